Background: an optimization exercise with open tools, aiming at small area. Do not read the settings as production practice.
The RTL was checked by simulation tests, not by an equivalence proof against the original design.
Order is by start time. A run may have started before the one above it ended, and the first run may already hold edits.
Some runs may be left out. An edit can pass the tests and still lose a function that they never use.
No activity file was given, so power comes from the tool's default toggle rates.

==> design/flow/design.v <==
package def_pkg;
  localparam int BLOCK_W = 128;
  typedef logic [BLOCK_W-1:0] block;
endpackage
module aes_rsp_fifo
#(
  parameter int DEPTH = 8,
  parameter int WIDTH = 130
) (
  input  logic                     clock,
  input  logic                     reset_n,
  input  logic                     push,
  input  logic [WIDTH-1:0]         push_data,
  input  logic                     pop,
  output logic [WIDTH-1:0]         pop_data,
  output logic                     full,
  output logic                     empty,
  output logic [$clog2(DEPTH):0]   count
);
  localparam int PTR_W = $clog2(DEPTH);
  localparam int CNT_W = PTR_W + 1;
  logic [WIDTH-1:0] mem [DEPTH];
  logic [PTR_W-1:0] wr_ptr;
  logic [PTR_W-1:0] rd_ptr;
  logic             do_push;
  logic             do_pop;
  assign full     = (count == CNT_W'(DEPTH));
  assign empty    = (count == '0);
  assign do_pop   = pop & ~empty;
  assign do_push  = push & (~full | do_pop);
  assign pop_data = mem[rd_ptr];
  always_ff @(posedge clock or negedge reset_n) begin
    if (!reset_n) begin
      wr_ptr <= '0;
      rd_ptr <= '0;
      count  <= '0;
      for (int i = 0; i < DEPTH; i++) mem[i] <= '0;
    end else begin
      if (do_push) begin
        mem[wr_ptr] <= push_data;
        wr_ptr      <= wr_ptr + PTR_W'(1);
      end
      if (do_pop) rd_ptr <= rd_ptr + PTR_W'(1);
      if (do_push && !do_pop)      count <= count + CNT_W'(1);
      else if (!do_push && do_pop) count <= count - CNT_W'(1);
    end
  end
endmodule
import def_pkg::*;
module aes_req_arbiter
#(
  parameter int N_REQ      = 4,
  parameter int LATENCY    = 41,
  parameter int FIFO_DEPTH = 8
) (
  input  logic                          clock,
  input  logic                          reset_n,
  input  logic [N_REQ-1:0]              i_req_valid,
  input  logic [N_REQ*BLOCK_W-1:0]      i_req_state,
  input  logic [N_REQ*BLOCK_W-1:0]      i_req_key,
  output logic [N_REQ-1:0]              o_req_ready,
  output logic                          o_core_tx_en,
  output logic [BLOCK_W-1:0]            o_core_state,
  output logic [BLOCK_W-1:0]            o_core_key,
  input  logic                          i_core_tx_en,
  input  logic [BLOCK_W-1:0]            i_core_state,
  output logic                          o_rsp_valid,
  output logic [$clog2(N_REQ)-1:0]      o_rsp_id,
  output logic [BLOCK_W-1:0]            o_rsp_state,
  input  logic                          i_rsp_ready,
  output logic [$clog2(FIFO_DEPTH):0]   o_outstanding,
  output logic                          o_err
);
  localparam int ID_W  = $clog2(N_REQ);
  localparam int CNT_W = $clog2(FIFO_DEPTH) + 1;
  typedef struct packed {
    logic [ID_W-1:0] id;
    logic [BLOCK_W-1:0] state;
  } rsp_entry_t;
  logic [ID_W-1:0]  rr_ptr;
  logic [ID_W-1:0]  gnt_id;
  logic             gnt_any;
  logic             credit_ok;
  logic [BLOCK_W-1:0] gnt_state;
  logic [BLOCK_W-1:0] gnt_key;
  logic [ID_W-1:0]  core_id_q;
  logic             tag_v  [LATENCY];
  logic [ID_W-1:0]  tag_id [LATENCY];
  logic             push;
  logic             pop;
  rsp_entry_t       push_entry;
  rsp_entry_t       head_entry;
  logic             fifo_full;
  logic             fifo_empty;
  logic [CNT_W-1:0] fifo_count;
  logic             unused_fifo_status;
  assign credit_ok = (o_outstanding < CNT_W'(FIFO_DEPTH));
  always_comb begin
    gnt_any     = 1'b0;
    gnt_id      = '0;
    o_req_ready = '0;
    for (int i = 0; i < N_REQ; i++) begin
      int              idx;
      logic [ID_W-1:0] idx_b;
      idx = int'(rr_ptr) + i;
      if (idx >= N_REQ) idx = idx - N_REQ;
      idx_b = ID_W'(idx);
      if (!gnt_any && i_req_valid[idx_b] && credit_ok && reset_n) begin
        gnt_any = 1'b1;
        gnt_id  = idx_b;
      end
    end
    if (gnt_any) o_req_ready[gnt_id] = 1'b1;
  end
  always_comb begin
    gnt_state = '0;
    gnt_key   = '0;
    for (int r = 0; r < N_REQ; r++) begin
      if (gnt_any && gnt_id == ID_W'(r)) begin
        gnt_state = i_req_state[r*BLOCK_W +: BLOCK_W];
        gnt_key   = i_req_key[r*BLOCK_W +: BLOCK_W];
      end
    end
  end
  always_ff @(posedge clock or negedge reset_n) begin
    if (!reset_n) begin
      rr_ptr       <= '0;
      o_core_tx_en <= 1'b0;
      o_core_state <= '0;
      o_core_key   <= '0;
      core_id_q    <= '0;
    end else begin
      if (gnt_any) rr_ptr <= (int'(gnt_id) + 1 >= N_REQ) ? '0 : gnt_id + ID_W'(1);
      o_core_tx_en <= gnt_any;
      o_core_state <= gnt_state;
      o_core_key   <= gnt_key;
      core_id_q    <= gnt_any ? gnt_id : '0;
    end
  end
  always_ff @(posedge clock or negedge reset_n) begin
    if (!reset_n) begin
      for (int i = 0; i < LATENCY; i++) begin
        tag_v[i]  <= 1'b0;
        tag_id[i] <= '0;
      end
    end else begin
      tag_v[0]  <= o_core_tx_en;
      tag_id[0] <= core_id_q;
      for (int i = 1; i < LATENCY; i++) begin
        tag_v[i]  <= tag_v[i-1];
        tag_id[i] <= tag_id[i-1];
      end
    end
  end
  assign push             = i_core_tx_en & tag_v[LATENCY-1];
  assign push_entry.id    = tag_id[LATENCY-1];
  assign push_entry.state = i_core_state;
  assign pop              = o_rsp_valid & i_rsp_ready;
  always_ff @(posedge clock or negedge reset_n) begin
    if (!reset_n) begin
      o_err         <= 1'b0;
      o_outstanding <= '0;
    end else begin
      if (i_core_tx_en != tag_v[LATENCY-1]) o_err <= 1'b1;
      if (gnt_any && !pop)      o_outstanding <= o_outstanding + CNT_W'(1);
      else if (!gnt_any && pop) o_outstanding <= o_outstanding - CNT_W'(1);
    end
  end
  aes_rsp_fifo #(
    .DEPTH (FIFO_DEPTH),
    .WIDTH (ID_W + BLOCK_W)
  ) u_rsp_fifo (
    .clock     (clock),
    .reset_n   (reset_n),
    .push      (push),
    .push_data (push_entry),
    .pop       (pop),
    .pop_data  (head_entry),
    .full      (fifo_full),
    .empty     (fifo_empty),
    .count     (fifo_count)
  );
  assign unused_fifo_status = ^{fifo_full, fifo_count};
  assign o_rsp_valid = ~fifo_empty;
  assign o_rsp_id    = o_rsp_valid ? head_entry.id : '0;
  assign o_rsp_state = o_rsp_valid ? head_entry.state : '0;
endmodule
==> design/flow/run.sh <==
#!/bin/bash
# synth_recipe.tcl (not shown) runs the flow's synth.tcl, then flattens the netlist and writes it again
# the make line also repeats each setting of config.mk as NAME=value (left out here)
make -C /OpenROAD-flow-scripts/flow DESIGN_CONFIG=/design/flow/config.mk WORK_HOME=/design/flow/orfs CLKGATE_MAP_FILE= SYNTH_SCRIPT=/design/flow/synth_recipe.tcl finish
==> design/flow/config.mk <==
export PLATFORM = sky130hd
export DESIGN_NAME = aes_req_arbiter
export DESIGN_NICKNAME = aes_req_arbiter
export VERILOG_FILES = /design/flow/design.v
export SDC_FILE = /design/flow/constraint.sdc
export NUM_CORES = 4
export LEC_CHECK = 0
export CAP_MARGIN = 20
export CORE_AREA = 10 10 590 590
export DIE_AREA = 0 0 600 600
export SLEW_MARGIN = 20
==> design/flow/constraint.sdc <==
create_clock -name core_clock -period 7.0 [get_ports {clock}]
set_input_delay 1.4000 -clock core_clock [delete_from_list [all_inputs] [get_ports {clock}]]
set_output_delay 1.4000 -clock core_clock [all_outputs]
set_load 0.01 [all_outputs]
==> results.toml, run 1 <==
[clock_network]
clk_root_buffer_cell = "sky130_fd_sc_hd__clkbuf_16"
clk_latency_ps = 850
clockBufferDepth = 4
post_cts_resized = 0
cts_made_buffers = 178
sinks_on_the_clock_net = 1439
clock_pin_slew_reported_for_the_worst_setup_and_hold_paths_after_clock_tree_synthesis_ps = 60
htreeDepth = 4
cts_tree = "built"
ctsHoldBuffers = 0
post_cts.repair.setup_buffers = 0

[global_routing]
top_usage_layer = "met2"
grt.met3_usage_pct = 6.13
grt_max_degree = 203
grt_pass1_wl_mm = 581
grt-ovfl-total = 0
antenna_found_initial = 315
number_of_global_route_vias_before_repair = 55600
globalRouteMet2Util_pct = 40.2
use_met1_pct = 29.7
groute.usage.overall_pct = 24.2

[routing]
route.detailed.drc = 0
route.final.wire_length_mm = 459
initial_drt_markers = 5282
dr_total_vias = 55100
route.antenna.remaining_nets = 0
drt-wirelength-per-cell_um = 40.3
drt_pre_antenna_iters = 7
vias_per_cell = 4.84

[worst_setup_path]
crit_chain = "buf_16 > or3b_1 > o22ai_1 > a21oi_1 > a211oi_1 > ha_4 > nor2b_1 > clkdlybuf4s50_1"
worst_r2r_path_depth = 12
worstReg2RegStart = "o_outstanding[3]"
critical_path.slowest_cell = "sky130_fd_sc_hd__a211oi_1"
crit_path_max_incr_delay_ps = 740
start_kind = "input pin"
path_class = "in -> out"
critPathBufInv = 2
timing.reg2reg.setup_slack_ps = 1880
setup.worst_path.end_class = "output pin"
path_delay_family = "compound AO/OA/AOI/OAI gates"
cp_max_fo = 48
worstReg2RegEnd = "o_core_key[95]"
worst-endpoint-required_ps = 5600
crit_arrival_ps = 4960

[placement]
placement.io_buffers = 1556
place.gp.congestion = 1.06
placedCellCount = 10800
place_hpwl_mm = 365

[logic_synthesis]
syn_area_um2 = 67100
post_synth.cell_area_avg_um2 = 12.7
async_flop_share_pct = 100
synth_enable_flop_cells = 0
synth_ff_type = "sky130_fd_sc_hd__dfrtp_1"
netlist-cell-type-count = 49
postSynthRegisterBits = 1439
syn_nets = 6454
synthesis.instances = 5268
yosysSeqAreaShare_pct = 53.7
synth.yosys.warnings = 5

[sta]
setup_violations = 0
fmaxAchievable_mhz = 157
timing.final.max_slew_violations = 0
worst-slew-pin-transition_ps = 1320
fin_crit_sh_pct = 90.9
tns_ps = 0
final.setup_skew_ps = 87.0
post-route-min-period_ps = 6360
grt_setup_unrepaired = "false"
relSlewSlack_pct = 12.2
hold_viol_final = 0

[finish]
area_delta_synth_final_pct = 39.5
layout.cells.most_common_list = "1540 x sky130_fd_sc_hd__clkdlybuf4s50_1, 1438 x sky130_fd_sc_hd__dfrtp_1, 1105 x sky130_fd_sc_hd__mux2_2"
multi_input_gate_area_in_the_final_layout_um2 = 27700
fillCellCount = 34400
non_filler_cells_final = 11400
most_common_cell_after_layout_fill_and_taps_aside = "sky130_fd_sc_hd__clkdlybuf4s50_1"
final_nets = 7823
layout-drive-gt1-share_pct = 25.4
area_used_by_sequential_logic_in_the_layout_um2 = 36000

[floorplan]
floorplan.rows = 212
fp.dieArea_um2 = 360000
boundaryPins = 1557
dieWidth_um = 600
initial_utilization_pct = 20.1
fp.coreArea_um2 = 334000
die_h_um = 600

[status]
outcome = "no timing/DRC/antenna violations"

[run]
drv.max_cap_violation_count = 0

[pwr]
switching_share_pct = 42.3
irDropWorstVdd_mv = 0.486
combPwrFrac_pct = 48.8
total_switching_power_mw = 18.9
power_density_nw_per_um2 = 477
power_frac_clock_pct = 21.9
design_power_total_mw = 44.7
cellLeakagePower_nw = 42.3
share_seq_of_total_power_pct = 29.2
internal_power_mw = 25.8

[min_path]
min_path_type = "reg -> reg"
holdPathStages = 0
min_to = "tag_id[19][0]"
worst_hold_startpoint = "tag_id[18][0]"
layout make-up:
type / instances / area share, %
sequential: 1439 / 38.5
multi-input combinational: 3100 / 29.6
timing repair buffer: 1651 / 17.8
tap: 4387 / 5.87
clock buffer: 241 / 5.42
clock inverter: 78 / 1.15
inverter: 267 / 1.07
antenna: 216 / 0.578
flip-flops by register name, summed over array words and instances (netlist names):
signal / flops
u_rsp_fifo.mem: 1040
o_core_key: 128
o_core_state: 128
tag_id: 82
tag_v: 41
o_outstanding: 4
u_rsp_fifo.count: 4
u_rsp_fifo.rd_ptr: 3
u_rsp_fifo.wr_ptr: 3
core_id_q: 2
rr_ptr: 2
o_core_tx_en: 1
o_err: 1
cell families after synthesis:
logic type / count (synthesis) / synth area share, %
flip-flops: 1439 / 53.7
multiplexers: 1313 / 22.0
AO/OA/AOI/OAI: 1060 / 13.9
buffers and inverters: 729 / 5.31
AND/OR/NAND/NOR: 693 / 4.50
adder cells (fa/ha/maj): 26 / 0.507
XOR/XNOR: 8 / 0.104
worst max-delay path by stage:
stage                      to  slack (ps)  cells after the start  startpoint
3_3_place_gp   o_req_ready[1]         500                      8     reset_n
2_1_floorplan  o_req_ready[2]        1890                      9     reset_n
4_1_cts        o_req_ready[1]         620                      8     reset_n
3_5_place_dp   o_req_ready[1]         620                      8     reset_n
6_report       o_req_ready[1]         640                      8     reset_n
5_1_grt        o_req_ready[1]         530                      8     reset_n
routing by layer:
metal / up-vias / wire length (um)
li1: 22400 / -
met1: 29100 / 183000
met2: 2604 / 218000
met3: 829 / 32800
met4: 102 / 24100
met5: - / 715
cell usage after synthesis (all sizes together) (2+ instances only):
cell    count  share of area, %
a211o     258               3.4
a211oi      2             0.022
a21o        4             0.045
a21oi     261               3.0
a221oi    256               3.3
a222oi    130               1.9
buf       213               2.4
clkbuf    249               1.4
dfrtp    1439                54
fa          2             0.060
ha         24              0.45
inv       267               1.5
mux2     1305                22
mux2i       8              0.12
nand2     525               2.9
nand2b      2             0.019
nand3       8             0.075
nand4     132               1.2
nor2        8             0.045
nor2b       8             0.075
o211a     132               2.0
o211ai      2             0.022
o21ai       6             0.045
o22ai       4             0.047
or3         2             0.019
xnor2       8              0.10
power by group through the flow:
| stage | Clock [mW] | Combinational (mW) | Sequential, mW |
|---|---|---|---|
| 2_1_floorplan | 0 | 12.0 | 12.1 |
| 3_3_place_gp | 0 | 21.5 | 13.0 |
| 3_5_place_dp | 0 | 21.7 | 13.2 |
| 4_1_cts | 10.1 | 21.8 | 13.0 |
| 5_1_grt | 10.4 | 22.9 | 13.3 |
| 6_report | 9.80 | 21.8 | 13.1 |
through the flow:
stage | util [%] | instance area, um2 | setup WS, ps | hold WS (ps)
detailed placement | 26.0 | 86800 | 624 | 335
floorplan | - | 67100 | 1890 | 331
global route | 28.0 | 93500 | 529 | 282
CTS | 27.8 | 93000 | 622 | 268
finish | 28.0 | 93600 | 639 | 267
global placement | 26.0 | 86800 | 505 | 331
==> inputs of run 2 (changes only) <==
==> design/flow/design.v (replaced) <==
package def_pkg;
  localparam int BLOCK_W = 128;
  typedef logic [BLOCK_W-1:0] block;
endpackage
module aes_rsp_fifo
#(
  parameter int DEPTH = 8,
  parameter int WIDTH = 130
) (
  input  logic                     clock,
  input  logic                     reset_n,
  input  logic                     push,
  input  logic [WIDTH-1:0]         push_data,
  input  logic                     pop,
  output logic [WIDTH-1:0]         pop_data,
  output logic                     valid
);
  logic [WIDTH-1:0] mem [DEPTH];
  logic [DEPTH-1:0] wr_oh;
  logic [DEPTH-1:0] rd_oh;
  logic [DEPTH-1:0] rd_next;
  assign rd_next = {rd_oh[DEPTH-2:0], rd_oh[DEPTH-1]};
  always_comb begin
    pop_data = '0;
    for (int i = 0; i < DEPTH; i++)
      pop_data = pop_data | (mem[i] & {WIDTH{rd_oh[i]}});
  end
  always_ff @(posedge clock) begin
    for (int i = 0; i < DEPTH; i++)
      if (push && wr_oh[i]) mem[i] <= push_data;
  end
  always_ff @(posedge clock or negedge reset_n) begin
    if (!reset_n) begin
      wr_oh <= DEPTH'(1);
      rd_oh <= DEPTH'(1);
      valid <= 1'b0;
    end else begin
      if (push) wr_oh <= {wr_oh[DEPTH-2:0], wr_oh[DEPTH-1]};
      if (pop)  rd_oh <= rd_next;
      if (push)                           valid <= 1'b1;
      else if (pop && rd_next == wr_oh)   valid <= 1'b0;
    end
  end
endmodule
import def_pkg::*;
module aes_req_arbiter
#(
  parameter int N_REQ      = 4,
  parameter int LATENCY    = 41,
  parameter int FIFO_DEPTH = 8
) (
  input  logic                          clock,
  input  logic                          reset_n,
  input  logic [N_REQ-1:0]              i_req_valid,
  input  logic [N_REQ*BLOCK_W-1:0]      i_req_state,
  input  logic [N_REQ*BLOCK_W-1:0]      i_req_key,
  output logic [N_REQ-1:0]              o_req_ready,
  output logic                          o_core_tx_en,
  output logic [BLOCK_W-1:0]            o_core_state,
  output logic [BLOCK_W-1:0]            o_core_key,
  input  logic                          i_core_tx_en,
  input  logic [BLOCK_W-1:0]            i_core_state,
  output logic                          o_rsp_valid,
  output logic [$clog2(N_REQ)-1:0]      o_rsp_id,
  output logic [BLOCK_W-1:0]            o_rsp_state,
  input  logic                          i_rsp_ready,
  output logic [$clog2(FIFO_DEPTH):0]   o_outstanding,
  output logic                          o_err
);
  localparam int ID_W  = $clog2(N_REQ);
  localparam int CNT_W = $clog2(FIFO_DEPTH) + 1;
  localparam int PTR_W = $clog2(FIFO_DEPTH);
  logic [ID_W-1:0]    rr_ptr;
  logic [ID_W-1:0]    gnt_id;
  logic               gnt_any;
  logic               credit_ok;
  logic [BLOCK_W-1:0] gnt_state;
  logic [BLOCK_W-1:0] gnt_key;
  logic [LATENCY-1:0] tag_v;
  logic               expect_rsp;
  logic               push;
  logic               pop;
  logic [ID_W-1:0]    iq     [FIFO_DEPTH];
  logic [PTR_W-1:0]   iq_wp;
  logic [PTR_W-1:0]   iq_rp;
  assign credit_ok = ~o_outstanding[CNT_W-1];
  always_comb begin
    gnt_any     = 1'b0;
    gnt_id      = '0;
    o_req_ready = '0;
    for (int i = 0; i < N_REQ; i++) begin
      logic [ID_W-1:0] idx_b;
      idx_b = rr_ptr + ID_W'(i);
      if (!gnt_any && i_req_valid[idx_b] && credit_ok && reset_n) begin
        gnt_any = 1'b1;
        gnt_id  = idx_b;
      end
    end
    if (gnt_any) o_req_ready[gnt_id] = 1'b1;
  end
  always_comb begin
    gnt_state = '0;
    gnt_key   = '0;
    for (int r = 0; r < N_REQ; r++) begin
      if (o_req_ready[r]) begin
        gnt_state = gnt_state | i_req_state[r*BLOCK_W +: BLOCK_W];
        gnt_key   = gnt_key   | i_req_key[r*BLOCK_W +: BLOCK_W];
      end
    end
  end
  always_ff @(posedge clock) begin
    o_core_state <= gnt_state;
    o_core_key   <= gnt_key;
  end
  always_ff @(posedge clock or negedge reset_n) begin
    if (!reset_n) begin
      rr_ptr       <= '0;
      o_core_tx_en <= 1'b0;
      tag_v        <= '0;
    end else begin
      if (gnt_any) rr_ptr <= gnt_id + ID_W'(1);
      o_core_tx_en <= gnt_any;
      tag_v        <= {tag_v[LATENCY-2:0], o_core_tx_en};
    end
  end
  assign expect_rsp = tag_v[LATENCY-1];
  always_ff @(posedge clock) begin
    if (gnt_any) iq[iq_wp] <= gnt_id;
  end
  always_ff @(posedge clock or negedge reset_n) begin
    if (!reset_n) begin
      iq_wp <= '0;
      iq_rp <= '0;
    end else begin
      if (gnt_any)    iq_wp <= iq_wp + PTR_W'(1);
      if (expect_rsp) iq_rp <= iq_rp + PTR_W'(1);
    end
  end
  assign push = i_core_tx_en & expect_rsp;
  assign pop  = o_rsp_valid & i_rsp_ready;
  always_ff @(posedge clock or negedge reset_n) begin
    if (!reset_n) begin
      o_err         <= 1'b0;
      o_outstanding <= '0;
    end else begin
      if (i_core_tx_en != expect_rsp) o_err <= 1'b1;
      if (gnt_any && !pop)      o_outstanding <= o_outstanding + CNT_W'(1);
      else if (!gnt_any && pop) o_outstanding <= o_outstanding - CNT_W'(1);
    end
  end
  aes_rsp_fifo #(
    .DEPTH (FIFO_DEPTH),
    .WIDTH (ID_W + BLOCK_W)
  ) u_rsp_fifo (
    .clock     (clock),
    .reset_n   (reset_n),
    .push      (push),
    .push_data ({iq[iq_rp], i_core_state}),
    .pop       (pop),
    .pop_data  ({o_rsp_id, o_rsp_state}),
    .valid     (o_rsp_valid)
  );
endmodule
==> run 2 against run 1 <==
Still clean on timing, DRC and antenna. Fmax increased by 6.1%. Die area unchanged. Clock power down 12%. Register-to-register slack better by 90 ps. Synthesized cell count is 39% lower. Sequential power is 9.9% lower. Total power is 37% lower. Via count fell by 27%. Flip-flop and latch count is 55 lower. Critical path depth is 1 lower. Critical path type unchanged.
==> results.toml, run 2 <==
[routing]
route.detailed.drc = 0
route.antenna.remaining_nets = 0
met1Wirelength_mm = 151
drt_pre_antenna_iters = 6
initial_drt_markers = 4400
top_layer_used_by_detailed_routing = "met5"
met3_length_mm = 28.5
dr_total_vias = 40200
route.met2.wl_mm = 193
drt-wirelength-per-cell_um = 42.2
vias_per_cell = 4.30
route.final.wire_length_mm = 394

[logic_synthesis]
netlist-cell-type-count = 47
ys_top_cells_by_count = "1056 x sky130_fd_sc_hd__edfxtp_1, 1032 x sky130_fd_sc_hd__a22oi_1, 259 x sky130_fd_sc_hd__a21oi_1, 256 x sky130_fd_sc_hd__dfxtp_1, 236 x sky130_fd_sc_hd__clkbuf_1"
yosysSeqAreaShare_pct = 76.1
syn_nets = 4378
post_synth.cell_area_avg_um2 = 15.8
library_cell_with_the_highest_instance_count_after_synthesis = "sky130_fd_sc_hd__edfxtp_1"
postSynthRegisterBits = 1384
async_flop_share_pct = 5.20
netlist_top_cells_area = "sky130_fd_sc_hd__edfxtp_1 62%, sky130_fd_sc_hd__a22oi_1 15%, sky130_fd_sc_hd__dfxtp_1 10%"
syn_area_um2 = 50800
synth.yosys.warnings = 3
synth_largest_type_area_fraction_pct = 62.4
synthesis.instances = 3207
synth_ff_type = "sky130_fd_sc_hd__edfxtp_1"
synth.largest_area_cell = "sky130_fd_sc_hd__edfxtp_1"
synth_enable_flop_cells = 1056

[sta]
hold_viol_final = 0
post-route-min-period_ps = 5990
fmaxAchievable_mhz = 167
fin_crit_sh_pct = 85.6
final.setup_skew_ps = 62.0
timing.final.max_slew_violations = 0
tns_ps = 0
relSlewSlack_pct = 26.6
setup_violations = 0
worst-slew-pin-transition_ps = 1100
grt_setup_unrepaired = "false"

[worst_setup_path]
path_class = "in -> out"
crit_arrival_ps = 4590
start_kind = "input pin"
cp_max_fo = 8
setup.worst_path.end_class = "output pin"
worst-endpoint-required_ps = 5600
timing.reg2reg.setup_slack_ps = 1970

[finish]
non_filler_cells_final = 9350
design_area_um2 = 77200
max_reg_flops = 1040
most_common_cell_after_layout_fill_and_taps_aside = "sky130_fd_sc_hd__clkdlybuf4s50_1"
registers.top_by_ff_count = "u_rsp_fifo.mem"
fillCellCount = 35100
final_nets = 5906
layout.cells.most_common_list = "1534 x sky130_fd_sc_hd__clkdlybuf4s50_1, 1056 x sky130_fd_sc_hd__edfxtp_1, 1032 x sky130_fd_sc_hd__a22oi_1"
layout_top_registers = "u_rsp_fifo.mem x1040, o_core_key x128, o_core_state x128"
area_delta_synth_final_pct = 51.9
layout-drive-gt1-share_pct = 8.10

[clock_network]
post_cts.repair.setup_buffers = 0
clk_root_buffer_cell = "sky130_fd_sc_hd__clkbuf_16"
sinks_on_the_clock_net = 1384
cts_made_buffers = 167
clock_pin_slew_reported_for_the_worst_setup_and_hold_paths_after_clock_tree_synthesis_ps = 60
htreeDepth = 4
post_cts_resized = 0
clockBufferDepth = 4
ctsHoldBuffers = 0
clk_latency_ps = 870
cts_tree = "built"

[floorplan]
initial_utilization_pct = 15.2
boundaryPins = 1557
die_h_um = 600
fp.coreArea_um2 = 334000
fp.dieArea_um2 = 360000
dieWidth_um = 600
floorplan.rows = 212

[placement]
place_area_um2 = 71600
placedCellCount = 8953
placement.io_buffers = 1556
place.gp.congestion = 0.974
place_hpwl_mm = 313

[global_routing]
groute.usage.overall_pct = 20.7
antenna_found_initial = 266
number_of_global_route_vias_before_repair = 39700
grt_max_degree = 112
grt-ovfl-total = 0
grt_pass1_wl_mm = 480

[pwr]
power_density_nw_per_um2 = 364
irDropWorstVdd_mv = 0.355
cellLeakagePower_nw = 24.5

[status]
outcome = "no timing/DRC/antenna violations"

[min_path]
min_path_type = "reg -> reg"

[run]
drv.max_cap_violation_count = 0
run 2: where the power goes:
part           leakage, nW  switching [mW]  total [mW]  internal [mW]
Combinational         9.41            4.87        7.66           2.79
Clock                 2.59            3.74        8.64           4.91
Sequential            12.5            2.08        11.8           9.73
run 2: logic make-up (layout without fill, tap and decap cells):
group / count (synthesis) / in the layout / synth area share, %
AO/OA/AOI/OAI: 1311 / 1311 / 18.1
XOR/XNOR: 15 / 15 / 0.259
adder cells (fa/ha/maj): 11 / 11 / 0.286
buffers and inverters: 276 / 1933 / 2.34
flip-flops: 1384 / 1384 / 76.1
multiplexers: 32 / 32 / 0.810
other: 0 / 99 / 0
AND/OR/NAND/NOR: 178 / 178 / 2.15
run 2: path summary, 6_finish.rpt:
path,start,endpoint,depth (start not counted)
worst min register to register,tag_v[18],tag_v[19],0
min in group asynchronous,reset_n,o_err,1
worst max register to register,rr_ptr[0],o_core_state[57],8
max in group asynchronous,reset_n,tag_v[18],2
worst min-delay path,tag_v[18],tag_v[19],0
worst max-delay path,i_req_valid[1],o_req_ready[0],7
run 2: worst max-delay path, cell delays in order:
cell	delay, ps
sky130_fd_sc_hd__clkdlybuf4s50_1	590
sky130_fd_sc_hd__mux4_2	630
sky130_fd_sc_hd__a21boi_0	190
sky130_fd_sc_hd__o31ai_1	720
sky130_fd_sc_hd__ha_4	270
sky130_fd_sc_hd__and2_1	210
sky130_fd_sc_hd__clkdlybuf4s50_1	590
run 2: final cells by class:
cell class,instances,area [um2],share of cell area (%)
clock inverters,81,807,1.05
repair buffers,1631,16400,21.2
clock buffers,217,4510,5.84
flip-flops and latches,1384,38700,50.1
multi-input cells,1547,11100,14.3
well taps,4387,5490,7.11
inverters,4,15.0,0.0195
diodes,99,248,0.321
run 2: metal layers:
metal	track usage [%]	up-vias
li1	-	16500
met1	24.5	20500
met2	35.8	2474
met3	4.83	695
met4	9.04	48
met5	0	-
run 2: through the flow:
step	hold WS (ps)	setup WS [ps]	power, mW	util (%)
3_3_place_gp	338	740	19.9	21.4
5_1_grt	352	847	29.0	23.1
2_1_floorplan	331	1410	12.8	-
4_1_cts	349	1040	28.6	23.0
3_5_place_dp	335	782	19.9	21.4
6_report	328	1010	28.1	23.1
==> inputs of run 3 (changes only) <==
==> design/flow/flow/run.sh (new file) <==
#!/bin/bash
# Standard ORFS layout, with every port buffered by the smallest buffer cell.
set -euo pipefail
export BUFFER_PORTS_ARGS="-buffer_cell sky130_fd_sc_hd__buf_1"
bash standard.sh > standard_flow.log 2>&1
==> design/flow/standard.sh (new file) <==
#!/bin/bash
# synth_recipe.tcl (not shown) runs the flow's synth.tcl, then flattens the netlist and writes it again
# the make line also repeats each setting of config.mk as NAME=value (left out here)
make -C /OpenROAD-flow-scripts/flow DESIGN_CONFIG=/design/flow/config.mk WORK_HOME=/design/flow/orfs CLKGATE_MAP_FILE= SYNTH_SCRIPT=/design/flow/synth_recipe.tcl "${@:-finish}"
--- a/design/flow/config.mk
+++ b/design/flow/config.mk
@@ -7,5 +7,5 @@
 export LEC_CHECK = 0
 export CAP_MARGIN = 20
-export CORE_AREA = 10 10 590 590
-export DIE_AREA = 0 0 600 600
+export CORE_AREA = 5 5 355 355
+export DIE_AREA = 0 0 360 360
 export SLEW_MARGIN = 20
removed: design/flow/run.sh
==> run 3 against run 2 <==
The run now fails in I/O pin placement. Synthesized area did not move. Synthesized cell count did not move.
==> results.toml, run 3 <==
[status]
outcome = "stopped before the end"
outcome.stop_stage = "I/O pin placement"
flow.first_error = "[ERROR PPL-0024] Number of IO pins (1557) exceeds maximum number of available positions (1300). Increase the die perimeter from 1440.00um to 2117.52um."

[logic_synthesis]
synth-adder-area-share_pct = 0.286
synth_simple_gate_area_share_pct = 2.15
async_flop_share_pct = 5.20
syn_nets = 4378
postSynthRegisterBits = 1384
library_cell_with_the_highest_instance_count_after_synthesis = "sky130_fd_sc_hd__edfxtp_1"
ys_top_cells_by_count = "1056 x sky130_fd_sc_hd__edfxtp_1, 1032 x sky130_fd_sc_hd__a22oi_1, 259 x sky130_fd_sc_hd__a21oi_1, 256 x sky130_fd_sc_hd__dfxtp_1, 236 x sky130_fd_sc_hd__clkbuf_1"
yosys.area_share.xor_xnor_pct = 0.259
synthesis.instances = 3207
netlist-cell-type-count = 47
synth_comb_area_leader = "compound AO/OA/AOI/OAI gates"
synth.yosys.warnings = 3
yosysSeqAreaShare_pct = 76.1
synth.largest_area_cell = "sky130_fd_sc_hd__edfxtp_1"
syn_area_um2 = 50800
synth_compound_area_share_pct = 18.1
synth.area.mux_share_pct = 0.810
post_synth.cell_area_avg_um2 = 15.8
synth_enable_flop_cells = 1056
netlist_top_cells_area = "sky130_fd_sc_hd__edfxtp_1 62%, sky130_fd_sc_hd__a22oi_1 15%, sky130_fd_sc_hd__dfxtp_1 10%"
synth_ff_type = "sky130_fd_sc_hd__edfxtp_1"
synth_largest_type_area_fraction_pct = 62.4

[floorplan]
floorplan.rows = 128
initial_utilization_pct = 41.7
dieWidth_um = 360
die_h_um = 360
run 3: cell counts after synthesis:
Identical to the previous run, type by type.
run 3: cell families after synthesis:
logic type | after synthesis
XOR/XNOR | 15
buffers and inverters | 276
AND/OR/NAND/NOR | 178
multiplexers | 32
adder cells (fa/ha/maj) | 11
AO/OA/AOI/OAI | 1311
flip-flops | 1384
==> inputs of run 4 (changes only) <==
==> design/flow/flow/run.sh (replaced) <==
#!/bin/bash
# Standard ORFS layout, with every port buffered by the smallest buffer cell.
# IO pins go on the top and bottom edges (met2), one routing track apart.
set -euo pipefail
export BUFFER_PORTS_ARGS="-buffer_cell sky130_fd_sc_hd__buf_1"
export PLACE_PINS_ARGS="-min_distance 1 -min_distance_in_tracks -exclude left:* -exclude right:*"
bash standard.sh > standard_flow.log 2>&1
--- a/design/flow/config.mk
+++ b/design/flow/config.mk
@@ -7,5 +7,8 @@
 export LEC_CHECK = 0
 export CAP_MARGIN = 20
-export CORE_AREA = 5 5 355 355
-export DIE_AREA = 0 0 360 360
+export CORE_AREA = 5 5 435 245
+export CTS_BUF_LIST = sky130_fd_sc_hd__clkbuf_4 sky130_fd_sc_hd__clkbuf_8
+export CTS_CLUSTER_DIAMETER = 60
+export CTS_CLUSTER_SIZE = 30
+export DIE_AREA = 0 0 440 250
 export SLEW_MARGIN = 20
==> run 4 against run 3 <==
Synthesized area did not move. Synthesized cell count is the same. The flow stops in global routing.
==> results.toml, run 4 <==
[clock_network]
sinks_on_the_clock_net = 1384
clockBufferDepth = 3
post_cts.repair.setup_buffers = 0
ctsHoldBuffers = 0
cts_made_buffers = 58
clk_root_buffer_cell = "sky130_fd_sc_hd__clkbuf_8"
htreeDepth = 2
post_cts_resized = 0

[global_routing]
grt_pass1_wl_mm = 366
grt_max_degree = 188
grt-ovfl-total = 16
groute.usage.overall_pct = 50.4
number_of_global_route_vias_before_repair = 40900

[placement]
placement.io_buffers = 1556
place_hpwl_mm = 206
place.gp.congestion = 1.23

[floorplan]
boundaryPins = 1557
floorplan.rows = 88
die_h_um = 250
dieWidth_um = 440
initial_utilization_pct = 49.4

[logic_synthesis]
library_cell_with_the_highest_instance_count_after_synthesis = "sky130_fd_sc_hd__edfxtp_1"
synthesis.instances = 3207
synth_enable_flop_cells = 1056
synth_largest_type_area_fraction_pct = 62.4
synth.yosys.warnings = 3
syn_area_um2 = 50800
post_synth.cell_area_avg_um2 = 15.8
postSynthRegisterBits = 1384
synth.largest_area_cell = "sky130_fd_sc_hd__edfxtp_1"
netlist-cell-type-count = 47
yosysSeqAreaShare_pct = 76.1
netlist_top_cells_area = "sky130_fd_sc_hd__edfxtp_1 62%, sky130_fd_sc_hd__a22oi_1 15%, sky130_fd_sc_hd__dfxtp_1 10%"
ys_top_cells_by_count = "1056 x sky130_fd_sc_hd__edfxtp_1, 1032 x sky130_fd_sc_hd__a22oi_1, 259 x sky130_fd_sc_hd__a21oi_1, 256 x sky130_fd_sc_hd__dfxtp_1, 236 x sky130_fd_sc_hd__clkbuf_1"
async_flop_share_pct = 5.20
synth_ff_type = "sky130_fd_sc_hd__edfxtp_1"
syn_nets = 4378

[status]
outcome = "stopped before the end"
outcome.stop_stage = "global routing"
flow.first_error = "[ERROR GRT-0116] Global routing finished with congestion. Check the congestion regions in the DRC Viewer."
## run 4: cell counts after synthesis
Identical to the previous run, type by type.
## run 4: worst max-delay path by stage
stage / to / slack, ps / depth (start not counted)
after global placement: o_req_ready[1] / 1610 / 8
after floorplan: u_rsp_fifo.mem[0][0] / 1410 / 4
after detailed placement: o_req_ready[1] / 1560 / 8
after CTS: o_req_ready[1] / 1560 / 8
## run 4: power groups by stage
stage	registers, mW	logic (mW)	clock network, mW
global placement	11.3	4.92	0
CTS	11.1	4.96	3.67
floorplan	10.5	2.34	0
detailed placement	11.3	4.95	0
## run 4: stage by stage
step                instances  setup slack [ps]  power (mW)  hold slack, ps  instance area [um2]
CTS                      6030              1560        19.8             368                59200
detailed placement       5921              1560        16.3             335                57800
global placement         5921              1610        16.3             331                57800
floorplan                3207              1410        12.8             331                50800
## run 4: logic make-up after synthesis
| group | count (synthesis) | synth area share [%] |
|---|---|---|
| AOI/OAI and AO/OA | 1311 | 18.1 |
| xor gates and xnor gates | 15 | 0.259 |
| adders and majority gates | 11 | 0.286 |
| and+or+nand+nor | 178 | 2.15 |
| buffers and inverters | 276 | 2.34 |
| DFF | 1384 | 76.1 |
| muxes | 32 | 0.810 |
## run 4: per-layer routing
metal	track usage, %	overflow
met5	2.79	0
met4	65.8	6
met3	15.2	0
met2	74.7	10
met1	50.4	0
==> inputs of run 5 (changes only) <==
--- a/design/flow/config.mk
+++ b/design/flow/config.mk
@@ -8,7 +8,7 @@
 export CAP_MARGIN = 20
 export CORE_AREA = 5 5 435 245
-export CTS_BUF_LIST = sky130_fd_sc_hd__clkbuf_4 sky130_fd_sc_hd__clkbuf_8
-export CTS_CLUSTER_DIAMETER = 60
-export CTS_CLUSTER_SIZE = 30
+export CTS_BUF_LIST = sky130_fd_sc_hd__clkbuf_8
+export CTS_CLUSTER_DIAMETER = 100
+export CTS_CLUSTER_SIZE = 50
 export DIE_AREA = 0 0 440 250
 export SLEW_MARGIN = 20
==> run 5 against run 4 <==
The run again fails in global routing. Synthesized cell count unchanged. Synthesized area is the same.
==> results.toml, run 5 <==
[status]
outcome = "stopped before the end"
outcome.stop_stage = "global routing"
flow.first_error = "[ERROR GRT-0116] Global routing finished with congestion. Check the congestion regions in the DRC Viewer."

[logic_synthesis]
synth_enable_flop_cells = 1056
netlist_top_cells_area = "sky130_fd_sc_hd__edfxtp_1 62%, sky130_fd_sc_hd__a22oi_1 15%, sky130_fd_sc_hd__dfxtp_1 10%"
synth_largest_type_area_fraction_pct = 62.4
syn_area_um2 = 50800
yosysSeqAreaShare_pct = 76.1
ys_top_cells_by_count = "1056 x sky130_fd_sc_hd__edfxtp_1, 1032 x sky130_fd_sc_hd__a22oi_1, 259 x sky130_fd_sc_hd__a21oi_1, 256 x sky130_fd_sc_hd__dfxtp_1, 236 x sky130_fd_sc_hd__clkbuf_1"
post_synth.cell_area_avg_um2 = 15.8
library_cell_with_the_highest_instance_count_after_synthesis = "sky130_fd_sc_hd__edfxtp_1"
syn_nets = 4378
synth.yosys.warnings = 3
synth.largest_area_cell = "sky130_fd_sc_hd__edfxtp_1"
synthesis.instances = 3207
async_flop_share_pct = 5.20
netlist-cell-type-count = 47
postSynthRegisterBits = 1384
synth_ff_type = "sky130_fd_sc_hd__edfxtp_1"

[floorplan]
initial_utilization_pct = 49.4
floorplan.rows = 88
boundaryPins = 1557
dieWidth_um = 440
die_h_um = 250

[global_routing]
grt-ovfl-total = 15
grt_max_degree = 188
number_of_global_route_vias_before_repair = 40600
grt_pass1_wl_mm = 364
groute.usage.overall_pct = 50.2

[clock_network]
sinks_on_the_clock_net = 1384
post_cts.repair.setup_buffers = 0
ctsHoldBuffers = 0
cts_made_buffers = 34
post_cts_resized = 0
clk_root_buffer_cell = "sky130_fd_sc_hd__clkbuf_8"
clockBufferDepth = 3
htreeDepth = 2

[placement]
place_hpwl_mm = 206
placement.io_buffers = 1556
place_area_um2 = 57800
place.gp.congestion = 1.23
## run 5: cell counts after synthesis
Identical to the previous run, type by type.
## run 5: logic make-up after synthesis
| kind of cell | after synthesis | synth area share (%) |
|---|---|---|
| compound gates | 1311 | 18.1 |
| xor+xnor | 15 | 0.259 |
| fa+ha+maj | 11 | 0.286 |
| buf+inv | 276 | 2.34 |
| flops | 1384 | 76.1 |
| mux | 32 | 0.810 |
| simple gates | 178 | 2.15 |
## run 5: worst min-delay path by stage
stage | startpoint | endpoint | slack [ps]
after CTS | tag_v[4] | tag_v[5] | 380
after floorplan | tag_v[9] | tag_v[10] | 330
after global placement | tag_v[35] | tag_v[36] | 330
after detailed placement | tag_v[33] | tag_v[34] | 330
## run 5: per-layer routing
layer,GRT overflow,track usage (%)
met1,0,49.8
met5,0,3.92
met4,3,65.0
met2,12,74.9
met3,0,15.1
## run 5: stage by stage
| stage | cells | hold WS (ps) | setup WS [ps] | power [mW] | util (%) |
|---|---|---|---|---|---|
| 4_1_cts | 5982 | 379 | 1530 | 18.9 | 56.8 |
| 3_5_place_dp | 5921 | 335 | 1560 | 16.3 | 56.2 |
| 3_3_place_gp | 5921 | 331 | 1610 | 16.3 | 56.2 |
| 2_1_floorplan | 3207 | 331 | 1410 | 12.8 | - |
## run 5: power groups by stage
stage | Combinational (mW) | Clock [mW] | Sequential [mW]
after global placement | 4.92 | 0 | 11.3
after floorplan | 2.34 | 0 | 10.5
after CTS | 4.96 | 2.81 | 11.1
after detailed placement | 4.95 | 0 | 11.3
==> inputs of run 6 (changes only) <==
==> design/flow/flow/run.sh (replaced) <==
#!/bin/bash
# Standard ORFS layout, with every port buffered by the smallest buffer cell.
set -euo pipefail
export BUFFER_PORTS_ARGS="-buffer_cell sky130_fd_sc_hd__buf_1"
bash standard.sh > standard_flow.log 2>&1
--- a/design/flow/config.mk
+++ b/design/flow/config.mk
@@ -7,8 +7,8 @@
 export LEC_CHECK = 0
 export CAP_MARGIN = 20
-export CORE_AREA = 5 5 435 245
+export CORE_AREA = 5 5 445 445
 export CTS_BUF_LIST = sky130_fd_sc_hd__clkbuf_8
-export CTS_CLUSTER_DIAMETER = 100
-export CTS_CLUSTER_SIZE = 50
-export DIE_AREA = 0 0 440 250
+export CTS_CLUSTER_DIAMETER = 40
+export CTS_CLUSTER_SIZE = 12
+export DIE_AREA = 0 0 450 450
 export SLEW_MARGIN = 20
==> run 6 against run 5 <==
The run now finishes clean. Synthesized area stayed put. Synthesized cell count stayed put.
==> results.toml, run 6 <==
[placement]
place_hpwl_mm = 311
place.gp.congestion = 1.07
place_area_um2 = 59400
dp_slack_ps = 1440
placedCellCount = 7065
placement.io_buffers = 1556

[logic_synthesis]
synth_ff_type = "sky130_fd_sc_hd__edfxtp_1"
synth_enable_flop_cells = 1056
syn_nets = 4378
synth.largest_area_cell = "sky130_fd_sc_hd__edfxtp_1"
netlist_top_cells_area = "sky130_fd_sc_hd__edfxtp_1 62%, sky130_fd_sc_hd__a22oi_1 15%, sky130_fd_sc_hd__dfxtp_1 10%"
synth_simple_gate_area_share_pct = 2.15
synth_largest_type_area_fraction_pct = 62.4
syn_area_um2 = 50800
synth.area.mux_share_pct = 0.810
library_cell_with_the_highest_instance_count_after_synthesis = "sky130_fd_sc_hd__edfxtp_1"
ys_top_cells_by_count = "1056 x sky130_fd_sc_hd__edfxtp_1, 1032 x sky130_fd_sc_hd__a22oi_1, 259 x sky130_fd_sc_hd__a21oi_1, 256 x sky130_fd_sc_hd__dfxtp_1, 236 x sky130_fd_sc_hd__clkbuf_1"
synth_comb_area_leader = "compound AO/OA/AOI/OAI gates"
post_synth.cell_area_avg_um2 = 15.8
yosys.area_share.xor_xnor_pct = 0.259
yosysSeqAreaShare_pct = 76.1
synth-adder-area-share_pct = 0.286
synthesis.instances = 3207
async_flop_share_pct = 5.20
synth.yosys.warnings = 3
synth_compound_area_share_pct = 18.1
netlist-cell-type-count = 47
postSynthRegisterBits = 1384

[global_routing]
grt_pass1_wl_mm = 473
number_of_global_route_vias_before_repair = 39400
groute.usage.overall_pct = 36.7
grt_max_degree = 139
antenna_found_initial = 290
grt-ovfl-total = 0

[finish]
multi_input_gate_area_in_the_final_layout_um2 = 11000
non_filler_cells_final = 7563
layout_top_registers = "u_rsp_fifo.mem x1040, o_core_key x128, o_core_state x128"
registers.top_by_ff_count = "u_rsp_fifo.mem"
area_used_by_sequential_logic_in_the_layout_um2 = 38700
final_standard_cell_utilization_of_the_core_pct = 33.7
area_delta_synth_final_pct = 27.8
fillCellCount = 19300
final_nets = 5930
design_area_um2 = 64900
max_reg_flops = 1040
most_common_cell_after_layout_fill_and_taps_aside = "sky130_fd_sc_hd__buf_1"
layout.cells.most_common_list = "1521 x sky130_fd_sc_hd__buf_1, 1056 x sky130_fd_sc_hd__edfxtp_1, 1032 x sky130_fd_sc_hd__a22oi_1"
layout-drive-gt1-share_pct = 10.3

[clock_network]
clock_pin_slew_reported_for_the_worst_setup_and_hold_paths_after_clock_tree_synthesis_ps = 80
cts_made_buffers = 218
cts_tree = "built"
sinks_on_the_clock_net = 1384
clk_latency_ps = 1000
ctsHoldBuffers = 0
htreeDepth = 4
clk_root_buffer_cell = "sky130_fd_sc_hd__clkbuf_8"
post_cts.repair.setup_buffers = 0
post_cts_resized = 0
clockBufferDepth = 3

[sta]
relSlewSlack_pct = 16.1
hold_viol_final = 0
worst-slew-pin-transition_ps = 1260
fmaxAchievable_mhz = 175
worst_case_setup_margin_in_the_final_layout_ps = 1300
post-route-min-period_ps = 5700
setup_violations = 0
timing.final.max_slew_violations = 0
fin_crit_sh_pct = 81.5
grt_setup_unrepaired = "false"
tns_ps = 0
final.setup_skew_ps = 125

[worst_setup_path]
path_class = "reg -> out"
setup.worst_path.end_class = "output pin"
crit_path_max_incr_delay_ps = 670
start_kind = "flop"
worst-endpoint-required_ps = 5600
crit_arrival_ps = 4300
crit_chain = "mux4_2 > a31o_1 > o21ai_1 > o31a_1 > ha_4 > and2_1 > buf_1"
critical_path.slowest_cell = "sky130_fd_sc_hd__mux4_2"
cp_max_fo = 27

[routing]
drt_pre_antenna_iters = 8
route.antenna.remaining_nets = 0
drt-wirelength-per-cell_um = 51.2
route.final.wire_length_mm = 388
initial_drt_markers = 6361
route.detailed.drc = 0
dr_total_vias = 43000
vias_per_cell = 5.68

[run]
drv.max_cap_violation_count = 0

[pwr]
irDropWorstVdd_mv = 0.280
power_density_nw_per_um2 = 406
cellLeakagePower_nw = 20.4

[floorplan]
fp.dieArea_um2 = 203000
dieWidth_um = 450
initial_utilization_pct = 26.4
die_h_um = 450
fp.coreArea_um2 = 193000
boundaryPins = 1557
floorplan.rows = 161

[min_path]
min_path_type = "reg -> reg"

[status]
outcome = "no timing/DRC/antenna violations"
## run 6: cell counts after synthesis
Identical to the previous run, type by type.
## run 6: power by group
group	leakage (nW)	internal (mW)	switching (mW)	total, mW
clock	2.65	4.31	3.85	8.17
sequential	12.5	9.72	0.862	10.6
combinational	5.27	1.53	6.09	7.63
## run 6: area by class of cell
class	count	area share, %
antenna	94	0.362
clock buffer	233	4.94
clock inverter	171	3.08
inverter	4	0.0231
multi-input combinational	1547	17.0
sequential	1384	59.6
tap	2526	4.87
timing repair buffer	1604	10.1
## run 6: layer usage
layer,global-route usage [%],vias to the layer above,part of all wire [%]
li1,-,16600,-
met1,44.8,22000,37
met2,53.4,3513,42
met3,22.0,750,16
met4,13.0,144,4.2
met5,0,-,0.24
## run 6: worst paths after layout
path,start,to,slack [ps],cells past startpoint
hold / removal,tag_v[34],tag_v[35],340,0
hold reg to reg,tag_v[34],tag_v[35],340,0
setup / recovery,rr_ptr[0],o_req_ready[1],1300,7
min in group asynchronous,reset_n,o_outstanding[0],670,2
setup reg to reg,rr_ptr[0],o_core_state[4],2220,9
max in group asynchronous,reset_n,u_rsp_fifo.rd_oh[3],5580,2
## run 6: cells by family after synthesis
family                     Yosys count
xor gates and xnor gates            15
AOI/OAI and AO/OA                 1311
buffers and inverters              276
muxes                               32
DFF                               1384
and+or+nand+nor                    178
adders and majority gates           11
## run 6: critical path: cells and delay by family, from the launching register on
family          cells  cell delay, ps
compound gates      3             980
mux                 1             670
flops               1             630
fa+ha+maj           1             550
simple gates        1             250
buf+inv             1             170
## run 6: stage by stage
step           power (mW)  hold slack [ps]
2_1_floorplan        12.8              331
3_3_place_gp         18.1              336
6_report             26.4              338
5_1_grt              27.1              341
3_5_place_dp         18.1              336
4_1_cts              26.2              333
==> inputs of run 7 (changes only) <==
--- a/design/flow/config.mk
+++ b/design/flow/config.mk
@@ -8,7 +8,7 @@
 export CAP_MARGIN = 20
 export CORE_AREA = 5 5 445 445
-export CTS_BUF_LIST = sky130_fd_sc_hd__clkbuf_8
-export CTS_CLUSTER_DIAMETER = 40
-export CTS_CLUSTER_SIZE = 12
+export CTS_BUF_LIST = sky130_fd_sc_hd__clkbuf_16
+export CTS_CLUSTER_DIAMETER = 50
+export CTS_CLUSTER_SIZE = 20
 export DIE_AREA = 0 0 450 450
 export SLEW_MARGIN = 20
==> run 7 against run 6 <==
Flip-flop and latch count unchanged. Fmax rose by 2.5%. Sequential power hardly changed. Still clean. Total power increased by 1.1%. Core utilization about the same. Final cell count shrank 1.4%. Synthesized area did not move. Count of clock-buffer cells in the layout is 80 lower.
==> results.toml, run 7 <==
[finish]
most_common_cell_after_layout_fill_and_taps_aside = "sky130_fd_sc_hd__buf_1"
registers.top_by_ff_count = "u_rsp_fifo.mem"
layout_top_registers = "u_rsp_fifo.mem x1040, o_core_key x128, o_core_state x128"
final_nets = 5863
area_delta_synth_final_pct = 27.9
max_reg_flops = 1040
non_filler_cells_final = 7455
layout.cells.most_common_list = "1521 x sky130_fd_sc_hd__buf_1, 1056 x sky130_fd_sc_hd__edfxtp_1, 1032 x sky130_fd_sc_hd__a22oi_1"
layout-drive-gt1-share_pct = 8.22

[logic_synthesis]
synthesis.instances = 3207
synth.area.mux_share_pct = 0.810
post_synth.cell_area_avg_um2 = 15.8
synth_compound_area_share_pct = 18.1
library_cell_with_the_highest_instance_count_after_synthesis = "sky130_fd_sc_hd__edfxtp_1"
netlist-cell-type-count = 47
synth_comb_area_leader = "compound AO/OA/AOI/OAI gates"
synth-adder-area-share_pct = 0.286
async_flop_share_pct = 5.20
synth.yosys.warnings = 3
postSynthRegisterBits = 1384
synth_largest_type_area_fraction_pct = 62.4
synth_enable_flop_cells = 1056
syn_nets = 4378
synth_simple_gate_area_share_pct = 2.15
syn_area_um2 = 50800
synth.largest_area_cell = "sky130_fd_sc_hd__edfxtp_1"
yosysSeqAreaShare_pct = 76.1
ys_top_cells_by_count = "1056 x sky130_fd_sc_hd__edfxtp_1, 1032 x sky130_fd_sc_hd__a22oi_1, 259 x sky130_fd_sc_hd__a21oi_1, 256 x sky130_fd_sc_hd__dfxtp_1, 236 x sky130_fd_sc_hd__clkbuf_1"
yosys.area_share.xor_xnor_pct = 0.259
synth_ff_type = "sky130_fd_sc_hd__edfxtp_1"
netlist_top_cells_area = "sky130_fd_sc_hd__edfxtp_1 62%, sky130_fd_sc_hd__a22oi_1 15%, sky130_fd_sc_hd__dfxtp_1 10%"

[routing]
route.detailed.drc = 0
route.antenna.remaining_nets = 0
drt-wirelength-per-cell_um = 51.9
dr_total_vias = 42300
vias_per_cell = 5.67
route.final.wire_length_mm = 387
drt_pre_antenna_iters = 8
initial_drt_markers = 5895

[floorplan]
fp.coreArea_um2 = 193000
die_h_um = 450
boundaryPins = 1557
floorplan.rows = 161
dieWidth_um = 450
fp.dieArea_um2 = 203000
initial_utilization_pct = 26.4

[placement]
dp_slack_ps = 1440
placedCellCount = 7065
place_hpwl_mm = 311
placement.io_buffers = 1556
place.gp.congestion = 1.07

[sta]
final.setup_skew_ps = 61.3
grt_setup_unrepaired = "false"
worst-slew-pin-transition_ps = 1400
tns_ps = 0
fmaxAchievable_mhz = 180
post-route-min-period_ps = 5560
worst_case_setup_margin_in_the_final_layout_ps = 1440
relSlewSlack_pct = 7.18
setup_violations = 0
timing.final.max_slew_violations = 0
fin_worst_hold_slack_ps = 352
fin_crit_sh_pct = 79.5
hold_viol_final = 0

[worst_setup_path]
timing.reg2reg.setup_slack_ps = 2200
start_kind = "input pin"
path_class = "in -> out"
worst_r2r_path_depth = 9
crit_arrival_ps = 4160
worst-endpoint-required_ps = 5600
cp_max_fo = 27
worstReg2RegEnd = "o_core_key[94]"
setup.worst_path.end_class = "output pin"
worstReg2RegStart = "rr_ptr[0]"

[clock_network]
post_cts.repair.setup_buffers = 0
post_cts_resized = 0
cts_tree = "built"
clk_latency_ps = 800
clock_pin_slew_reported_for_the_worst_setup_and_hold_paths_after_clock_tree_synthesis_ps = 80
ctsHoldBuffers = 0
htreeDepth = 4
sinks_on_the_clock_net = 1384
clockBufferDepth = 3
cts_made_buffers = 150
clk_root_buffer_cell = "sky130_fd_sc_hd__clkbuf_16"

[global_routing]
antenna_found_initial = 284
grt_max_degree = 139
grt_pass1_wl_mm = 470
number_of_global_route_vias_before_repair = 38700
grt-ovfl-total = 0
groute.usage.overall_pct = 36.7

[min_path]
min_path_type = "reg -> reg"
holdPathStages = 0
worst_hold_startpoint = "tag_v[15]"
min_to = "tag_v[16]"

[status]
outcome = "no timing/DRC/antenna violations"

[pwr]
power_density_nw_per_um2 = 410
irDropWorstVdd_mv = 0.286
cellLeakagePower_nw = 20.3

[run]
drv.max_cap_violation_count = 0
run 7: cell count changes in the layout (fill, tap and decap cells not counted), sizes merged:
cell      before  now
bufinv        28    9
inv           69   55
clkinvlp      26   13
diode         94  112
clkbuf       237  158
clkinv        52   51
run 7: report_power, final:
part	leakage, nW	total, mW	switching [mW]	internal, mW
registers	12.5	10.6	0.882	9.72
logic	5.28	7.71	6.17	1.54
clock network	2.56	8.36	3.84	4.52
run 7: cell families after synthesis:
logic type / Yosys count
xor+xnor: 15
mux: 32
compound gates: 1311
fa+ha+maj: 11
buf+inv: 276
flops: 1384
simple gates: 178
run 7: layer usage:
metal / routed length (um) / up-vias / GRT usage (%)
met4: 21300 / 150 / 17.1
met1: 136000 / 21700 / 42.4
met2: 159000 / 3240 / 51.3
li1: - / 16400 / -
met3: 68900 / 756 / 25.6
met5: 1570 / - / 2.63
run 7: worst max-delay path by stage:
| stage | slack [ps] | depth (start not counted) | startpoint | end |
|---|---|---|---|---|
| 5_1_grt | 1340 | 8 | i_req_valid[3] | o_req_ready[1] |
| 3_5_place_dp | 1440 | 10 | i_req_valid[3] | o_core_key[94] |
| 4_1_cts | 1460 | 8 | i_req_valid[3] | o_req_ready[1] |
| 2_1_floorplan | 1410 | 4 | i_core_tx_en | u_rsp_fifo.mem[0][0] |
| 6_report | 1440 | 8 | i_req_valid[3] | o_req_ready[1] |
| 3_3_place_gp | 1510 | 8 | i_req_valid[3] | o_req_ready[1] |
run 7: worst max-delay path, cell delays in order:
cell and delay [ps]:
sky130_fd_sc_hd__buf_1 180, sky130_fd_sc_hd__mux4_2 610, sky130_fd_sc_hd__a31o_1 270, sky130_fd_sc_hd__o21ai_1 200
sky130_fd_sc_hd__o31a_1 500, sky130_fd_sc_hd__ha_4 540, sky130_fd_sc_hd__and2_1 260, sky130_fd_sc_hd__buf_1 170
run 7: per-stage QoR:
stage | total power, mW | utilization, % | instance area [um2]
global route | 27.3 | 33.7 | 64900
detailed placement | 18.1 | 30.9 | 59400
CTS | 26.4 | 33.6 | 64700
global placement | 18.1 | 30.9 | 59400
finish | 26.7 | 33.7 | 65000
floorplan | 12.8 | - | 50800
run 7: cell type report:
| type | instances | area, um2 |
|---|---|---|
| Clock inverter | 124 | 1410 |
| Fill cell | 19200 | 128000 |
| Timing Repair Buffer | 1605 | 6570 |
| Tap cell | 2526 | 3160 |
| Inverter | 4 | 15.0 |
| Sequential cell | 1384 | 38700 |
| Clock buffer | 153 | 3830 |
| Antenna cell | 112 | 280 |
| Multi-Input combinational cell | 1547 | 11000 |
==> inputs of run 8 (changes only) <==
--- a/design/flow/config.mk
+++ b/design/flow/config.mk
@@ -9,5 +9,5 @@
 export CORE_AREA = 5 5 445 445
 export CTS_BUF_LIST = sky130_fd_sc_hd__clkbuf_16
-export CTS_CLUSTER_DIAMETER = 50
+export CTS_CLUSTER_DIAMETER = 100
 export CTS_CLUSTER_SIZE = 20
 export DIE_AREA = 0 0 450 450
==> run 8 against run 7 <==
Still clean. Fmax up 0.14%. Via count fell by 0.37%. Synthesized area unchanged. Setup slack improved by 7.8 ps. Critical path type unchanged. Critical endpoint unchanged. Global-route usage decreased by 0.18 points. Count of clock-buffer cells in the layout is 64 lower. Clock power shrank 36%. Final cell count decreased by 1.8%.
==> results.toml, run 8 <==
[min_path]
min_path_type = "reg -> reg"
worst_hold_startpoint = "tag_v[4]"

[logic_synthesis]
library_cell_with_the_highest_instance_count_after_synthesis = "sky130_fd_sc_hd__edfxtp_1"
synth_enable_flop_cells = 1056
syn_nets = 4378
synthesis.instances = 3207
synth.yosys.warnings = 3
synth_ff_type = "sky130_fd_sc_hd__edfxtp_1"
yosysSeqAreaShare_pct = 76.1
synth_largest_type_area_fraction_pct = 62.4
syn_area_um2 = 50800
synth.largest_area_cell = "sky130_fd_sc_hd__edfxtp_1"
netlist-cell-type-count = 47
postSynthRegisterBits = 1384
netlist_top_cells_area = "sky130_fd_sc_hd__edfxtp_1 62%, sky130_fd_sc_hd__a22oi_1 15%, sky130_fd_sc_hd__dfxtp_1 10%"
post_synth.cell_area_avg_um2 = 15.8
ys_top_cells_by_count = "1056 x sky130_fd_sc_hd__edfxtp_1, 1032 x sky130_fd_sc_hd__a22oi_1, 259 x sky130_fd_sc_hd__a21oi_1, 256 x sky130_fd_sc_hd__dfxtp_1, 236 x sky130_fd_sc_hd__clkbuf_1"
async_flop_share_pct = 5.20

[sta]
final.setup_skew_ps = 25.9
fin_crit_sh_pct = 79.4
worst-slew-pin-transition_ps = 1280
post-route-min-period_ps = 5560
fmaxAchievable_mhz = 180
setup_violations = 0
tns_ps = 0
relSlewSlack_pct = 14.9
timing.final.max_slew_violations = 0
worst_case_setup_margin_in_the_final_layout_ps = 1440
hold_viol_final = 0
grt_setup_unrepaired = "false"

[worst_setup_path]
cp_max_fo = 27
setup.worst_path.end_class = "output pin"
critical_path.slowest_cell = "sky130_fd_sc_hd__mux4_2"
crit_arrival_ps = 4160
crit_path_max_incr_delay_ps = 610
path_class = "in -> out"
start_kind = "input pin"
cpMostUsedCell = "sky130_fd_sc_hd__buf_1"
worst-endpoint-required_ps = 5600
worstSetupStartpoint = "i_req_valid[3]"
crit_chain = "buf_1 > mux4_2 > a31o_1 > o21ai_1 > o31a_1 > ha_4 > and2_1 > buf_1"
worstReg2RegStart = "rr_ptr[0]"

[global_routing]
grt_pass1_wl_mm = 470
antenna_found_initial = 278
grt_max_degree = 139
groute.usage.overall_pct = 36.5
grt-ovfl-total = 0
number_of_global_route_vias_before_repair = 38000

[floorplan]
floorplan.rows = 161
die_h_um = 450
dieWidth_um = 450
fp.coreArea_um2 = 193000
initial_utilization_pct = 26.4
fp.dieArea_um2 = 203000
boundaryPins = 1557

[clock_network]
post_cts.repair.setup_buffers = 0
sinks_on_the_clock_net = 1384
cts_tree = "built"
clock_pin_slew_reported_for_the_worst_setup_and_hold_paths_after_clock_tree_synthesis_ps = 90
cts_made_buffers = 86
clk_root_buffer_cell = "sky130_fd_sc_hd__clkbuf_16"
clockBufferDepth = 3
post_cts_resized = 0
clk_latency_ps = 740
ctsHoldBuffers = 0
htreeDepth = 3

[finish]
layout_top_registers = "u_rsp_fifo.mem x1040, o_core_key x128, o_core_state x128"
layout-drive-gt1-share_pct = 5.16
registers.top_by_ff_count = "u_rsp_fifo.mem"
most_common_cell_after_layout_fill_and_taps_aside = "sky130_fd_sc_hd__buf_1"
final_nets = 5798
fillCellCount = 19400
max_reg_flops = 1040
layout.cells.most_common_list = "1521 x sky130_fd_sc_hd__buf_1, 1056 x sky130_fd_sc_hd__edfxtp_1, 1032 x sky130_fd_sc_hd__a22oi_1"
area_delta_synth_final_pct = 22.8
non_filler_cells_final = 7318

[routing]
route.final.wire_length_mm = 386
dr_total_vias = 42100
drt_pre_antenna_iters = 7
initial_drt_markers = 5897
route.antenna.remaining_nets = 0
drt-wirelength-per-cell_um = 52.7
vias_per_cell = 5.75
route.detailed.drc = 0

[placement]
place_hpwl_mm = 311
placedCellCount = 7065
place.gp.congestion = 1.07
placement.io_buffers = 1556
dp_slack_ps = 1440

[pwr]
power_density_nw_per_um2 = 379
cellLeakagePower_nw = 19.2
irDropWorstVdd_mv = 0.275

[status]
outcome = "no timing/DRC/antenna violations"

[run]
drv.max_cap_violation_count = 0
-- run 8: kinds of logic (layout without fill, tap and decap cells) --
kind of cell | after synthesis | count (layout) | synth area share, %
mux | 32 | 32 | 0.810
flops | 1384 | 1384 | 76.1
fa+ha+maj | 11 | 11 | 0.286
simple gates | 178 | 178 | 2.15
compound gates | 1311 | 1311 | 18.1
other cells | 0 | 106 | 0
xor+xnor | 15 | 15 | 0.259
buf+inv | 276 | 1755 | 2.34
-- run 8: critical path, delay by kind of cell --
| family | cells | cell delay [ps] |
|---|---|---|
| buf+inv | 2 | 340 |
| fa+ha+maj | 1 | 540 |
| simple gates | 1 | 250 |
| mux | 1 | 610 |
| compound gates | 3 | 990 |
-- run 8: layer usage --
layer / track usage [%] / part of all wire (%) / vias to the layer above
li1: - / - / 16200
met1: 45.0 / 37 / 21800
met2: 52.5 / 42 / 3220
met3: 21.1 / 16 / 705
met4: 14.5 / 5.2 / 134
met5: 0 / 0.23 / -
-- run 8: final timing paths --
| path | slack (ps) | cells past startpoint | to |
|---|---|---|---|
| worst max-delay path | 1440 | 8 | o_req_ready[1] |
| worst min-delay path | 350 | 0 | tag_v[5] |
| worst max register to register | 2290 | 9 | o_core_key[94] |
| worst min register to register | 350 | 0 | tag_v[5] |
| max in group asynchronous | 5340 | 2 | u_rsp_fifo.rd_oh[4] |
| min in group asynchronous | 930 | 2 | o_outstanding[1] |
-- run 8: power by group --
group	switching, mW	internal, mW
combinational	6.14	1.53
sequential	0.865	9.71
clock	3.00	2.37
total	10.0	13.6
-- run 8: area by class of cell --
cell class	instances	area [um2]	area share (%)
antenna	106	265	0.425
clock buffer	89	2230	3.57
clock inverter	58	405	0.650
inverter	4	15.0	0.0241
multi-input combinational	1547	11000	17.7
sequential	1384	38700	62.0
tap	2526	3160	5.07
timing repair buffer	1604	6560	10.5
-- run 8: per-stage QoR --
stage	hold slack (ps)	total power [mW]	area (um2)	util, %
after floorplan	331	12.8	50800	-
after global placement	336	18.1	59400	30.9
after detailed placement	336	18.1	59400	30.9
after CTS	350	23.4	62100	32.2
after global routing	359	24.1	62200	32.3
final	350	23.6	62400	32.4
==> inputs of run 9 (changes only) <==
--- a/design/flow/config.mk
+++ b/design/flow/config.mk
@@ -6,5 +6,5 @@
 export NUM_CORES = 4
 export LEC_CHECK = 0
-export CAP_MARGIN = 20
+export CAP_MARGIN = 0
 export CORE_AREA = 5 5 445 445
 export CTS_BUF_LIST = sky130_fd_sc_hd__clkbuf_16
@@ -12,3 +12,3 @@
 export CTS_CLUSTER_SIZE = 20
 export DIE_AREA = 0 0 450 450
-export SLEW_MARGIN = 20
+export SLEW_MARGIN = 0
==> run 9 against run 8 <==
The layout now fails its checks (antenna rules). Register-to-register slack worse by 30 ps. Global-route usage hardly changed. Clock skew is 0.81 ps higher. Fmax is 0.15% lower. Die area stayed put. Count of clock-buffer cells in the layout stayed put. First-iteration DRC count is 0.42% lower.
==> results.toml, run 9 <==
[status]
outcome = "finished with violations"
reasons_for_failing_layout_checks = "antenna rules"

[placement]
placement.io_buffers = 1556
place_hpwl_mm = 311
place_area_um2 = 59400
dp_slack_ps = 1440
placedCellCount = 7065
place.gp.congestion = 1.07

[clock_network]
ctsHoldBuffers = 0
post_cts.repair.setup_buffers = 0
htreeDepth = 3
sinks_on_the_clock_net = 1384
clk_latency_ps = 740
clk_root_buffer_cell = "sky130_fd_sc_hd__clkbuf_16"
clock_pin_slew_reported_for_the_worst_setup_and_hold_paths_after_clock_tree_synthesis_ps = 90
cts_made_buffers = 86
clockBufferDepth = 3
post_cts_resized = 0
cts_tree = "built"

[pwr]
power_density_nw_per_um2 = 379
cellLeakagePower_nw = 19.2
internal_power_mw = 13.6
irDropWorstVdd_mv = 0.275
total_switching_power_mw = 10.0
power_frac_clock_pct = 22.8
combPwrFrac_pct = 32.4
switching_share_pct = 42.4
share_seq_of_total_power_pct = 44.8
design_power_total_mw = 23.6

[logic_synthesis]
ys_top_cells_by_count = "1056 x sky130_fd_sc_hd__edfxtp_1, 1032 x sky130_fd_sc_hd__a22oi_1, 259 x sky130_fd_sc_hd__a21oi_1, 256 x sky130_fd_sc_hd__dfxtp_1, 236 x sky130_fd_sc_hd__clkbuf_1"
synth.yosys.warnings = 3
netlist_top_cells_area = "sky130_fd_sc_hd__edfxtp_1 62%, sky130_fd_sc_hd__a22oi_1 15%, sky130_fd_sc_hd__dfxtp_1 10%"
syn_nets = 4378
synthesis.instances = 3207
postSynthRegisterBits = 1384
synth_largest_type_area_fraction_pct = 62.4
library_cell_with_the_highest_instance_count_after_synthesis = "sky130_fd_sc_hd__edfxtp_1"
synth_enable_flop_cells = 1056
syn_area_um2 = 50800
synth.largest_area_cell = "sky130_fd_sc_hd__edfxtp_1"
async_flop_share_pct = 5.20
synth_ff_type = "sky130_fd_sc_hd__edfxtp_1"
post_synth.cell_area_avg_um2 = 15.8
yosysSeqAreaShare_pct = 76.1
netlist-cell-type-count = 47

[floorplan]
boundaryPins = 1557
fp.dieArea_um2 = 203000
die_h_um = 450
fp.coreArea_um2 = 193000
dieWidth_um = 450
floorplan.rows = 161
initial_utilization_pct = 26.4

[routing]
drt-wirelength-per-cell_um = 52.7
route.final.wire_length_mm = 386
initial_drt_markers = 5872
route.detailed.drc = 0
dr_total_vias = 42000
vias_per_cell = 5.74
route.antenna.remaining_nets = 1
drt_pre_antenna_iters = 8

[global_routing]
grt_pass1_wl_mm = 470
grt-ovfl-total = 0
antenna_found_initial = 278
number_of_global_route_vias_before_repair = 38000
groute.usage.overall_pct = 36.5
grt_max_degree = 139

[worst_setup_path]
setup.worst_path.end_class = "output pin"
worst-endpoint-required_ps = 5600
cp_max_fo = 27
path_class = "in -> out"
start_kind = "input pin"
crit_arrival_ps = 4160

[sta]
fin_crit_sh_pct = 79.5
grt_setup_unrepaired = "false"
post-route-min-period_ps = 5560
setup_violations = 0
fmaxAchievable_mhz = 180
hold_viol_final = 0
timing.final.max_slew_violations = 0
relSlewSlack_pct = 15.4
worst-slew-pin-transition_ps = 1270
tns_ps = 0
fin_worst_hold_slack_ps = 350
final.setup_skew_ps = 26.7
worst_case_setup_margin_in_the_final_layout_ps = 1440

[run]
drv.max_cap_violation_count = 0

[finish]
final_standard_cell_utilization_of_the_core_pct = 32.4
layout_top_registers = "u_rsp_fifo.mem x1040, o_core_key x128, o_core_state x128"
design_area_um2 = 62300
max_reg_flops = 1040
most_common_cell_after_layout_fill_and_taps_aside = "sky130_fd_sc_hd__buf_1"
final_nets = 5798
non_filler_cells_final = 7312
layout.cells.most_common_list = "1525 x sky130_fd_sc_hd__buf_1, 1056 x sky130_fd_sc_hd__edfxtp_1, 1032 x sky130_fd_sc_hd__a22oi_1"
area_delta_synth_final_pct = 22.7
layout-drive-gt1-share_pct = 5.08
registers.top_by_ff_count = "u_rsp_fifo.mem"

[min_path]
min_path_type = "reg -> reg"
[run 9: cell count changes in the layout (fill, tap and decap cells not counted)]
cell                       before   now
sky130_fd_sc_hd__buf_2          2     1
sky130_fd_sc_hd__diode_2      106   100
sky130_fd_sc_hd__clkbuf_2       4     1
sky130_fd_sc_hd__buf_1       1521  1525
[run 9: worst max-delay path: stages]
cell and delay [ps]:
sky130_fd_sc_hd__buf_1 180, sky130_fd_sc_hd__mux4_2 600, sky130_fd_sc_hd__nor4_1 480, sky130_fd_sc_hd__o31a_1 520, sky130_fd_sc_hd__ha_4 540, sky130_fd_sc_hd__and2_1 250
sky130_fd_sc_hd__buf_1 170
[run 9: worst paths after layout]
check / endpoint / slack, ps / depth (start not counted) / start
max: o_req_ready[1] / 1440 / 7 / i_req_valid[2]
min: tag_v[5] / 350 / 0 / tag_v[4]
max reg2reg: o_core_state[5] / 2260 / 8 / rr_ptr[0]
min reg2reg: tag_v[5] / 350 / 0 / tag_v[4]
max in group asynchronous: u_rsp_fifo.rd_oh[4] / 5350 / 2 / reset_n
min in group asynchronous: o_outstanding[1] / 920 / 2 / reset_n
[run 9: layout make-up]
cell class                 count  area [um2]
fill                       19400      130000
multi-input combinational   1547       11000
clock buffer                  89        2230
timing repair buffer        1604        6560
sequential                  1384       38700
clock inverter                58         405
antenna                      100         250
inverter                       4        15.0
tap                         2526        3160
[run 9: metal layers]
metal | vias to the layer above | GRT usage (%) | part of all wire (%)
li1 | 16200 | - | -
met1 | 21700 | 45.0 | 37
met3 | 721 | 21.1 | 16
met4 | 138 | 14.5 | 5.2
met5 | - | 0 | 0.24
met2 | 3199 | 52.5 | 42
[run 9: power groups by stage]
stage / Sequential, mW / Combinational [mW] / Clock [mW]
floorplan: 10.5 / 2.34 / 0
global placement: 10.7 / 7.33 / 0
detailed placement: 10.7 / 7.37 / 0
CTS: 10.6 / 7.39 / 5.44
global route: 10.6 / 7.82 / 5.72
finish: 10.6 / 7.65 / 5.38
[run 9: cells by family after synthesis]
family / synth area share, %
buf+inv: 2.34
simple gates: 2.15
mux: 0.810
xor+xnor: 0.259
fa+ha+maj: 0.286
flops: 76.1
compound gates: 18.1
==> inputs of run 10 (changes only) <==
--- a/design/flow/config.mk
+++ b/design/flow/config.mk
@@ -9,6 +9,6 @@
 export CORE_AREA = 5 5 445 445
 export CTS_BUF_LIST = sky130_fd_sc_hd__clkbuf_16
-export CTS_CLUSTER_DIAMETER = 100
-export CTS_CLUSTER_SIZE = 20
+export CTS_CLUSTER_DIAMETER = 120
+export CTS_CLUSTER_SIZE = 22
 export DIE_AREA = 0 0 450 450
 export SLEW_MARGIN = 0
==> run 10 against run 9 <==
Now clean on timing, DRC and antenna. Sequential power is essentially flat. Via count up 0.22%. Setup slack better by 12 ps. Register-to-register slack hardly changed. Wire length about the same. Critical path depth rose by 1. Design area is 0.41% lower. Fmax rose by 0.22%. Total power fell by 1.5%. Core utilization down 0.13 points. Flip-flop and latch count unchanged. Count of clock-buffer cells in the layout shrank 10. Critical path type unchanged. Highest routed layer unchanged.
==> results.toml, run 10 <==
[global_routing]
number_of_global_route_vias_before_repair = 38000
grt_max_degree = 139
grt_pass1_wl_mm = 468
grt-ovfl-total = 0
antenna_found_initial = 285
groute.usage.overall_pct = 36.5

[finish]
layout_top_registers = "u_rsp_fifo.mem x1040, o_core_key x128, o_core_state x128"
layout-drive-gt1-share_pct = 4.84
most_common_cell_after_layout_fill_and_taps_aside = "sky130_fd_sc_hd__buf_1"
max_reg_flops = 1040
area_used_by_sequential_logic_in_the_layout_um2 = 38700
layout.cells.most_common_list = "1525 x sky130_fd_sc_hd__buf_1, 1056 x sky130_fd_sc_hd__edfxtp_1, 1032 x sky130_fd_sc_hd__a22oi_1"
registers.top_by_ff_count = "u_rsp_fifo.mem"
multi_input_gate_area_in_the_final_layout_um2 = 11000
area_delta_synth_final_pct = 22.2
fillCellCount = 19400
final_nets = 5790

[clock_network]
clk_root_buffer_cell = "sky130_fd_sc_hd__clkbuf_16"
clk_latency_ps = 720
post_cts_resized = 0
clock_pin_slew_reported_for_the_worst_setup_and_hold_paths_after_clock_tree_synthesis_ps = 90
htreeDepth = 3
ctsHoldBuffers = 0
sinks_on_the_clock_net = 1384
post_cts.repair.setup_buffers = 0
cts_made_buffers = 78
clockBufferDepth = 3
cts_tree = "built"

[placement]
place.gp.congestion = 1.07
place_hpwl_mm = 311
placement.io_buffers = 1556

[floorplan]
fp.dieArea_um2 = 203000
die_h_um = 450
boundaryPins = 1557
initial_utilization_pct = 26.4
dieWidth_um = 450
floorplan.rows = 161
fp.coreArea_um2 = 193000

[pwr]
internal_power_mw = 13.4
irDropWorstVdd_mv = 0.275
switching_share_pct = 42.5
design_power_total_mw = 23.2
cellLeakagePower_nw = 19.0
power_frac_clock_pct = 21.6
power_density_nw_per_um2 = 374
total_switching_power_mw = 9.89
combPwrFrac_pct = 32.9
share_seq_of_total_power_pct = 45.5

[logic_synthesis]
synth.yosys.warnings = 3
synth_ff_type = "sky130_fd_sc_hd__edfxtp_1"
library_cell_with_the_highest_instance_count_after_synthesis = "sky130_fd_sc_hd__edfxtp_1"
synth.largest_area_cell = "sky130_fd_sc_hd__edfxtp_1"
async_flop_share_pct = 5.20
syn_nets = 4378
syn_area_um2 = 50800
netlist-cell-type-count = 47
synthesis.instances = 3207
synth_enable_flop_cells = 1056
ys_top_cells_by_count = "1056 x sky130_fd_sc_hd__edfxtp_1, 1032 x sky130_fd_sc_hd__a22oi_1, 259 x sky130_fd_sc_hd__a21oi_1, 256 x sky130_fd_sc_hd__dfxtp_1, 236 x sky130_fd_sc_hd__clkbuf_1"
synth_largest_type_area_fraction_pct = 62.4
postSynthRegisterBits = 1384
post_synth.cell_area_avg_um2 = 15.8
netlist_top_cells_area = "sky130_fd_sc_hd__edfxtp_1 62%, sky130_fd_sc_hd__a22oi_1 15%, sky130_fd_sc_hd__dfxtp_1 10%"
yosysSeqAreaShare_pct = 76.1

[routing]
drt-wirelength-per-cell_um = 52.7
vias_per_cell = 5.75
initial_drt_markers = 5996
route.detailed.drc = 0
route.antenna.remaining_nets = 0
drt_pre_antenna_iters = 6
dr_total_vias = 42100
route.final.wire_length_mm = 385

[worst_setup_path]
worst-endpoint-required_ps = 5600
timing.reg2reg.setup_slack_ps = 2270
crit_arrival_ps = 4150
start_kind = "input pin"
cp_max_fo = 27
setup.worst_path.end_class = "output pin"
path_class = "in -> out"

[min_path]
min_path_type = "reg -> reg"

[sta]
grt_setup_unrepaired = "false"
fin_crit_sh_pct = 79.3
post-route-min-period_ps = 5550
setup_violations = 0
tns_ps = 0
relSlewSlack_pct = 15.9
fmaxAchievable_mhz = 180
hold_viol_final = 0
final.setup_skew_ps = 40.8
worst-slew-pin-transition_ps = 1270
timing.final.max_slew_violations = 0

[run]
drv.max_cap_violation_count = 0

[status]
outcome = "no timing/DRC/antenna violations"
## run 10: cell counts after synthesis
Identical to the previous run, type by type.
## run 10: power by group through the flow
stage               registers [mW]  clock network (mW)  logic (mW)
CTS                           10.6                5.10        7.39
detailed placement            10.7                   0        7.37
finish                        10.6                5.02        7.64
floorplan                     10.5                   0        2.34
global route                  10.6                5.37        7.84
global placement              10.7                   0        7.33
## run 10: final cells by class
class	count	area share, %
repair buffers	1604	10.6
diodes	112	0.451
clock buffers	79	3.18
well taps	2526	5.09
multi-input cells	1547	17.8
flip-flops and latches	1384	62.3
clock inverters	55	0.599
inverters	4	0.0242
## run 10: final timing paths
path | depth (start not counted) | from | to
setup / recovery | 8 | i_req_valid[3] | o_req_ready[1]
hold / removal | 0 | tag_v[30] | tag_v[31]
setup reg to reg | 9 | rr_ptr[0] | o_core_key[94]
hold reg to reg | 0 | tag_v[30] | tag_v[31]
max in group asynchronous | 2 | reset_n | u_rsp_fifo.rd_oh[2]
min in group asynchronous | 2 | reset_n | o_outstanding[1]
## run 10: per-layer routing
| metal | wire, um | GRT usage (%) | vias up |
|---|---|---|---|
| met5 | 859 | 0 | - |
| met4 | 19500 | 15.0 | 136 |
| met3 | 62700 | 21.8 | 716 |
| met2 | 160000 | 51.9 | 3147 |
| met1 | 142000 | 44.7 | 21900 |
| li1 | - | - | 16200 |
## run 10: per-stage QoR
step / utilization, % / area [um2] / hold WS (ps) / instances / setup WS (ps)
6_report: 32.2 / 62100 / 344 / 7311 / 1450
5_1_grt: 32.2 / 61900 / 360 / 7250 / 1330
4_1_cts: 32.1 / 61800 / 354 / 7199 / 1460
3_5_place_dp: 30.9 / 59400 / 336 / 7065 / 1440
3_3_place_gp: 30.9 / 59400 / 336 / 7065 / 1510
2_1_floorplan: - / 50800 / 331 / 3207 / 1410
## run 10: worst max-delay path, cell delays in order
cell	delay [ps]
sky130_fd_sc_hd__buf_1	170
sky130_fd_sc_hd__mux4_2	600
sky130_fd_sc_hd__a31o_1	270
sky130_fd_sc_hd__o21ai_1	200
sky130_fd_sc_hd__o31a_1	520
sky130_fd_sc_hd__ha_4	540
sky130_fd_sc_hd__and2_1	250
sky130_fd_sc_hd__buf_1	170
## run 10: cells by family after synthesis
group	count (synthesis)	synth area share (%)
fa+ha+maj	11	0.286
xor+xnor	15	0.259
simple gates	178	2.15
flops	1384	76.1
buf+inv	276	2.34
compound gates	1311	18.1
mux	32	0.810
==> inputs of run 11 (changes only) <==
--- a/design/flow/design.v
+++ b/design/flow/design.v
@@ -99,12 +99,23 @@
     if (gnt_any) o_req_ready[gnt_id] = 1'b1;
   end
+  logic [N_REQ-1:0] sel;
+  always_comb begin
+    for (int r = 0; r < N_REQ; r++) begin
+      sel[r] = i_req_valid[r];
+      for (int k = 1; k < N_REQ; k++) begin
+        logic [ID_W-1:0] j;
+        logic [ID_W-1:0] span;
+        j    = ID_W'(r) - ID_W'(k);
+        span = ID_W'(r) - rr_ptr;
+        if (ID_W'(k) <= span) sel[r] = sel[r] & ~i_req_valid[j];
+      end
+    end
+  end
   always_comb begin
     gnt_state = '0;
     gnt_key   = '0;
     for (int r = 0; r < N_REQ; r++) begin
-      if (o_req_ready[r]) begin
-        gnt_state = gnt_state | i_req_state[r*BLOCK_W +: BLOCK_W];
-        gnt_key   = gnt_key   | i_req_key[r*BLOCK_W +: BLOCK_W];
-      end
+      gnt_state = gnt_state | (i_req_state[r*BLOCK_W +: BLOCK_W] & {BLOCK_W{sel[r]}});
+      gnt_key   = gnt_key   | (i_req_key[r*BLOCK_W +: BLOCK_W] & {BLOCK_W{sel[r]}});
     end
   end
--- a/design/flow/config.mk
+++ b/design/flow/config.mk
@@ -6,5 +6,5 @@
 export NUM_CORES = 4
 export LEC_CHECK = 0
-export CAP_MARGIN = 0
+export CAP_MARGIN = 20
 export CORE_AREA = 5 5 445 445
 export CTS_BUF_LIST = sky130_fd_sc_hd__clkbuf_16
@@ -12,3 +12,3 @@
 export CTS_CLUSTER_SIZE = 22
 export DIE_AREA = 0 0 450 450
-export SLEW_MARGIN = 0
+export SLEW_MARGIN = 20
==> run 11 against run 10 <==
Still clean. Sequential power is essentially flat. Synthesized cell count shrank 8.0%. Fmax shrank 3.4%. First-iteration DRC count grew 3.6%. Clock skew shrank 2.1 ps. Core utilization is essentially flat. Combinational power shrank 19%. Wire length grew 2.4%. Die area is the same. Flip-flop and latch count is the same. Total power shrank 6.5%. Critical endpoint is now o_req_ready[2]. Highest routed layer unchanged.
==> results.toml, run 11 <==
[sta]
grt_setup_unrepaired = "false"
hold_viol_final = 0
worst_case_setup_margin_in_the_final_layout_ps = 1250
final.setup_skew_ps = 38.8
worst-slew-pin-transition_ps = 1340
relSlewSlack_pct = 10.9
fmaxAchievable_mhz = 174
tns_ps = 0
post-route-min-period_ps = 5750
timing.final.max_slew_violations = 0
setup_violations = 0
fin_crit_sh_pct = 82.1
fin_worst_hold_slack_ps = 350

[worst_setup_path]
worstSetupStartpoint = "rr_ptr[0]"
setup.worst_path.end_class = "output pin"
worstReg2RegStart = "rr_ptr[0]"
cp_max_fo = 15
timing.critical_path.to = "o_req_ready[2]"
worstReg2RegEnd = "o_core_key[6]"
worst-endpoint-required_ps = 5600
start_kind = "flop"
worst_r2r_path_depth = 7
path_class = "reg -> out"
timing.reg2reg.setup_slack_ps = 2660
crit_arrival_ps = 4350

[clock_network]
cts_tree = "built"
htreeDepth = 3
clk_root_buffer_cell = "sky130_fd_sc_hd__clkbuf_16"
sinks_on_the_clock_net = 1384
post_cts_resized = 0
ctsHoldBuffers = 0
cts_made_buffers = 78
clockBufferDepth = 3
clk_latency_ps = 740
post_cts.repair.setup_buffers = 0
clock_pin_slew_reported_for_the_worst_setup_and_hold_paths_after_clock_tree_synthesis_ps = 90

[finish]
design_area_um2 = 62100
multi_input_gate_area_in_the_final_layout_um2 = 10900
layout.cells.most_common_list = "1525 x sky130_fd_sc_hd__buf_1, 1056 x sky130_fd_sc_hd__edfxtp_1, 520 x sky130_fd_sc_hd__a22oi_1"
layout-drive-gt1-share_pct = 5.05
non_filler_cells_final = 7111
fillCellCount = 19300
registers.top_by_ff_count = "u_rsp_fifo.mem"
layout_top_registers = "u_rsp_fifo.mem x1040, o_core_key x128, o_core_state x128"
area_delta_synth_final_pct = 22.5
final_standard_cell_utilization_of_the_core_pct = 32.3
most_common_cell_after_layout_fill_and_taps_aside = "sky130_fd_sc_hd__buf_1"
area_used_by_sequential_logic_in_the_layout_um2 = 38700
max_reg_flops = 1040
final_nets = 5566

[placement]
place.gp.congestion = 1.21
placement.io_buffers = 1556
place_area_um2 = 59300
place_hpwl_mm = 321
placedCellCount = 6833
dp_slack_ps = 1700

[routing]
vias_per_cell = 5.78
route.antenna.remaining_nets = 0
drt-wirelength-per-cell_um = 55.5
dr_total_vias = 41100
route.detailed.drc = 0
drt_pre_antenna_iters = 6
route.final.wire_length_mm = 395
initial_drt_markers = 6209

[global_routing]
number_of_global_route_vias_before_repair = 36800
grt-ovfl-total = 0
antenna_found_initial = 354
grt_max_degree = 134
groute.usage.overall_pct = 37.2
grt_pass1_wl_mm = 474

[logic_synthesis]
syn_nets = 4130
synth_largest_type_area_fraction_pct = 62.5
synth_ff_type = "sky130_fd_sc_hd__edfxtp_1"
synthesis.instances = 2951
post_synth.cell_area_avg_um2 = 17.2
netlist_top_cells_area = "sky130_fd_sc_hd__edfxtp_1 63%, sky130_fd_sc_hd__dfxtp_1 10%, sky130_fd_sc_hd__a22oi_1 7.7%"
synth.largest_area_cell = "sky130_fd_sc_hd__edfxtp_1"
async_flop_share_pct = 5.20
synth_enable_flop_cells = 1056
library_cell_with_the_highest_instance_count_after_synthesis = "sky130_fd_sc_hd__edfxtp_1"
ys_top_cells_by_count = "1056 x sky130_fd_sc_hd__edfxtp_1, 520 x sky130_fd_sc_hd__a22oi_1, 257 x sky130_fd_sc_hd__a22o_1, 256 x sky130_fd_sc_hd__a221o_1, 256 x sky130_fd_sc_hd__dfxtp_1"
yosysSeqAreaShare_pct = 76.2
syn_area_um2 = 50700
postSynthRegisterBits = 1384
netlist-cell-type-count = 50
synth.yosys.warnings = 3

[floorplan]
initial_utilization_pct = 26.3
boundaryPins = 1557
die_h_um = 450
dieWidth_um = 450
floorplan.rows = 161
fp.dieArea_um2 = 203000
fp.coreArea_um2 = 193000

[pwr]
design_power_total_mw = 21.7
cellLeakagePower_nw = 19.5
power_density_nw_per_um2 = 350
irDropWorstVdd_mv = 0.249

[run]
drv.max_cap_violation_count = 0

[status]
outcome = "no timing/DRC/antenna violations"

[min_path]
min_path_type = "reg -> reg"
-- run 11: per-layer routing --
metal / vias up / GRT usage, % / part of all wire, %
met5: - / 0 / 0.13
met4: 84 / 17.8 / 5.8
met3: 761 / 21.3 / 15
met2: 3300 / 51.8 / 41
met1: 21400 / 46.1 / 38
li1: 15500 / - / -
-- run 11: worst min-delay path by stage --
stage	start	to	slack (ps)	cells past startpoint
finish	tag_v[5]	tag_v[6]	350	0
CTS	tag_v[5]	tag_v[6]	350	0
floorplan	tag_v[9]	tag_v[10]	330	0
global placement	tag_v[36]	tag_v[37]	330	0
detailed placement	tag_v[4]	tag_v[5]	330	0
global route	tag_v[31]	tag_v[32]	360	0
-- run 11: cell type report --
type	instances	share of cell area (%)
Antenna cell	150	0.604
Clock buffer	80	3.22
Clock inverter	48	0.691
Inverter	5	0.0302
Multi-Input combinational cell	1319	17.5
Sequential cell	1384	62.2
Tap cell	2526	5.09
Timing Repair Buffer	1599	10.6
-- run 11: kinds of logic after synthesis --
| kind of cell | after synthesis | share of synthesized area (%) |
|---|---|---|
| AOI/OAI and AO/OA | 1059 | 17.6 |
| and+or+nand+nor | 196 | 2.33 |
| adders and majority gates | 19 | 0.484 |
| muxes | 30 | 0.745 |
| xor gates and xnor gates | 15 | 0.259 |
| DFF | 1384 | 76.2 |
| buffers and inverters | 248 | 2.42 |
-- run 11: worst max-delay path: stages (launching register included) --
cell                      delay (ps)
sky130_fd_sc_hd__dfrtp_1         750
sky130_fd_sc_hd__inv_1           360
sky130_fd_sc_hd__ha_1            650
sky130_fd_sc_hd__and3b_1         230
sky130_fd_sc_hd__nor3_1           80
sky130_fd_sc_hd__o41ai_2         870
sky130_fd_sc_hd__ha_1            300
sky130_fd_sc_hd__and2_1          180
sky130_fd_sc_hd__buf_1           170
-- run 11: power by group --
part           leakage [nW]  total (mW)  internal [mW]  switching [mW]
Clock                  1.28        5.15           2.18            2.96
Sequential             12.5        10.4           9.61           0.790
Combinational          5.70        6.18           1.46            4.73
==> inputs of run 12 (changes only) <==
--- a/design/flow/config.mk
+++ b/design/flow/config.mk
@@ -12,3 +12,4 @@
 export CTS_CLUSTER_SIZE = 22
 export DIE_AREA = 0 0 450 450
+export PLACE_DENSITY = 0.8
 export SLEW_MARGIN = 20
==> run 12 against run 11 <==
Clock power rose by 3%. Sequential power barely moved. Global-route usage fell by 2.7 points. Core utilization barely moved. Largest cell class unchanged. Hold slack got worse by 12 ps. Setup slack got worse by 48 ps.
==> results.toml, run 12 <==
[status]
outcome = "no timing/DRC/antenna violations"

[clock_network]
clk_root_buffer_cell = "sky130_fd_sc_hd__clkbuf_16"
htreeDepth = 3
clock_pin_slew_reported_for_the_worst_setup_and_hold_paths_after_clock_tree_synthesis_ps = 90
post_cts_resized = 0
post_cts.repair.setup_buffers = 0
sinks_on_the_clock_net = 1384
clockBufferDepth = 3
ctsHoldBuffers = 0
cts_tree = "built"
cts_made_buffers = 82
clk_latency_ps = 770

[floorplan]
fp.coreArea_um2 = 193000
floorplan.rows = 161
fp.dieArea_um2 = 203000
dieWidth_um = 450
boundaryPins = 1557
initial_utilization_pct = 26.3
die_h_um = 450

[pwr]
total_switching_power_mw = 8.13
combPwrFrac_pct = 25.9
cellLeakagePower_nw = 19.6
irDropWorstVdd_mv = 0.234
switching_share_pct = 38.0
internal_power_mw = 13.3
share_seq_of_total_power_pct = 49.4
design_power_total_mw = 21.4
power_frac_clock_pct = 24.7
power_density_nw_per_um2 = 344

[worst_setup_path]
setup.worst_path.end_class = "output pin"
crit_arrival_ps = 4390
crit_path_max_incr_delay_ps = 770
critical_path.slowest_cell = "sky130_fd_sc_hd__dfrtp_1"
path_class = "reg -> out"
crit_chain = "inv_1 > ha_1 > or3b_2 > a2bb2oi_1 > o32ai_1 > o211a_1 > ha_1 > and2_1 > buf_1"
worst-endpoint-required_ps = 5600
cp_max_fo = 15
start_kind = "flop"
cpMostUsedCell = "sky130_fd_sc_hd__ha_1"

[logic_synthesis]
post_synth.cell_area_avg_um2 = 17.2
async_flop_share_pct = 5.20
synth_largest_type_area_fraction_pct = 62.5
synthesis.instances = 2951
library_cell_with_the_highest_instance_count_after_synthesis = "sky130_fd_sc_hd__edfxtp_1"
netlist_top_cells_area = "sky130_fd_sc_hd__edfxtp_1 63%, sky130_fd_sc_hd__dfxtp_1 10%, sky130_fd_sc_hd__a22oi_1 7.7%"
postSynthRegisterBits = 1384
synth_ff_type = "sky130_fd_sc_hd__edfxtp_1"
syn_nets = 4130
synth.yosys.warnings = 3
netlist-cell-type-count = 50
yosysSeqAreaShare_pct = 76.2
synth.largest_area_cell = "sky130_fd_sc_hd__edfxtp_1"
ys_top_cells_by_count = "1056 x sky130_fd_sc_hd__edfxtp_1, 520 x sky130_fd_sc_hd__a22oi_1, 257 x sky130_fd_sc_hd__a22o_1, 256 x sky130_fd_sc_hd__a221o_1, 256 x sky130_fd_sc_hd__dfxtp_1"
syn_area_um2 = 50700
synth_enable_flop_cells = 1056

[global_routing]
groute.usage.overall_pct = 34.5
grt-ovfl-total = 0
antenna_found_initial = 240
grt_pass1_wl_mm = 442
number_of_global_route_vias_before_repair = 37000
grt_max_degree = 118

[placement]
placement.io_buffers = 1556
placedCellCount = 6831
place.gp.congestion = 1.10
place_hpwl_mm = 299

[routing]
dr_total_vias = 39900
route.detailed.drc = 0
drt-wirelength-per-cell_um = 51.4
initial_drt_markers = 6407
route.final.wire_length_mm = 366
drt_pre_antenna_iters = 6
vias_per_cell = 5.61
route.antenna.remaining_nets = 0

[finish]
layout_top_registers = "u_rsp_fifo.mem x1040, o_core_key x128, o_core_state x128"
max_reg_flops = 1040
most_common_cell_after_layout_fill_and_taps_aside = "sky130_fd_sc_hd__buf_1"
final_standard_cell_utilization_of_the_core_pct = 32.3
area_delta_synth_final_pct = 22.7
registers.top_by_ff_count = "u_rsp_fifo.mem"
final_nets = 5569
layout.cells.most_common_list = "1549 x sky130_fd_sc_hd__buf_1, 1056 x sky130_fd_sc_hd__edfxtp_1, 520 x sky130_fd_sc_hd__a22oi_1"
non_filler_cells_final = 7119
layout-drive-gt1-share_pct = 4.63

[sta]
fin_worst_hold_slack_ps = 338
worst-slew-pin-transition_ps = 1220
post-route-min-period_ps = 5790
tns_ps = 0
fin_crit_sh_pct = 82.8
timing.final.max_slew_violations = 0
hold_viol_final = 0
grt_setup_unrepaired = "false"
fmaxAchievable_mhz = 173
setup_violations = 0
relSlewSlack_pct = 18.7
final.setup_skew_ps = 86.2

[run]
drv.max_cap_violation_count = 0

[min_path]
min_path_type = "reg -> reg"
==> run 12: cell count changes in the layout (fill, tap and decap cells not counted), moves of 4 or more <==
cell,before,now
sky130_fd_sc_hd__buf_1,1525,1549
sky130_fd_sc_hd__buf_12,25,21
sky130_fd_sc_hd__buf_4,44,26
sky130_fd_sc_hd__clkbuf_2,4,0
sky130_fd_sc_hd__diode_2,150,142
sky130_fd_sc_hd__inv_1,33,42
sky130_fd_sc_hd__inv_16,1,8
==> run 12: metrics by stage <==
step | setup slack (ps) | instance area, um2
6_report | 1210 | 62200
3_5_place_dp | 1850 | 59200
5_1_grt | 1080 | 62100
3_3_place_gp | 1840 | 59200
2_1_floorplan | 1410 | 50700
4_1_cts | 1200 | 61800
==> run 12: path summary, 6_finish.rpt <==
kind	to	slack (ps)	from	depth (start not counted)
max in group asynchronous	tag_v[20]	5330	reset_n	3
worst min-delay path	tag_v[29]	340	tag_v[28]	0
worst max register to register	o_core_key[8]	2850	rr_ptr[0]	6
worst min register to register	tag_v[29]	340	tag_v[28]	0
worst max-delay path	o_req_ready[1]	1210	rr_ptr[0]	9
min in group asynchronous	u_rsp_fifo.rd_oh[3]	690	reset_n	2
==> run 12: layer usage <==
| metal | GRT usage [%] | vias up | part of all wire (%) |
|---|---|---|---|
| met2 | 58.1 | 3658 | 48 |
| met1 | 33.7 | 19700 | 29 |
| met4 | 35.1 | 50 | 13 |
| met3 | 8.84 | 952 | 9.2 |
| met5 | 0 | - | 0.092 |
| li1 | - | 15500 | - |
==> run 12: cell families (layout without fill, tap and decap cells) <==
kind of cell,after synthesis,after routing,share of synthesized area [%]
flops,1384,1384,76.2
buf+inv,248,1748,2.42
xor+xnor,15,15,0.259
other cells,0,142,0
simple gates,196,196,2.33
fa+ha+maj,19,19,0.484
mux,30,30,0.745
compound gates,1059,1059,17.6
==> run 12: layout make-up <==
type                       count  area [um2]
inverter                       5        18.8
antenna                      142         355
clock inverter                63         597
fill                       18900      130000
timing repair buffer        1598        6460
sequential                  1384       38700
multi-input combinational   1319       10900
tap                         2526        3160
clock buffer                  82        2050
==> run 12: critical path: cells and delay by family, from the launching register on <==
kind            cells  cell delay, ps
compound gates      3             810
fa+ha+maj           2             800
flops               1             770
simple gates        2             670
buf+inv             2             570
==> run 12: power by group through the flow <==
stage / registers, mW / clock network, mW / logic [mW]
after floorplan: 10.3 / 0 / 1.71
after detailed placement: 10.8 / 0 / 5.59
after CTS: 10.6 / 5.35 / 5.62
final: 10.6 / 5.29 / 5.55
after global routing: 10.6 / 5.66 / 5.51
after global placement: 10.8 / 0 / 5.57
==> inputs of run 13 (changes only) <==
--- a/design/flow/design.v
+++ b/design/flow/design.v
@@ -21,8 +21,27 @@
   logic [DEPTH-1:0] rd_next;
   assign rd_next = {rd_oh[DEPTH-2:0], rd_oh[DEPTH-1]};
-  always_comb begin
-    pop_data = '0;
-    for (int i = 0; i < DEPTH; i++)
-      pop_data = pop_data | (mem[i] & {WIDTH{rd_oh[i]}});
+  localparam int NGRP = (DEPTH + 2) / 3;
+  logic [WIDTH-1:0] grp_n [NGRP];
+  for (genvar g = 0; g < NGRP; g++) begin : g_grp
+    localparam int LO = 3 * g;
+    localparam int N  = (DEPTH - LO < 3) ? DEPTH - LO : 3;
+    logic [N*WIDTH-1:0] d;
+    for (genvar k = 0; k < N; k++) begin : g_d
+      assign d[k*WIDTH +: WIDTH] = mem[LO+k];
+    end
+    aes_aoi_sel #(
+      .N     (N),
+      .WIDTH (WIDTH)
+    ) u_sel (
+      .sel   (rd_oh[LO +: N]),
+      .d     (d),
+      .y_n   (grp_n[g])
+    );
+  end
+  always_comb begin
+    pop_data = '1;
+    for (int g = 0; g < NGRP; g++)
+      pop_data = pop_data & grp_n[g];
+    pop_data = ~pop_data;
   end
   always_ff @(posedge clock) begin
@@ -41,4 +60,20 @@
       else if (pop && rd_next == wr_oh)   valid <= 1'b0;
     end
+  end
+endmodule
+module aes_aoi_sel
+#(
+  parameter int N     = 3,
+  parameter int WIDTH = 130
+) (
+  input  logic [N-1:0]         sel,
+  input  logic [N*WIDTH-1:0]   d,
+  output logic [WIDTH-1:0]     y_n
+);
+  always_comb begin
+    y_n = '0;
+    for (int k = 0; k < N; k++)
+      y_n = y_n | (d[k*WIDTH +: WIDTH] & {WIDTH{sel[k]}});
+    y_n = ~y_n;
   end
 endmodule
@@ -112,11 +147,29 @@
     end
   end
-  always_comb begin
-    gnt_state = '0;
-    gnt_key   = '0;
-    for (int r = 0; r < N_REQ; r++) begin
-      gnt_state = gnt_state | (i_req_state[r*BLOCK_W +: BLOCK_W] & {BLOCK_W{sel[r]}});
-      gnt_key   = gnt_key   | (i_req_key[r*BLOCK_W +: BLOCK_W] & {BLOCK_W{sel[r]}});
-    end
+  localparam int NGRP = (N_REQ + 2) / 3;
+  logic [2*BLOCK_W-1:0] gnt_grp_n [NGRP];
+  for (genvar g = 0; g < NGRP; g++) begin : g_gnt
+    localparam int LO = 3 * g;
+    localparam int N  = (N_REQ - LO < 3) ? N_REQ - LO : 3;
+    logic [N*2*BLOCK_W-1:0] d;
+    for (genvar k = 0; k < N; k++) begin : g_d
+      assign d[k*2*BLOCK_W +: 2*BLOCK_W] = {i_req_key[(LO+k)*BLOCK_W +: BLOCK_W],
+                                            i_req_state[(LO+k)*BLOCK_W +: BLOCK_W]};
+    end
+    aes_aoi_sel #(
+      .N     (N),
+      .WIDTH (2 * BLOCK_W)
+    ) u_sel (
+      .sel   (sel[LO +: N]),
+      .d     (d),
+      .y_n   (gnt_grp_n[g])
+    );
+  end
+  always_comb begin
+    logic [2*BLOCK_W-1:0] all_n;
+    all_n = '1;
+    for (int g = 0; g < NGRP; g++)
+      all_n = all_n & gnt_grp_n[g];
+    {gnt_key, gnt_state} = ~all_n;
   end
   always_ff @(posedge clock) begin
--- a/design/flow/config.mk
+++ b/design/flow/config.mk
@@ -12,4 +12,4 @@
 export CTS_CLUSTER_SIZE = 22
 export DIE_AREA = 0 0 450 450
-export PLACE_DENSITY = 0.8
 export SLEW_MARGIN = 20
+export SYNTH_HIERARCHICAL = 1
==> run 13 against run 12 <==
Via count increased by 5.0%. Critical path type unchanged. Core utilization is 0.29 points lower. Largest cell class unchanged. Design area fell by 0.90%. Hold slack improved by 12 ps.
==> results.toml, run 13 <==
[finish]
most_common_cell_after_layout_fill_and_taps_aside = "sky130_fd_sc_hd__buf_1"
layout_top_registers = "u_rsp_fifo.mem x1040, o_core_key x128, o_core_state x128"
registers.top_by_ff_count = "u_rsp_fifo.mem"
final_nets = 5735
fillCellCount = 19600
design_area_um2 = 61700
max_reg_flops = 1040
area_used_by_sequential_logic_in_the_layout_um2 = 38700
layout-drive-gt1-share_pct = 5.88
layout.cells.most_common_list = "1533 x sky130_fd_sc_hd__buf_1, 1056 x sky130_fd_sc_hd__edfxtp_1, 525 x sky130_fd_sc_hd__nand2_1"
multi_input_gate_area_in_the_final_layout_um2 = 10100
area_delta_synth_final_pct = 22.1

[worst_setup_path]
cp_max_fo = 15
path_class = "reg -> out"
worstReg2RegStart = "rr_ptr[0]"
setup.worst_path.end_class = "output pin"
worst-endpoint-required_ps = 5600
crit_arrival_ps = 3900
worstSetupStartpoint = "rr_ptr[0]"
start_kind = "flop"

[routing]
vias_per_cell = 5.78
route.antenna.remaining_nets = 0
route.detailed.drc = 0
drt-wirelength-per-cell_um = 54.0
drt_pre_antenna_iters = 14
route.final.wire_length_mm = 392
dr_total_vias = 42000
initial_drt_markers = 9378

[floorplan]
dieWidth_um = 450
die_h_um = 450
floorplan.rows = 161
fp.coreArea_um2 = 193000
fp.dieArea_um2 = 203000
boundaryPins = 1557
initial_utilization_pct = 26.2

[sta]
relSlewSlack_pct = 14.7
hold_viol_final = 0
post-route-min-period_ps = 5300
setup_violations = 0
final.setup_skew_ps = 46.6
fin_crit_sh_pct = 75.7
timing.final.max_slew_violations = 0
tns_ps = 0
fmaxAchievable_mhz = 189
grt_setup_unrepaired = "false"
worst-slew-pin-transition_ps = 1280

[placement]
place.gp.congestion = 1.15
place_hpwl_mm = 321
placement.io_buffers = 1556
place_area_um2 = 58800

[clock_network]
clk_root_buffer_cell = "sky130_fd_sc_hd__clkbuf_16"
htreeDepth = 3
ctsHoldBuffers = 0
clock_pin_slew_reported_for_the_worst_setup_and_hold_paths_after_clock_tree_synthesis_ps = 100
post_cts_resized = 0
post_cts.repair.setup_buffers = 0
clk_latency_ps = 770
cts_made_buffers = 79
clockBufferDepth = 3
sinks_on_the_clock_net = 1384
cts_tree = "built"

[logic_synthesis]
post_synth.cell_area_avg_um2 = 16.5
netlist_top_cells_area = "sky130_fd_sc_hd__edfxtp_1 63%, sky130_fd_sc_hd__a222oi_1 10%, sky130_fd_sc_hd__dfxtp_1 10%"
synth.yosys.warnings = 16
yosysSeqAreaShare_pct = 76.5
ys_top_cells_by_count = "1056 x sky130_fd_sc_hd__edfxtp_1, 525 x sky130_fd_sc_hd__nand2_1, 516 x sky130_fd_sc_hd__a222oi_1, 256 x sky130_fd_sc_hd__dfxtp_1"
library_cell_with_the_highest_instance_count_after_synthesis = "sky130_fd_sc_hd__edfxtp_1"
synth_enable_flop_cells = 1056
synth_ff_type = "sky130_fd_sc_hd__edfxtp_1"
async_flop_share_pct = 5.20
netlist-cell-type-count = 50
synthesis.instances = 3061
syn_area_um2 = 50500
synth_largest_type_area_fraction_pct = 62.8
synth.largest_area_cell = "sky130_fd_sc_hd__edfxtp_1"
postSynthRegisterBits = 1384
syn_nets = 4240

[pwr]
cellLeakagePower_nw = 20.3
design_power_total_mw = 22.2
power_density_nw_per_um2 = 359
irDropWorstVdd_mv = 0.261

[status]
outcome = "no timing/DRC/antenna violations"

[global_routing]
antenna_found_initial = 301
grt-ovfl-total = 0
groute.usage.overall_pct = 36.9
grt_max_degree = 133
grt_pass1_wl_mm = 473
number_of_global_route_vias_before_repair = 38100

[min_path]
worst_hold_startpoint = "tag_v[12]"
min_path_type = "reg -> reg"

[run]
drv.max_cap_violation_count = 0
run 13: cell count changes after synthesis, moves of 7 or more:
cell / change
sky130_fd_sc_hd__nand4_1: -133
sky130_fd_sc_hd__nand3_1: +129
sky130_fd_sc_hd__clkbuf_1: -120
sky130_fd_sc_hd__buf_4: +21
sky130_fd_sc_hd__a22oi_1: -390
sky130_fd_sc_hd__a222oi_1: +516
sky130_fd_sc_hd__a221o_1: -256
sky130_fd_sc_hd__buf_2: +27
sky130_fd_sc_hd__buf_1: -7
sky130_fd_sc_hd__nand2_1: +511
sky130_fd_sc_hd__buf_6: +69
sky130_fd_sc_hd__a22o_1: -257
run 13: layout make-up:
type / instances / area share (%)
multi-input cells: 1437 / 16.3
clock buffers: 79 / 3.21
flip-flops and latches: 1384 / 62.7
repair buffers: 1647 / 11.1
inverters: 7 / 0.0467
diodes: 112 / 0.455
clock inverters: 68 / 0.968
well taps: 2526 / 5.13
run 13: worst paths after layout:
path                                  endpoint  slack [ps]  cells after the start
max in group asynchronous            tag_v[17]        5200                      2
setup reg to reg              o_core_state[15]        2610                      9
hold reg to reg                      tag_v[13]         350                      0
min in group asynchronous  u_rsp_fifo.rd_oh[6]         530                      1
hold / removal                       tag_v[13]         350                      0
setup / recovery                o_req_ready[2]        1700                     10
run 13: cells by family (layout without fill, tap and decap cells):
group | count (synthesis) | count (layout) | share of synthesized area, %
mux | 31 | 31 | 0.835
other cells | 0 | 112 | 0
simple gates | 701 | 701 | 5.74
fa+ha+maj | 19 | 19 | 0.486
buf+inv | 240 | 1801 | 3.62
compound gates | 671 | 671 | 12.5
flops | 1384 | 1384 | 76.5
xor+xnor | 15 | 15 | 0.260
run 13: per-layer routing:
metal	vias up	part of all wire [%]	track usage (%)
met3	800	16	21.9
met2	3585	42	52.7
met4	98	5.4	16.7
met5	-	0.18	0
met1	21700	37	44.7
li1	15800	-	-
run 13: metrics by stage:
stage / util (%) / hold WS [ps] / worst slack (ps) / std cells
floorplan: - / 331 / 1640 / 3061
global placement: 30.5 / 334 / 1540 / 6992
detailed placement: 30.5 / 336 / 2170 / 7001
CTS: 31.9 / 333 / 1710 / 7148
global route: 32.0 / 340 / 1550 / 7217
finish: 32.0 / 350 / 1700 / 7260
run 13: report_power, final:
part / switching [mW] / leakage [nW] / internal (mW)
Combinational: 4.92 / 6.36 / 1.26
Clock: 3.04 / 1.41 / 2.24
Sequential: 1.06 / 12.6 / 9.63
Total: 9.02 / 20.3 / 13.1
run 13: critical path, cell delays in order, from the launching register on:
cell	delay [ps]
sky130_fd_sc_hd__dfrtp_1	810
sky130_fd_sc_hd__inv_2	240
sky130_fd_sc_hd__ha_1	470
sky130_fd_sc_hd__nor3b_2	360
sky130_fd_sc_hd__o21ai_1	100
sky130_fd_sc_hd__a211oi_1	390
sky130_fd_sc_hd__o41ai_1	120
sky130_fd_sc_hd__buf_4	190
sky130_fd_sc_hd__ha_1	200
sky130_fd_sc_hd__and2_1	150
sky130_fd_sc_hd__buf_1	130

-- separate check: timing with driven ports --
The results above use ideal ports. As a check the final layouts listed here were re-extracted and re-timed, cells and wires unchanged. Step 1 (the two cells are an assumption about what drives the block):
set clk [get_ports {clock}]
set_driving_cell -lib_cell sky130_fd_sc_hd__clkbuf_16 $clk
set_driving_cell -lib_cell sky130_fd_sc_hd__buf_2 [delete_from_list [all_inputs] $clk]
Step 2 times the ports against the registers' clock, not the clock port: input delays grow and output delays shrink by t, the midpoint of the rising clock arrivals with the driver on. a / b / c = ideal / step 1 / step 2; a / b = the first two.
| run | t (ns) | setup WS [ns] | worst setup path at the end | worst slew at a driven data input, ns |
|---|---|---|---|---|
| run 1 | 0.906 | 0.639 / 0.545 / 0.545 | input to output | 0.59 |
| run 2 | 0.912 | 1.006 / 0.932 / 0.601 | input to register | 0.57 |
| run 6 | 1.036 | 1.296 / 1.205 / 1.359 | input to register | 0.66 |
| run 7 | 0.867 | 1.436 / 1.391 / 1.297 | input to register | 0.66 |
| run 8 | 0.821 | 1.444 / 1.392 / 1.356 | input to register | 0.56 |
| run 9 | 0.822 | 1.436 / 1.383 / 1.338 | input to register | 0.56 |
| run 10 | 0.802 | 1.448 / 1.404 / 1.357 | input to register | 0.62 |
| run 11 | 0.788 | 1.255 / 1.189 / 1.591 | input to output | 0.69 |
| run 12 | 0.823 | 1.207 / 1.111 / 1.660 | input to output | 0.58 |
| run 13 | 0.831 | 1.700 / 1.600 / 1.958 | input to register | 0.41 |
For run 2, which loses most, drivers alone change the setup slack by -0.074 ns; drivers and shift together by -0.405 ns.
